This is an optimization exercise on Yosys and OpenROAD, whose aim is a short achievable clock period and few clock cycles, not a production implementation. The RTL was checked by simulation tests, not by an equivalence proof against the original design. The runs stand in the order in which they began. Some may have run side by side, so a run need not build on the results above it, and the first need not be the original design. Not every run is shown, and edits may drop behaviour that the tests do not exercise. No activity file was given, so power comes from the tool's default toggle rates.

File: run.sh
#!/bin/bash
# synth_recipe.tcl (not shown) runs the flow's synth.tcl, then flattens the netlist and writes it again
# the make line also repeats each setting of config.mk as NAME=value (left out here)
make -C /OpenROAD-flow-scripts/flow DESIGN_CONFIG=/design/flow/config.mk WORK_HOME=/design/flow/orfs CLKGATE_MAP_FILE= SYNTH_SCRIPT=/design/flow/synth_recipe.tcl finish
File: config.mk
export PLATFORM = sky130hd
export DESIGN_NAME = rapid_cpu
export DESIGN_NICKNAME = rapid_cpu
export VERILOG_FILES = /design/flow/design.v
export SDC_FILE = /design/flow/constraint.sdc
export NUM_CORES = 4
export LEC_CHECK = 0
export CAP_MARGIN = 20
export CORE_MARGIN = 2
export CORE_UTILIZATION = 40
export SLEW_MARGIN = 20
File: constraint.sdc
create_clock -name core_clock -period 8.0 [get_ports {i_clk}]
set_input_delay 1.6000 -clock core_clock [delete_from_list [all_inputs] [get_ports {i_clk}]]
set_output_delay 1.6000 -clock core_clock [all_outputs]
set_load 0.01 [all_outputs]
File: design.v
`timescale 1ns/1ns
package rapid_isa_pkg;
    localparam int XLEN      = 32;
    localparam int REG_IDX_W = 4;
    localparam int IMM_W     = 16;
    typedef enum logic [3:0] {
        OP_NOP  = 4'd0,
        OP_ADD  = 4'd1,
        OP_SUB  = 4'd2,
        OP_AND  = 4'd3,
        OP_OR   = 4'd4,
        OP_XOR  = 4'd5,
        OP_SLT  = 4'd6,
        OP_ADDI = 4'd7,
        OP_LUI  = 4'd8,
        OP_LW   = 4'd9,
        OP_SW   = 4'd10,
        OP_BEQ  = 4'd11,
        OP_BNE  = 4'd12,
        OP_JAL  = 4'd13
    } opcode_e;
    typedef enum logic [2:0] {
        ALU_ADD,
        ALU_SUB,
        ALU_AND,
        ALU_OR,
        ALU_XOR,
        ALU_SLT,
        ALU_PASS_IMM
    } alu_op_e;
    typedef struct packed {
        opcode_e              opcode;
        logic [REG_IDX_W-1:0] rd;
        logic [REG_IDX_W-1:0] rs1;
        logic [REG_IDX_W-1:0] rs2;
        logic [IMM_W-1:0]     imm;
    } instr_s;
    typedef struct packed {
        logic                 valid;
        logic [XLEN-1:0]      pc;
        logic [REG_IDX_W-1:0] rd;
        logic                 rd_we;
        logic [REG_IDX_W-1:0] rs1;
        logic [REG_IDX_W-1:0] rs2;
        alu_op_e              alu_op;
        logic                 use_imm;
        logic                 is_load;
        logic                 is_store;
        logic                 is_branch_eq;
        logic                 is_branch_ne;
        logic                 is_jal;
        logic [XLEN-1:0]      imm;
    } decode_s;
    typedef struct packed {
        logic                 valid;
        logic [REG_IDX_W-1:0] rd;
        logic                 rd_we;
        logic [XLEN-1:0]      result;
        logic [XLEN-1:0]      store_data;
        logic                 is_load;
        logic                 is_store;
    } exec_s;
endpackage
`timescale 1ns/1ns
package rapid_bus_pkg;
    localparam int XLEN = 32;
    typedef struct packed {
        logic            cyc;
        logic            stb;
        logic            we;
        logic [XLEN-1:0] adr;
        logic [XLEN-1:0] dat;
    } wb_m2s_s;
    typedef struct packed {
        logic            ack;
        logic [XLEN-1:0] dat;
    } wb_s2m_s;
endpackage
`timescale 1ns/1ns
import rapid_isa_pkg::*;
module rapid_fetch #(
    parameter logic [XLEN-1:0] RESET_PC = '0
) (
    input  logic            i_clk,
    input  logic            i_arst_n,
    input  logic            i_advance,
    input  logic            i_pc_load,
    input  logic [XLEN-1:0] i_pc_target,
    output logic [XLEN-1:0] o_pc
);
    always_ff @(posedge i_clk or negedge i_arst_n) begin
        if (!i_arst_n) begin
            o_pc <= RESET_PC;
        end else if (i_advance) begin
            if (i_pc_load) begin
                o_pc <= i_pc_target;
            end else begin
                o_pc <= o_pc + 1'b1;
            end
        end
    end
endmodule
`timescale 1ns/1ns
import rapid_isa_pkg::*;
module rapid_decode (
    input  logic                 i_clk,
    input  logic                 i_arst_n,
    input  logic                 i_advance,
    input  logic                 i_flush,
    input  logic [XLEN-1:0]      i_pc,
    input  logic [XLEN-1:0]      i_instr,
    output logic [REG_IDX_W-1:0] o_rs1_idx,
    output logic [REG_IDX_W-1:0] o_rs2_idx,
    output rapid_isa_pkg::decode_s              o_dec
);
    rapid_isa_pkg::instr_s          instr_q;
    logic [XLEN-1:0] pc_q;
    logic            valid_q;
    logic [XLEN-1:0] imm_sext;
    logic [XLEN-1:0] imm_lui;
    always_ff @(posedge i_clk or negedge i_arst_n) begin
        if (!i_arst_n) begin
            instr_q <= '0;
            valid_q <= 1'b0;
        end else if (i_advance) begin
            instr_q <= i_instr;
            valid_q <= ~i_flush;
        end
    end
    always_ff @(posedge i_clk) begin
        if (i_advance) begin
            pc_q <= i_pc;
        end
    end
    assign o_rs1_idx = instr_q.rs1;
    assign o_rs2_idx = instr_q.rs2;
    assign imm_sext = {{(XLEN-IMM_W){instr_q.imm[IMM_W-1]}}, instr_q.imm};
    assign imm_lui  = {instr_q.imm, {(XLEN-IMM_W){1'b0}}};
    always_comb begin
        o_dec        = '0;
        o_dec.valid  = valid_q;
        o_dec.pc     = pc_q;
        o_dec.rd     = instr_q.rd;
        o_dec.rs1    = instr_q.rs1;
        o_dec.rs2    = instr_q.rs2;
        o_dec.alu_op = ALU_ADD;
        o_dec.imm    = imm_sext;
        case (instr_q.opcode)
            OP_ADD, OP_SUB, OP_AND, OP_OR, OP_XOR, OP_SLT: begin
                o_dec.rd_we  = 1'b1;
                case (instr_q.opcode)
                    OP_SUB:  o_dec.alu_op = ALU_SUB;
                    OP_AND:  o_dec.alu_op = ALU_AND;
                    OP_OR:   o_dec.alu_op = ALU_OR;
                    OP_XOR:  o_dec.alu_op = ALU_XOR;
                    OP_SLT:  o_dec.alu_op = ALU_SLT;
                    default: o_dec.alu_op = ALU_ADD;
                endcase
            end
            OP_ADDI: begin
                o_dec.rd_we   = 1'b1;
                o_dec.use_imm = 1'b1;
            end
            OP_LUI: begin
                o_dec.rd_we   = 1'b1;
                o_dec.use_imm = 1'b1;
                o_dec.alu_op  = ALU_PASS_IMM;
                o_dec.imm     = imm_lui;
            end
            OP_LW: begin
                o_dec.rd_we   = 1'b1;
                o_dec.use_imm = 1'b1;
                o_dec.is_load = 1'b1;
            end
            OP_SW: begin
                o_dec.use_imm  = 1'b1;
                o_dec.is_store = 1'b1;
            end
            OP_BEQ: o_dec.is_branch_eq = 1'b1;
            OP_BNE: o_dec.is_branch_ne = 1'b1;
            OP_JAL: begin
                o_dec.rd_we  = 1'b1;
                o_dec.is_jal = 1'b1;
            end
            default: ;
        endcase
    end
endmodule
`timescale 1ns/1ns
import rapid_isa_pkg::*;
module rapid_regfile (
    input  logic                 i_clk,
    input  logic                 i_arst_n,
    input  logic [REG_IDX_W-1:0] i_rs1_idx,
    input  logic [REG_IDX_W-1:0] i_rs2_idx,
    input  logic                 i_we,
    input  logic [REG_IDX_W-1:0] i_rd_idx,
    input  logic [XLEN-1:0]      i_rd_data,
    output logic [XLEN-1:0]      o_rs1_data,
    output logic [XLEN-1:0]      o_rs2_data
);
    logic [XLEN-1:0] regs [2**REG_IDX_W];
    always_ff @(posedge i_clk or negedge i_arst_n) begin
        if (!i_arst_n) begin
            for (int i = 0; i < 2**REG_IDX_W; i++) begin
                regs[i] <= '0;
            end
        end else if (i_we && (i_rd_idx != '0)) begin
            regs[i_rd_idx] <= i_rd_data;
        end
    end
    assign o_rs1_data = (i_rs1_idx == '0) ? '0 :
                        (i_we && (i_rd_idx == i_rs1_idx)) ? i_rd_data : regs[i_rs1_idx];
    assign o_rs2_data = (i_rs2_idx == '0) ? '0 :
                        (i_we && (i_rd_idx == i_rs2_idx)) ? i_rd_data : regs[i_rs2_idx];
endmodule
`timescale 1ns/1ns
import rapid_isa_pkg::*;
module rapid_execute (
    input  logic                 i_clk,
    input  logic                 i_arst_n,
    input  logic                 i_advance,
    input  rapid_isa_pkg::decode_s              i_dec,
    input  logic [XLEN-1:0]      i_rs1_data,
    input  logic [XLEN-1:0]      i_rs2_data,
    input  logic                 i_fwd_we,
    input  logic [REG_IDX_W-1:0] i_fwd_idx,
    input  logic [XLEN-1:0]      i_fwd_data,
    output logic                 o_pc_load,
    output logic [XLEN-1:0]      o_pc_target,
    output rapid_isa_pkg::exec_s                o_exec
);
    rapid_isa_pkg::decode_s         dec_q;
    logic [XLEN-1:0] rs1_q;
    logic [XLEN-1:0] rs2_q;
    logic            fwd_rs1;
    logic            fwd_rs2;
    logic [XLEN-1:0] op_a;
    logic [XLEN-1:0] op_b_reg;
    logic [XLEN-1:0] op_b;
    logic [XLEN-1:0] alu_res;
    logic            eq;
    rapid_isa_pkg::exec_s           exec_d;
    always_ff @(posedge i_clk or negedge i_arst_n) begin
        if (!i_arst_n) begin
            dec_q <= '0;
        end else if (i_advance) begin
            dec_q <= i_dec;
            dec_q.valid <= i_dec.valid & ~o_pc_load;
        end
    end
    always_ff @(posedge i_clk) begin
        if (i_advance) begin
            rs1_q <= i_rs1_data;
            rs2_q <= i_rs2_data;
        end
    end
    assign fwd_rs1 = i_fwd_we && (dec_q.rs1 != '0) && (dec_q.rs1 == i_fwd_idx);
    assign fwd_rs2 = i_fwd_we && (dec_q.rs2 != '0) && (dec_q.rs2 == i_fwd_idx);
    assign op_a     = fwd_rs1 ? i_fwd_data : rs1_q;
    assign op_b_reg = fwd_rs2 ? i_fwd_data : rs2_q;
    assign op_b     = dec_q.use_imm ? dec_q.imm : op_b_reg;
    always_comb begin
        case (dec_q.alu_op)
            ALU_SUB:      alu_res = op_a - op_b;
            ALU_AND:      alu_res = op_a & op_b;
            ALU_OR:       alu_res = op_a | op_b;
            ALU_XOR:      alu_res = op_a ^ op_b;
            ALU_SLT:      alu_res = {{(XLEN-1){1'b0}}, $signed(op_a) < $signed(op_b)};
            ALU_PASS_IMM: alu_res = op_b;
            default:      alu_res = op_a + op_b;
        endcase
    end
    assign eq = (op_a == op_b_reg);
    assign o_pc_load = dec_q.valid &
                       (dec_q.is_jal | (dec_q.is_branch_eq & eq) | (dec_q.is_branch_ne & ~eq));
    assign o_pc_target = dec_q.pc + dec_q.imm;
    always_comb begin
        exec_d.valid = dec_q.valid;
        exec_d.rd    = dec_q.rd;
        exec_d.rd_we = dec_q.rd_we;
        exec_d.result     = dec_q.is_jal ? dec_q.pc + 1'b1 : alu_res;
        exec_d.store_data = op_b_reg;
        exec_d.is_load    = dec_q.is_load;
        exec_d.is_store   = dec_q.is_store;
    end
    always_ff @(posedge i_clk or negedge i_arst_n) begin
        if (!i_arst_n) begin
            o_exec <= '0;
        end else if (i_advance) begin
            o_exec <= exec_d;
        end
    end
endmodule
`timescale 1ns/1ns
import rapid_isa_pkg::*;
import rapid_bus_pkg::*;
module rapid_result (
    input  logic                 i_clk,
    input  logic                 i_arst_n,
    input  rapid_isa_pkg::exec_s                i_exec,
    input  rapid_bus_pkg::wb_s2m_s              i_wb,
    output rapid_bus_pkg::wb_m2s_s              o_wb,
    output logic                 o_advance,
    output logic                 o_rf_we,
    output logic [REG_IDX_W-1:0] o_rf_idx,
    output logic [XLEN-1:0]      o_rf_data
);
    typedef enum logic {
        BUS_OPEN,
        BUS_GAP
    } bus_state_e;
    bus_state_e state_q;
    logic       mem_op;
    logic       req;
    logic       ack;
    assign mem_op = i_exec.valid & (i_exec.is_load | i_exec.is_store);
    assign req    = mem_op & (state_q == BUS_OPEN);
    assign ack    = req & i_wb.ack;
    always_comb begin
        o_wb.cyc = req;
        o_wb.stb = req;
        o_wb.we  = i_exec.is_store;
        o_wb.adr = i_exec.result;
        o_wb.dat = i_exec.store_data;
    end
    always_ff @(posedge i_clk or negedge i_arst_n) begin
        if (!i_arst_n) begin
            state_q <= BUS_OPEN;
        end else if (ack) begin
            state_q <= BUS_GAP;
        end else begin
            state_q <= BUS_OPEN;
        end
    end
    assign o_advance = ~mem_op | ack;
    assign o_rf_we   = i_exec.valid & i_exec.rd_we & o_advance;
    assign o_rf_idx  = i_exec.rd;
    assign o_rf_data = i_exec.is_load ? i_wb.dat : i_exec.result;
endmodule
`timescale 1ns/1ns
import rapid_isa_pkg::*;
import rapid_bus_pkg::*;
module rapid_cpu #(
    parameter logic [XLEN-1:0] RESET_PC = '0
) (
    input  logic            i_clk,
    input  logic            i_arst_n,
    output logic [XLEN-1:0] o_imem_addr,
    input  logic [XLEN-1:0] i_imem_data,
    output logic            o_wb_cyc,
    output logic            o_wb_stb,
    output logic            o_wb_we,
    output logic [XLEN-1:0] o_wb_adr,
    output logic [XLEN-1:0] o_wb_dat,
    input  logic            i_wb_ack,
    input  logic [XLEN-1:0] i_wb_dat
);
    rapid_bus_pkg::wb_m2s_s              o_wb;
    rapid_bus_pkg::wb_s2m_s              i_wb;
    assign o_wb_cyc = o_wb.cyc;
    assign o_wb_stb = o_wb.stb;
    assign o_wb_we  = o_wb.we;
    assign o_wb_adr = o_wb.adr;
    assign o_wb_dat = o_wb.dat;
    assign i_wb.ack = i_wb_ack;
    assign i_wb.dat = i_wb_dat;
    logic                 advance;
    logic                 pc_load;
    logic [XLEN-1:0]      pc_target;
    logic [REG_IDX_W-1:0] rs1_idx;
    logic [REG_IDX_W-1:0] rs2_idx;
    logic [XLEN-1:0]      rs1_data;
    logic [XLEN-1:0]      rs2_data;
    rapid_isa_pkg::decode_s              dec;
    rapid_isa_pkg::exec_s                exec;
    logic                 rf_we;
    logic [REG_IDX_W-1:0] rf_idx;
    logic [XLEN-1:0]      rf_data;
    rapid_fetch #(
        .RESET_PC(RESET_PC)
    ) u_fetch (
        .i_clk      (i_clk),
        .i_arst_n   (i_arst_n),
        .i_advance  (advance),
        .i_pc_load  (pc_load),
        .i_pc_target(pc_target),
        .o_pc       (o_imem_addr)
    );
    rapid_decode u_decode (
        .i_clk    (i_clk),
        .i_arst_n (i_arst_n),
        .i_advance(advance),
        .i_flush  (pc_load),
        .i_pc     (o_imem_addr),
        .i_instr  (i_imem_data),
        .o_rs1_idx(rs1_idx),
        .o_rs2_idx(rs2_idx),
        .o_dec    (dec)
    );
    rapid_regfile u_regfile (
        .i_clk     (i_clk),
        .i_arst_n  (i_arst_n),
        .i_rs1_idx (rs1_idx),
        .i_rs2_idx (rs2_idx),
        .i_we      (rf_we),
        .i_rd_idx  (rf_idx),
        .i_rd_data (rf_data),
        .o_rs1_data(rs1_data),
        .o_rs2_data(rs2_data)
    );
    rapid_execute u_execute (
        .i_clk      (i_clk),
        .i_arst_n   (i_arst_n),
        .i_advance  (advance),
        .i_dec      (dec),
        .i_rs1_data (rs1_data),
        .i_rs2_data (rs2_data),
        .i_fwd_we   (rf_we),
        .i_fwd_idx  (rf_idx),
        .i_fwd_data (rf_data),
        .o_pc_load  (pc_load),
        .o_pc_target(pc_target),
        .o_exec     (exec)
    );
    rapid_result u_result (
        .i_clk    (i_clk),
        .i_arst_n (i_arst_n),
        .i_exec   (exec),
        .i_wb     (i_wb),
        .o_wb     (o_wb),
        .o_advance(advance),
        .o_rf_we  (rf_we),
        .o_rf_idx (rf_idx),
        .o_rf_data(rf_data)
    );
endmodule
==> results.txt, run 1 <==
Yosys:
- The netlist area before placement is 0.04571 sq mm.
- The synthesized netlist cell count is 5248.
- The distinct cell type count of the synthesized netlist is 86.
- The sequential fraction of the synthesis area is 44.90%.
- After synthesis, the share of flip-flops with an asynchronous set or reset is 88.01%.
- The flop and latch count out of synthesis is 801.
- For this run, the leading register cell type out of synthesis is dfrtp_1.
- The number of enable-type register cells in the synthesized netlist is 96.
- The number of warnings reported in the yosys synthesis log is 6.
- In this run the mean area of a mapped cell was 8.710 sq um.

Worst setup path:
- STA puts the critical path data required time at 8.56 ns.
- The end point of the critical path is u_execute.o_exec[65].
- For the worst flop-to-flop path, the logic depth is 21.
- On the worst path, the slowest cell contributes a delay of approximately 0.55 ns.
- The number of buffer and inverter stages on the critical path is 5.
- The worst setup path is launched from an input port.
- The dominant cell type by count on the critical path is a21oi_1.
- For flop-to-flop paths, the worst setup slack is 1.80 ns.
- The worst setup path is captured at a flip-flop.
- Data arrives at the worst endpoint at 7.52 ns.
- The launch point of the worst reg-to-reg path is u_execute.o_exec[67].
- The critical path in this run is classified as in -> reg.
- On the critical path, the stage with the largest delay is an instance of a2111oi_0.
- The launching instance or port of the critical path is i_wb_ack.
- The endpoint identified for the worst register-to-register timing path is u_execute.o_exec[65].
- The signal on the critical path passes through clkdlybuf4s50_1, nor2b_1, o2111a_1, nand2_1, a21oi_1, nor2_1, a21oi_1, inv_1, ha_1, inv_1, a2111oi_0, a211oi_1, o41ai_1, buf_4, o311ai_0, buf_4, a21oi_1, o21ai_0, a21boi_0, xnor2_1, o21ai_0.
- The dominant delay contributor by cell family on the critical path is compound AO/OA/AOI/OAI gates.
- The critical path runs through a total of 21 cells.
- The largest driver fanout on the critical path is 13.

STA:
- The number of hold violations in the final report is 0.
- Setup violations remaining at the end of the flow were counted as 0.
- Headroom to the max-slew limit came out at a little under a quarter.
- The total negative slack for setup checks is 0 ns.
- The worst hold slack across all endpoints is 0.4042 ns.
- At the pin with the least slew margin, the transition time is around 1.1 ns.
- For the final database, setup skew stands at between 0.06 and 0.07 ns.
- The time the final worst path needs with I/O delays and setup is 6.961 ns.
- The post-route fraction of the period consumed by the critical path is 87.01%.
- The number of pins with negative max-slew slack in the final report is 0.
- Static timing analysis puts the maximum clock frequency at 143.7 MHz.
- Setup repair after global routing left no endpoint under its margin.

CTS:
- The maximum level of the CTS H-tree is 3.
- Clock latency on the worst-skew pair, taken at its later pin, is roughly 0.71 ns.
- For this design, the sink count on the clock tree is 801.
- The clock tree from TritonCTS is done.
- The buffer cell driving the clock tree root is clkbuf_16.
- Buffers inserted to repair hold after CTS numbered 0.
- The number of clock buffers added by TritonCTS is 90.
- The post-CTS resize count is 0.
- The setup fix buffers added after clock tree synthesis is 0.
- The buffer depth of the longest clock path is 3.
- The clock slew at the register clock pins of the worst setup and hold paths is 0.06 ns.

Global route:
- The number of antenna violations at the first check in global routing is 4.
- The overall routing resource usage is 31.89%.
- The first-pass GRT wire length is 277200 microns.
- The residual overflow from global routing is 0.
- The number of global-route vias before repair is around 40000.
- The pin count of the biggest net entering global routing is 205.

Route:
- In the routed layout, each cell is associated on average with a via count of 6.333.
- The total iterations of the first detailed-routing run is 10.
- The count of nets left with antenna violations once routing finished came out at 0.
- The total vias in the final route is 42680.
- In the routed design, unresolved DRC markers number 0.
- The wire length reported by the detailed router is 190200 microns.
- In this run, the number of DRC markers left after iteration 0 of detailed routing was between 5000 and 6000.
- After detailed routing, the average wire length per cell comes to 28.23 microns.

Power:
- Dividing total power by cell area gives a power density of 438.7 mW/mm^2.
- The worst-case IR drop observed on VDD is approximately 0.19 mV.
- The leakage power total is 21.46 nW.

Job:
- The number of maximum-capacitance violations is 0.

Finish:
- Summing all flip-flop and latch instances after layout gives 0.02053 sq mm.
- The utilization after layout is 45.52%.
- The fraction of layout cells with a size suffix above 1 is 7.542%.
- The number of nets in the finished design is between 5000 and 6000.
- The area of the multi-input gates is 0.02287 sq mm.
- The filler cell count is 11130.
- Relative to the synthesized area, the layout overhead comes to 13.40%.

Place:
- Once detailed placement completed, the half-perimeter wirelength came to 119300 microns.
- The final weighted congestion in routability-driven placement is 1.000.
- In this run the tool buffered the top-level ports with 165 buffer cells.

Die:
- From bottom edge to top edge, the die measures 342.1 microns.
- The number of top-level design ports is 166.
- The initial utilization of the core area, before any placement, comes to 40.14%.
- The number of placement rows is 124.
- The core region is 0.1139 sq mm.
- The floorplan step defined a die boundary enclosing 0.1170 sq mm.
- The die is 342.1 microns wide.

Hold path:
- The path category of the worst min-delay check is reg -> reg.

Run status:
- The run finished with no timing, DRC or antenna violations.
==> layout by cell type (no fill, tap or decap), types with 105 or more instances in the layout <==
cell | Yosys | layout
a211oi_1 | 105 | 105
a21oi_1 | 399 | 399
a22oi_1 | 327 | 327
buf_4 | 68 | 126
clkdlybuf4s50_1 | 0 | 164
dfrtp_1 | 705 | 701
ha_1 | 129 | 129
inv_1 | 144 | 143
nand2_1 | 801 | 795
nand3_1 | 175 | 175
nor2_1 | 370 | 344
nor3_1 | 129 | 115
o21ai_0 | 476 | 475
==> worst reg2reg max path: stages, from the launching register on <==
cell	delay, ns
dfrtp_1	0.75
xor2_1	0.24
nor3_4	0.21
buf_4	0.35
nand2_1	0.44
a21oi_1	0.36
nor2_1	0.06
a21oi_1	0.36
inv_1	0.10
ha_1	0.47
inv_1	0.15
a2111oi_0	0.55
a211oi_1	0.21
o41ai_1	0.37
buf_4	0.22
o311ai_0	0.11
buf_4	0.18
a21oi_1	0.25
o21ai_0	0.24
a21boi_0	0.25
xnor2_1	0.14
o21ai_0	0.11
==> power breakdown <==
group / switching [W] / internal (W) / total [W]
sequential: 0.00185 / 0.00601 / 0.00786
combinational: 0.00658 / 0.00385 / 0.0104
clock: 0.00183 / 0.00262 / 0.00445
==> state kept, by name (all words and copies together), names as in the netlist <==
name	cells
u_execute.rs2_q	32
u_decode.pc_q	32
u_execute.rs1_q	32
u_decode.valid_q	1
u_fetch.o_pc	32
u_regfile.regs	480
u_decode.instr_q	32
u_result.state_q	1
u_execute.dec_q	87
u_execute.o_exec	72
==> final cells by class <==
cell class,instances,share of cell area [%]
multi-input combinational,3808,44.13
sequential,801,39.61
timing repair buffer,301,5.405
clock buffer,121,4.861
tap,1512,3.650
clock inverter,48,1.265
inverter,145,1.064
antenna,4,0.01931
==> stage by stage <==
stage / setup slack [ns] / std cells / total power, W / instance area (sq um)
floorplan: 1.355 / 5248 / 0.01400 / 45710
global placement: 0.5981 / 6565 / 0.01784 / 48610
detailed placement: 0.5042 / 6565 / 0.01797 / 48610
CTS: 1.201 / 6734 / 0.02246 / 51790
global route: 0.6355 / 6736 / 0.02404 / 51820
finish: 1.039 / 6740 / 0.02274 / 51830
==> synthesized netlist by cell type, types with 9 or more instances <==
cell type    n  area [sq um]
a2111oi_0   12         105.1
a211oi_1   105         788.3
a21o_1      52         390.4
a21oi_1    399          1997
a221oi_1    64         560.5
a222oi_1    65         650.6
a22o_1      38         332.8
a22oi_1    327          2455
a311oi_1    10         87.58
and2_1      16         100.1
and3_1      47         294.0
buf_1       17         63.81
buf_2       29         145.1
buf_4       68         510.5
clkbuf_1   377          1415
dfrtp_1    705         17640
edfxtp_1    96          2883
ha_1       129          1614
inv_1      144         540.5
mux2i_1     51         510.5
nand2_1    801          3007
nand2b_1    29         181.4
nand3_1    175         875.8
nand4_1     50         312.8
nand4b_1     9         78.83
nor2_1     370          1389
nor2b_1     14         87.58
nor3_1     129         645.6
nor4_1      19         118.9
o2111ai_1   14         122.6
o211ai_1    34         255.2
o21a_1      15         112.6
o21ai_0    476          2382
o21bai_1    30         225.2
o221ai_1    11         96.34
o22ai_1     25         156.4
o31ai_1     19         142.6
or2_2       11         68.82
or3_1       12         75.07
or4_1       15         112.6
xnor2_1     77         674.4
xor2_1      28         245.2
==> worst min path at each step <==
| stage | from | end | slack, ns | depth (start not counted) |
|---|---|---|---|---|
| after floorplan | u_decode.pc_q[24] | u_execute.dec_q[78] | 0.42 | 2 |
| after global placement | u_decode.pc_q[15] | u_execute.dec_q[69] | 0.42 | 2 |
| after detailed placement | u_decode.pc_q[4] | u_execute.dec_q[58] | 0.43 | 2 |
| after CTS | u_decode.pc_q[2] | u_execute.dec_q[56] | 0.42 | 2 |
| after global routing | u_decode.pc_q[2] | u_execute.dec_q[56] | 0.46 | 2 |
| final | u_decode.pc_q[2] | u_execute.dec_q[56] | 0.40 | 2 |
==> per-layer routing <==
metal / GRT usage [%] / part of all wire [%] / wire (microns) / vias up
li1: - / - / - / 18840
met1: 41.65 / 39 / 74850 / 20850
met2: 48.07 / 44 / 83110 / 2415
met3: 7.601 / 10 / 19430 / 571
met4: 18.91 / 6.7 / 12840 / 2
met5: 0.2859 / 0.0042 / 8 / -
==> cell families after synthesis <==
| group | share of synthesized area [%] |
|---|---|
| and+or+nand+nor | 16.57 |
| buffers and inverters | 5.934 |
| DFF | 44.90 |
| AOI/OAI and AO/OA | 25.66 |
| adders and majority gates | 3.662 |
| muxes | 1.265 |
| xor gates and xnor gates | 2.012 |
Testbench counts, summed over its fixed seeds: cycles 71,938.
==> inputs of run 2 (changes only) <==
==> design.v (replaced) <==
`timescale 1ns/1ns
package rapid_isa_pkg;
    localparam int XLEN      = 32;
    localparam int REG_IDX_W = 4;
    localparam int IMM_W     = 16;
    typedef enum logic [3:0] {
        OP_NOP  = 4'd0,
        OP_ADD  = 4'd1,
        OP_SUB  = 4'd2,
        OP_AND  = 4'd3,
        OP_OR   = 4'd4,
        OP_XOR  = 4'd5,
        OP_SLT  = 4'd6,
        OP_ADDI = 4'd7,
        OP_LUI  = 4'd8,
        OP_LW   = 4'd9,
        OP_SW   = 4'd10,
        OP_BEQ  = 4'd11,
        OP_BNE  = 4'd12,
        OP_JAL  = 4'd13
    } opcode_e;
    typedef enum logic [2:0] {
        ALU_ADD,
        ALU_SUB,
        ALU_AND,
        ALU_OR,
        ALU_XOR,
        ALU_SLT,
        ALU_PASS_IMM
    } alu_op_e;
    typedef struct packed {
        opcode_e              opcode;
        logic [REG_IDX_W-1:0] rd;
        logic [REG_IDX_W-1:0] rs1;
        logic [REG_IDX_W-1:0] rs2;
        logic [IMM_W-1:0]     imm;
    } instr_s;
    typedef struct packed {
        logic                 valid;
        logic [XLEN-1:0]      pc;
        logic [REG_IDX_W-1:0] rd;
        logic                 rd_we;
        logic [REG_IDX_W-1:0] rs1;
        logic [REG_IDX_W-1:0] rs2;
        alu_op_e              alu_op;
        logic                 use_imm;
        logic                 is_load;
        logic                 is_store;
        logic                 is_branch_eq;
        logic                 is_branch_ne;
        logic                 is_jal;
        logic [XLEN-1:0]      imm;
    } decode_s;
    typedef struct packed {
        logic                 valid;
        logic [REG_IDX_W-1:0] rd;
        logic                 rd_we;
        logic [XLEN-1:0]      result;
        logic [XLEN-1:0]      store_data;
        logic                 is_load;
        logic                 is_store;
    } exec_s;
endpackage
`timescale 1ns/1ns
package rapid_bus_pkg;
    localparam int XLEN = 32;
    typedef struct packed {
        logic            cyc;
        logic            stb;
        logic            we;
        logic [XLEN-1:0] adr;
        logic [XLEN-1:0] dat;
    } wb_m2s_s;
    typedef struct packed {
        logic            ack;
        logic [XLEN-1:0] dat;
    } wb_s2m_s;
endpackage
`timescale 1ns/1ns
`timescale 1ns/1ns
`timescale 1ns/1ns
import rapid_isa_pkg::*;
module rapid_regfile (
    input  logic                 i_clk,
    input  logic                 i_arst_n,
    input  logic [REG_IDX_W-1:0] i_rs1_idx,
    input  logic [REG_IDX_W-1:0] i_rs2_idx,
    input  logic                 i_wa_en,
    input  logic [REG_IDX_W-1:0] i_wa_idx,
    input  logic [XLEN-1:0]      i_wa_data,
    input  logic                 i_wb_en,
    input  logic [REG_IDX_W-1:0] i_wb_idx,
    input  logic [XLEN-1:0]      i_wb_data,
    output logic [XLEN-1:0]      o_rs1_data,
    output logic [XLEN-1:0]      o_rs2_data
);
    logic [XLEN-1:0] regs [1:2**REG_IDX_W-1];
    always_ff @(posedge i_clk or negedge i_arst_n) begin
        if (!i_arst_n) begin
            for (int i = 1; i < 2**REG_IDX_W; i++) begin
                regs[i] <= '0;
            end
        end else begin
            for (int i = 1; i < 2**REG_IDX_W; i++) begin
                if (i_wb_en && (i_wb_idx == REG_IDX_W'(i))) begin
                    regs[i] <= i_wb_data;
                end else if (i_wa_en && (i_wa_idx == REG_IDX_W'(i))) begin
                    regs[i] <= i_wa_data;
                end
            end
        end
    end
    assign o_rs1_data = (i_rs1_idx == '0) ? '0 : regs[i_rs1_idx];
    assign o_rs2_data = (i_rs2_idx == '0) ? '0 : regs[i_rs2_idx];
endmodule
`timescale 1ns/1ns
`timescale 1ns/1ns
`timescale 1ns/1ns
import rapid_isa_pkg::*;
import rapid_bus_pkg::*;
module rapid_cpu #(
    parameter logic [XLEN-1:0] RESET_PC = '0,
    parameter int              QDEPTH   = 3
) (
    input  logic            i_clk,
    input  logic            i_arst_n,
    output logic [XLEN-1:0] o_imem_addr,
    input  logic [XLEN-1:0] i_imem_data,
    output logic            o_wb_cyc,
    output logic            o_wb_stb,
    output logic            o_wb_we,
    output logic [XLEN-1:0] o_wb_adr,
    output logic [XLEN-1:0] o_wb_dat,
    input  logic            i_wb_ack,
    input  logic [XLEN-1:0] i_wb_dat
);
    logic [XLEN-1:0]      pc_q;
    logic                 d_valid;
    logic [XLEN-1:0]      d_ir;
    logic                 d_pred;
    logic [XLEN-1:0]      d_pc;
    logic                 e_valid;
    logic                 e_early;
    logic                 e_wr;
    logic [REG_IDX_W-1:0] e_rd;
    logic                 e_lw;
    logic                 e_sw;
    logic                 e_br;
    logic                 e_bne;
    logic                 e_jal;
    logic                 e_pred;
    logic                 e_sub;
    logic                 e_and;
    logic                 e_or;
    logic                 e_xor;
    logic                 e_slt;
    logic [XLEN-1:0]      e_a;
    logic [XLEN-1:0]      e_b;
    logic [XLEN-1:0]      e_sd;
    logic [XLEN-1:0]      e_alt;
    logic [15:0]          pend_q;
    logic [QDEPTH-1:0]    qv;
    logic                 qwe  [QDEPTH];
    logic [XLEN-1:0]      qadr [QDEPTH];
    logic [XLEN-1:0]      qdat [QDEPTH];
    logic [REG_IDX_W-1:0] qrd  [QDEPTH];
    logic                 stall;
    logic                 flush;
    logic [XLEN-1:0]      alu_res;
    logic [3:0]      f_op;
    logic            f_same;
    logic            f_back;
    logic            f_pred;
    logic [16:0]     f_lo;
    logic            f_near;
    logic            f_take;
    logic [XLEN-1:0] pc_inc;
    assign o_imem_addr = pc_q;
    assign f_op   = i_imem_data[31:28];
    assign f_same = i_imem_data[23:20] == i_imem_data[19:16];
    assign f_back = i_imem_data[15];
    assign f_pred = (f_op == OP_JAL) |
                    ((f_op == OP_BEQ) & (f_same | f_back)) |
                    ((f_op == OP_BNE) & ~f_same);
    assign f_lo   = {1'b0, pc_q[15:0]} + {1'b0, i_imem_data[15:0]};
    assign f_near = f_lo[16] == f_back;
    assign f_take = f_pred & f_near;
    assign pc_inc = pc_q + 32'd1;
    always_ff @(posedge i_clk or negedge i_arst_n) begin
        if (!i_arst_n) begin
            pc_q    <= RESET_PC;
            d_valid <= 1'b0;
            d_ir    <= '0;
            d_pred  <= 1'b0;
        end else if (flush) begin
            pc_q    <= e_alt;
            d_valid <= 1'b0;
        end else if (!stall) begin
            pc_q    <= f_take ? {pc_q[XLEN-1:16], f_lo[15:0]} : pc_inc;
            d_valid <= 1'b1;
            d_ir    <= i_imem_data;
            d_pred  <= f_take;
        end
    end
    always_ff @(posedge i_clk) begin
        if (!flush && !stall) begin
            d_pc <= pc_q;
        end
    end
    logic [3:0]           d_op;
    logic [REG_IDX_W-1:0] d_rd;
    logic [REG_IDX_W-1:0] d_rs1;
    logic [REG_IDX_W-1:0] d_rs2;
    logic [XLEN-1:0]      d_simm;
    logic                 d_rr;
    logic                 d_addi;
    logic                 d_lui;
    logic                 d_lw;
    logic                 d_sw;
    logic                 d_br;
    logic                 d_jal;
    logic                 d_use1;
    logic [XLEN-1:0]      d_pc1;
    logic [XLEN-1:0]      d_alt;
    logic                 d_use2;
    logic                 d_wr;
    logic                 d_mem;
    logic                 q_room;
    logic                 issue;
    logic [XLEN-1:0]      rs1_rf;
    logic [XLEN-1:0]      rs2_rf;
    logic                 byp1;
    logic                 byp2;
    logic [XLEN-1:0]      a_base;
    logic [XLEN-1:0]      b_base;
    logic                 a_byp;
    logic                 b_byp;
    assign d_op   = d_ir[31:28];
    assign d_rd   = d_ir[27:24];
    assign d_rs1  = d_ir[23:20];
    assign d_rs2  = d_ir[19:16];
    assign d_simm = {{(XLEN-IMM_W){d_ir[IMM_W-1]}}, d_ir[IMM_W-1:0]};
    assign d_rr   = (d_op >= OP_ADD) && (d_op <= OP_SLT);
    assign d_addi = d_op == OP_ADDI;
    assign d_lui  = d_op == OP_LUI;
    assign d_lw   = d_op == OP_LW;
    assign d_sw   = d_op == OP_SW;
    assign d_br   = (d_op == OP_BEQ) || (d_op == OP_BNE);
    assign d_jal  = d_op == OP_JAL;
    assign d_use1 = d_rr | d_addi | d_lw | d_sw | d_br;
    assign d_use2 = d_rr | d_sw | d_br;
    assign d_wr   = (d_rr | d_addi | d_lui | d_lw | d_jal) & (d_rd != '0);
    assign d_mem  = d_lw | d_sw;
    assign d_pc1  = d_pc + 32'd1;
    assign d_alt  = d_pred ? d_pc1 : (d_pc + d_simm);
    logic e_late;
    assign e_late = e_valid & (e_lw | e_sw) & ~e_early;
    generate
        if (QDEPTH == 1) begin : g_room1
            assign q_room = ~qv[0] & ~e_late;
        end else begin : g_room
            assign q_room = e_late ? ~qv[QDEPTH-2] : ~qv[QDEPTH-1];
        end
    endgenerate
    logic       ld_ack;
    logic [15:0] pend_now;
    assign ld_ack = i_wb_ack & qv[0] & ~qwe[0];
    always_comb begin
        pend_now = pend_q;
        if (ld_ack) pend_now[qrd[0]] = 1'b0;
    end
    assign stall = d_valid & ((d_use1 & pend_now[d_rs1]) |
                              (d_use2 & pend_now[d_rs2]) |
                              (d_wr   & pend_q[d_rd])  |
                              (d_mem  & ~q_room));
    assign issue = d_valid & ~stall & ~flush;
    rapid_regfile u_regfile (
        .i_clk     (i_clk),
        .i_arst_n  (i_arst_n),
        .i_rs1_idx (d_rs1),
        .i_rs2_idx (d_rs2),
        .i_wa_en   (e_valid & e_wr),
        .i_wa_idx  (e_rd),
        .i_wa_data (alu_res),
        .i_wb_en   (i_wb_ack & qv[0] & ~qwe[0]),
        .i_wb_idx  (qrd[0]),
        .i_wb_data (i_wb_dat),
        .o_rs1_data(rs1_rf),
        .o_rs2_data(rs2_rf)
    );
    assign byp1 = e_valid & e_wr & (e_rd == d_rs1);
    assign byp2 = e_valid & e_wr & (e_rd == d_rs2);
    logic ldb1;
    logic ldb2;
    assign ldb1 = ld_ack & pend_q[d_rs1] & (qrd[0] == d_rs1);
    assign ldb2 = ld_ack & pend_q[d_rs2] & (qrd[0] == d_rs2);
    logic [XLEN-1:0] rs1_v;
    logic [XLEN-1:0] rs2_v;
    assign rs1_v = ldb1 ? i_wb_dat : rs1_rf;
    assign rs2_v = ldb2 ? i_wb_dat : rs2_rf;
    assign a_base = d_lui ? '0 : (d_jal ? d_pc1 : rs1_v);
    assign a_byp  = byp1 & ~d_lui & ~d_jal;
    assign b_base = (d_addi | d_lw | d_sw) ? d_simm :
                    d_lui ? {d_ir[IMM_W-1:0], {(XLEN-IMM_W){1'b0}}} :
                    d_jal ? '0 : rs2_v;
    assign b_byp  = byp2 & (d_rr | d_br);
    logic            d_early;
    logic [XLEN-1:0] d_adr;
    logic [XLEN-1:0] d_sd;
    assign d_early = d_valid & d_mem & ~stall & ~byp1 & ~ldb1 & ~e_late;
    assign d_adr   = rs1_rf + d_simm;
    assign d_sd    = byp2 ? alu_res : rs2_v;
    always_ff @(posedge i_clk or negedge i_arst_n) begin
        if (!i_arst_n) begin
            e_early <= 1'b0;
            e_valid <= 1'b0;
            e_wr    <= 1'b0;
            e_lw    <= 1'b0;
            e_sw    <= 1'b0;
            e_br    <= 1'b0;
        end else begin
            e_valid <= issue;
            e_early <= d_early;
            e_wr    <= d_wr;
            e_lw    <= d_lw;
            e_sw    <= d_sw;
            e_br    <= d_br | d_jal;
        end
    end
    always_ff @(posedge i_clk) begin
        e_rd   <= d_rd;
        e_bne  <= d_op == OP_BNE;
        e_jal  <= d_jal;
        e_pred <= d_pred;
        e_sub  <= d_op == OP_SUB;
        e_and  <= d_op == OP_AND;
        e_or   <= d_op == OP_OR;
        e_xor  <= d_op == OP_XOR;
        e_slt  <= d_op == OP_SLT;
        e_alt  <= d_alt;
        e_a    <= a_byp ? alu_res : a_base;
        e_b    <= b_byp ? alu_res : b_base;
        e_sd   <= d_sd;
    end
    logic            e_neg;
    logic [XLEN-1:0] e_bx;
    logic [XLEN-1:0] e_sum;
    logic            e_lt;
    logic            e_eq;
    logic            e_taken;
    assign e_neg = e_sub | e_slt;
    assign e_bx  = e_b ^ {XLEN{e_neg}};
    assign e_sum = e_a + e_bx + {{(XLEN-1){1'b0}}, e_neg};
    assign e_lt  = (e_a[XLEN-1] ^ e_b[XLEN-1]) ? e_a[XLEN-1] : e_sum[XLEN-1];
    always_comb begin
        if (e_and)      alu_res = e_a & e_b;
        else if (e_or)  alu_res = e_a | e_b;
        else if (e_xor) alu_res = e_a ^ e_b;
        else if (e_slt) alu_res = {{(XLEN-1){1'b0}}, e_lt};
        else            alu_res = e_sum;
    end
    assign e_eq    = e_a == e_b;
    assign e_taken = e_jal | (e_bne ? ~e_eq : e_eq);
    assign flush   = e_valid & e_br & (e_taken != e_pred);
    always_ff @(posedge i_clk or negedge i_arst_n) begin
        if (!i_arst_n) begin
            pend_q <= '0;
        end else begin
            for (int r = 1; r < 16; r++) begin
                if (issue && d_lw && (d_rd == REG_IDX_W'(r))) begin
                    pend_q[r] <= 1'b1;
                end else if (i_wb_ack && qv[0] && !qwe[0] && (qrd[0] == REG_IDX_W'(r))) begin
                    pend_q[r] <= 1'b0;
                end
            end
        end
    end
    logic              enq;
    logic              pop;
    logic [QDEPTH-1:0] qv_pop;
    logic [QDEPTH-1:0] qv_nxt;
    logic                 enq_d;
    logic                 n_we;
    logic [XLEN-1:0]      n_adr;
    logic [XLEN-1:0]      n_dat;
    logic [REG_IDX_W-1:0] n_rd;
    assign enq_d = d_early & ~flush;
    assign enq   = e_late | enq_d;
    assign n_we  = e_late ? e_sw  : d_sw;
    assign n_adr = e_late ? e_sum : d_adr;
    assign n_dat = e_late ? e_sd  : d_sd;
    assign n_rd  = e_late ? e_rd  : d_rd;
    assign pop = qv[0] & i_wb_ack;
    always_comb begin
        for (int i = 0; i < QDEPTH; i++) begin
            qv_pop[i] = pop ? ((i + 1 < QDEPTH) ? qv[(i + 1) % QDEPTH] : 1'b0) : qv[i];
        end
        for (int i = 0; i < QDEPTH; i++) begin
            qv_nxt[i] = qv_pop[i] | (enq & ((i == 0) ? 1'b1 : qv_pop[(i + QDEPTH - 1) % QDEPTH]));
        end
    end
    always_ff @(posedge i_clk or negedge i_arst_n) begin
        if (!i_arst_n) begin
            qv <= '0;
        end else begin
            qv <= qv_nxt;
        end
    end
    always_ff @(posedge i_clk) begin
        for (int i = 0; i < QDEPTH; i++) begin
            if (!qv_pop[i] && enq && ((i == 0) || qv_pop[(i + QDEPTH - 1) % QDEPTH])) begin
                qwe[i]  <= n_we;
                qadr[i] <= n_adr;
                qdat[i] <= n_dat;
                qrd[i]  <= n_rd;
            end else if (pop && (i + 1 < QDEPTH)) begin
                qwe[i]  <= qwe[(i + 1) % QDEPTH];
                qadr[i] <= qadr[(i + 1) % QDEPTH];
                qdat[i] <= qdat[(i + 1) % QDEPTH];
                qrd[i]  <= qrd[(i + 1) % QDEPTH];
            end
        end
    end
    assign o_wb_cyc = qv[0];
    assign o_wb_stb = qv[0];
    assign o_wb_we  = qwe[0];
    assign o_wb_adr = qadr[0];
    assign o_wb_dat = qdat[0];
endmodule
--- a/config.mk
+++ b/config.mk
@@ -10,2 +10,3 @@
 export CORE_UTILIZATION = 40
+export SETUP_SLACK_MARGIN = 4
 export SLEW_MARGIN = 20
==> run 2 against run 1 <==
Critical path depth is the same. Design area is 42% higher. Die area rose by 26%. Sequential cell count grew 148. Critical endpoint is now qadr[1][30]. Highest routed layer unchanged.
==> results.txt, run 2 <==
CTS:
- TritonCTS built the clock tree.
- The buffer depth of the longest clock path is 3 (unchanged).
- The clock insertion delay at the later pin of the skew report is 0.81 ns (+0.10 ns).
- The total clock buffers created by CTS was 109 (+21%).
- The maximum level of the CTS H-tree came to 3 (unchanged).
- The buffer cell driving the clock tree root is clkbuf_16.
- The clock slew at the register clock pins of the worst setup and hold paths is 0.06 ns (about the same).
- The number of clock sinks is 949 (+18%).

Finish:
- The number of flip-flops under the largest register name came to 480 (unchanged).
- u_regfile.regs holds more flip-flops than any other register.
- The area added between synthesis and finish is 27.53%.
- In the layout the commonest cells are nand2_1, nor2_1, dfrtp_1.
- The fraction of layout cells with a size suffix above 1 came to 21.92% (+14 points).
- Leaving out fill and tap cells, the most frequent cell in the layout is nand2_1.
- The largest registers in the layout are u_regfile.regs (480), qadr (96), qdat (96).
- The number of nets in the finished design came to 7171 (+34%).

Yosys:
- The flop and latch count out of synthesis is 949 (+18%).
- The number of enable-type register cells in the synthesized netlist is 239 (+150%).
- The most common cell in the synthesized netlist is nand2_1.
- The netlist area before placement came to 0.05761 sq mm (+26%).
- The post-synthesis area per instance came to 8.636 sq um (-0.85%).
- The most used flip-flop cell after synthesis is dfrtp_1.
- The distinct cell type count of the synthesized netlist is 102 (+19%).
- By area the synthesized netlist is led by dfrtp_1, edfxtp_1, nand2_1.
- The synthesized netlist cell count is 6671 (+27%).
- The sequential fraction of the synthesis area was 42.08% (-2.8 points).
- The fraction of post-synthesis cell area in the top cell type by area is 24.76% (-14 points).
- The async set or reset register ratio after synthesis came to 60.06% (-28 points).
- After synthesis, the most frequently instantiated cells are nand2_1, nor2_1, a21oi_1, dfrtp_1, o21ai_0.
- Of all cell types, the one taking the most synthesized area is dfrtp_1.
- The number of warnings reported in the yosys synthesis log is 43 (+37).

Place:
- The count of buffers from port buffering is 165 (unchanged).
- The detailed placement HPWL is 185300 microns (+55%).
- The final weighted congestion in routability-driven placement is 1.023 (+2.3%).

STA:
- The number of hold violations in the final report is 0 (unchanged).
- The worst setup skew after layout was 0.06320 ns (+0.001506 ns).
- The post-route fraction of the period consumed by the critical path is 59.34% (-28 points).
- The number of endpoints failing setup at the final stage came to 0 (unchanged).
- The transition time of the tightest slew-check pin was 1.232 ns (+0.09493 ns).
- Setup repair after global routing could not meet its margin everywhere.
- The peak clock frequency supported by timing was 210.6 MHz (+47%).
- The number of pins with negative max-slew slack in the final report is 0 (unchanged).
- The time the final worst path needs with I/O delays and setup is 4.748 ns (-2.213 ns).
- The worst max-slew margin expressed relative to the limit is 17.54% (-6.4 points).
- The total negative slack for setup checks was 0 ns (unchanged).

Route:
- The total vias in the final route is 60490 (+42%).
- The detailed-route DRC error count came to 0 (unchanged).
- The remaining number of nets flagged by the antenna check after routing is 0 (unchanged).
- The total iterations of the first detailed-routing run is 13 (+3).
- The number of violations reported at the end of detailed-routing iteration 0 is 10910 (+91%).
- The mean number of vias per cell was 6.771 (+6.9%).
- The wire length reported by the detailed router is 300500 microns (+58%).
- The routed wirelength normalized by instance count is 33.63 microns (+19%).

Die:
- The die extent in x is 383.5 microns (+12%).
- The number of placement rows is 139 (+12%).
- The floorplan die area was 0.1471 sq mm (+26%).
- The number of top-level design ports is 166 (unchanged).
- The height of the chip is 383.5 microns (+12%).
- The effective utilization at floorplan came to 40.20% (+0.060 points).
- The floorplan core area came to 0.1433 sq mm (+26%).

Worst setup path:
- The arrival time at the worst endpoint is 5.25 ns (-2.27 ns).
- The classification of the worst setup path is reg -> reg.
- The worst path required time is 8.51 ns (-0.05 ns).
- The worst setup path is launched from a flip-flop.
- STA classifies the critical path endpoint as a flip-flop.
- The largest driver fanout on the critical path is 10 (-3).

Global route:
- The first-pass GRT wire length is 412800 microns (+49%).
- The pin count of the biggest net entering global routing was 153 (-25%).
- The residual overflow from global routing is 0 (unchanged).
- The number of antenna violations at the first check in global routing is 29 (+25).
- The number of global-route vias before repair came to 55290 (+38%).
- The overall routing resource usage came to 38.91% (+7.0 points).

Job:
- The number of maximum-capacitance violations was 0 (unchanged).

Run status:
- The run finished with no timing, DRC or antenna violations.

Hold path:
- The tightest min-delay check is of the reg -> reg type.
==> run 2: changes by cell type in the layout (fill, tap and decap cells not counted), sizes merged, moves of 125 or more <==
cell	previous run	this run
dfxtp	0	140
nand2	801	927
mux2	6	159
edfxtp	96	239
nor2	372	684
a22oi	328	203
a31oi	8	220
dfrtp	705	570
a21oi	399	642
buf	137	508
==> run 2: kinds of logic after synthesis <==
family	after synthesis	synth area share (%)
AO/OA/AOI/OAI	2271	25.05
AND/OR/NAND/NOR	2121	16.13
flip-flops	949	42.08
buffers and inverters	717	4.982
multiplexers	256	5.095
adder cells (fa/ha/maj)	182	4.005
XOR/XNOR	175	2.660
==> run 2: through the flow <==
step / utilization, % / instances / area [sq um] / hold slack, ns / setup slack (ns)
2_1_floorplan: - / 6671 / 58260 / 0.3454 / 3.521
3_3_place_gp: 43.19 / 8386 / 61890 / 0.4184 / 1.931
3_5_place_dp: 43.19 / 8386 / 61900 / 0.4233 / 1.828
4_1_cts: 49.06 / 8807 / 70310 / 0.4364 / 3.294
5_1_grt: 51.25 / 8924 / 73440 / 0.4508 / 3.212
6_report: 51.27 / 8934 / 73470 / 0.4327 / 3.252
==> run 2: worst paths after layout <==
| path | end | startpoint | depth (start not counted) | slack [ns] |
|---|---|---|---|---|
| max in group asynchronous | d_ir[16] | i_arst_n | 2 | 5.56 |
| worst max register to register | qadr[1][30] | d_ir[22] | 21 | 3.25 |
| min in group asynchronous | u_regfile.regs[7][13] | i_arst_n | 1 | 0.84 |
| worst max-delay path | qadr[1][30] | d_ir[22] | 21 | 3.25 |
| worst min-delay path | pc_q[15] | e_alt[15] | 2 | 0.43 |
| worst min register to register | pc_q[15] | e_alt[15] | 2 | 0.43 |
==> run 2: critical path: stages, from the launching register on <==
cell and delay, ns:
dfrtp_2 0.44, buf_12 0.14, nand2_4 0.19, nor2_4 0.06, buf_4 0.24, a22o_1 0.29, a221oi_2 0.20, a31oi_2 0.17
ha_2 0.24, fa_2 0.39, a211oi_4 0.25, o21ai_2 0.11, a211o_1 0.34, a31oi_4 0.21, buf_4 0.13, buf_6 0.08
a31o_4 0.14, nand3_2 0.07, and4_1 0.19, a211oi_2 0.24, a32o_2 0.23, a2bb2oi_1 0.06
==> run 2: cell type report <==
class,count,area [sq um]
fillers,12970,69840
multi-input cells,5022,35160
flip-flops and latches,949,24340
repair buffers,685,7211
clock buffers,156,3161
well taps,1903,2381
inverters,154,589.3
clock inverters,48,588.1
diodes,16,40.04
repair inverters,1,7.507
==> run 2: what timing repair did <==
| item | in CTS | in global routing |
|---|---|---|
| hold buffers | 0 | 0 |
| setup endpoints to repair | 958 | 686 |
| gates cloned | 31 | 8 |
| pin swaps | 120 | 156 |
| setup buffers | 186 | 103 |
| gates resized for setup | 475 | 458 |
==> run 2: metal layers <==
metal	vias up	track usage (%)	share of wire (%)
met5	-	0.5523	0.083
met3	1433	16.64	15
met2	4964	53.55	39
li1	24840	-	-
met4	24	25.20	8.8
met1	29230	49.45	37
Testbench counts for the RTL of run 2, summed over its fixed seeds: cycles 53,091.
Power of run 2 is left out: the tool's default activity adds up to more than one toggle a clock period on the data nets, which glitch-free logic cannot reach.
==> inputs of run 3 (changes only) <==
--- a/design.v
+++ b/design.v
@@ -85,4 +85,6 @@
     input  logic                 i_arst_n,
-    input  logic [REG_IDX_W-1:0] i_rs1_idx,
-    input  logic [REG_IDX_W-1:0] i_rs2_idx,
+    input  logic [15:0]          i_hot0,
+    input  logic [15:0]          i_hot1,
+    input  logic [15:0]          i_hot2,
+    input  logic [15:0]          i_hot3,
     input  logic                 i_wa_en,
@@ -90,7 +92,8 @@
     input  logic [XLEN-1:0]      i_wa_data,
-    input  logic                 i_wb_en,
-    input  logic [REG_IDX_W-1:0] i_wb_idx,
+    input  logic [15:0]          i_wb_en,
     input  logic [XLEN-1:0]      i_wb_data,
-    output logic [XLEN-1:0]      o_rs1_data,
-    output logic [XLEN-1:0]      o_rs2_data
+    output logic [XLEN-1:0]      o_data0,
+    output logic [XLEN-1:0]      o_data1,
+    output logic [XLEN-1:0]      o_data2,
+    output logic [XLEN-1:0]      o_data3
 );
@@ -104,3 +107,3 @@
             for (int i = 1; i < 2**REG_IDX_W; i++) begin
-                if (i_wb_en && (i_wb_idx == REG_IDX_W'(i))) begin
+                if (i_wb_en[i]) begin
                     regs[i] <= i_wb_data;
@@ -112,6 +115,41 @@
     end
-    assign o_rs1_data = (i_rs1_idx == '0) ? '0 : regs[i_rs1_idx];
-    assign o_rs2_data = (i_rs2_idx == '0) ? '0 : regs[i_rs2_idx];
+    always_comb begin
+        o_data0 = '0;
+        o_data1 = '0;
+        o_data2 = '0;
+        o_data3 = '0;
+        for (int i = 1; i < 2**REG_IDX_W; i++) begin
+            o_data0 = o_data0 | (regs[i] & {XLEN{i_hot0[i]}});
+            o_data1 = o_data1 | (regs[i] & {XLEN{i_hot1[i]}});
+            o_data2 = o_data2 | (regs[i] & {XLEN{i_hot2[i]}});
+            o_data3 = o_data3 | (regs[i] & {XLEN{i_hot3[i]}});
+        end
+    end
 endmodule
 `timescale 1ns/1ns
+module rapid_ks_add #(parameter int W = 32, parameter int L = 5) (
+    input  logic [W-1:0] i_a,
+    input  logic [W-1:0] i_b,
+    input  logic         i_c,
+    output logic [W-1:0] o_s
+);
+    logic [W-1:0] g [L+1];
+    logic [W-1:0] p [L+1];
+    logic [W-1:0] x;
+    assign x = i_a ^ i_b;
+    assign g[0] = (i_a & i_b) | {{(W-1){1'b0}}, i_c & x[0]};
+    assign p[0] = x;
+    for (genvar l = 0; l < L; l++) begin : g_lvl
+        for (genvar i = 0; i < W; i++) begin : g_bit
+            if (i >= (1 << l)) begin : g_op
+                assign g[l+1][i] = g[l][i] | (p[l][i] & g[l][i - (1 << l)]);
+                assign p[l+1][i] = p[l][i] & p[l][i - (1 << l)];
+            end else begin : g_pass
+                assign g[l+1][i] = g[l][i];
+                assign p[l+1][i] = p[l][i];
+            end
+        end
+    end
+    assign o_s = x ^ {g[L][W-2:0], i_c};
+endmodule
 `timescale 1ns/1ns
@@ -140,3 +178,8 @@
     logic                 d_pred;
+    logic                 d_far;
+    logic                 d_farfix;
+    logic [XLEN-1:0]      d_target;
     logic [XLEN-1:0]      d_pc;
+    logic [XLEN-1:0]      d_op1;
+    logic [XLEN-1:0]      d_op2;
     logic                 e_valid;
@@ -149,5 +192,4 @@
     logic                 e_bne;
-    logic                 e_jal;
     logic                 e_pred;
-    logic                 e_sub;
+    logic                 e_neg;
     logic                 e_and;
@@ -160,2 +202,5 @@
     logic [XLEN-1:0]      e_alt;
+    logic                 w_we;
+    logic [REG_IDX_W-1:0] w_rd;
+    logic [XLEN-1:0]      w_res;
     logic [15:0]          pend_q;
@@ -165,4 +210,5 @@
     logic [XLEN-1:0]      qdat [QDEPTH];
-    logic [REG_IDX_W-1:0] qrd  [QDEPTH];
+    logic [15:0]          qhot [QDEPTH];
     logic                 stall;
+    logic                 d_redir;
     logic                 flush;
@@ -173,2 +219,7 @@
     logic            f_pred;
+    logic            f_loop;
+    logic            f_lz;
+    logic            f_zero;
+    logic [XLEN-1:0] z_b;
+    logic [XLEN-1:0] z_x;
     logic [16:0]     f_lo;
@@ -177,34 +228,6 @@
     logic [XLEN-1:0] pc_inc;
-    assign o_imem_addr = pc_q;
-    assign f_op   = i_imem_data[31:28];
-    assign f_same = i_imem_data[23:20] == i_imem_data[19:16];
-    assign f_back = i_imem_data[15];
-    assign f_pred = (f_op == OP_JAL) |
-                    ((f_op == OP_BEQ) & (f_same | f_back)) |
-                    ((f_op == OP_BNE) & ~f_same);
-    assign f_lo   = {1'b0, pc_q[15:0]} + {1'b0, i_imem_data[15:0]};
-    assign f_near = f_lo[16] == f_back;
-    assign f_take = f_pred & f_near;
-    assign pc_inc = pc_q + 32'd1;
-    always_ff @(posedge i_clk or negedge i_arst_n) begin
-        if (!i_arst_n) begin
-            pc_q    <= RESET_PC;
-            d_valid <= 1'b0;
-            d_ir    <= '0;
-            d_pred  <= 1'b0;
-        end else if (flush) begin
-            pc_q    <= e_alt;
-            d_valid <= 1'b0;
-        end else if (!stall) begin
-            pc_q    <= f_take ? {pc_q[XLEN-1:16], f_lo[15:0]} : pc_inc;
-            d_valid <= 1'b1;
-            d_ir    <= i_imem_data;
-            d_pred  <= f_take;
-        end
-    end
-    always_ff @(posedge i_clk) begin
-        if (!flush && !stall) begin
-            d_pc <= pc_q;
-        end
-    end
+    logic [REG_IDX_W-1:0] n_rs1;
+    logic [REG_IDX_W-1:0] n_rs2;
+    logic [XLEN-1:0]      f_op1;
+    logic [XLEN-1:0]      f_op2;
     logic [3:0]           d_op;
@@ -222,2 +245,3 @@
     logic                 d_use1;
+    logic                 d_neg;
     logic [XLEN-1:0]      d_pc1;
@@ -229,6 +253,6 @@
     logic                 issue;
-    logic [XLEN-1:0]      rs1_rf;
-    logic [XLEN-1:0]      rs2_rf;
     logic                 byp1;
     logic                 byp2;
+    logic [XLEN-1:0]      rs1_e;
+    logic [XLEN-1:0]      rs2_e;
     logic [XLEN-1:0]      a_base;
@@ -237,2 +261,116 @@
     logic                 b_byp;
+    logic e_late;
+    logic        ack_v;
+    logic [15:0] ld_done;
+    logic [15:0] pend_now;
+    logic        stall_q;
+    logic ldb1;
+    logic ldb2;
+    logic            a_ld;
+    logic            b_ld;
+    logic            e_arith;
+    logic            d_cmp_rf;
+    logic            d_cmp_sum;
+    logic            d_res;
+    logic            d_eq;
+    logic [XLEN-1:0] sb;
+    logic            d_early;
+    logic [XLEN-1:0] d_adr;
+    logic [XLEN-1:0] d_sd;
+    logic [XLEN-1:0] e_sum;
+    logic            e_lt;
+    logic            e_eq;
+    logic            e_taken;
+    logic [XLEN-1:0] e_dif;
+    logic              enq;
+    logic              pop;
+    logic [QDEPTH-1:0] qv_pop;
+    logic [QDEPTH-1:0] qv_nxt;
+    logic                 enq_d;
+    logic                 n_we;
+    logic [XLEN-1:0]      n_adr;
+    logic [XLEN-1:0]      n_dat;
+    logic [REG_IDX_W-1:0] n_rd;
+    assign o_imem_addr = pc_q;
+    assign f_op   = i_imem_data[31:28];
+    assign f_same = i_imem_data[23:20] == i_imem_data[19:16];
+    assign f_back = i_imem_data[15];
+    assign f_loop = f_lz & (((i_imem_data[23:20] == d_rd) & (i_imem_data[19:16] == '0)) |
+                            ((i_imem_data[19:16] == d_rd) & (i_imem_data[23:20] == '0)));
+    assign f_pred = (f_op == OP_JAL) |
+                    ((f_op == OP_BEQ) & (f_loop ? f_zero : (f_same | f_back))) |
+                    ((f_op == OP_BNE) & (f_loop ? ~f_zero : ~f_same));
+    assign f_lo   = {1'b0, pc_q[15:0]} + {1'b0, i_imem_data[15:0]};
+    assign f_near = f_lo[16] == f_back;
+    assign f_take = f_pred;
+    assign pc_inc = pc_q + 32'd1;
+    always_ff @(posedge i_clk or negedge i_arst_n) begin
+        if (!i_arst_n) begin
+            pc_q    <= RESET_PC;
+            d_valid <= 1'b0;
+            d_ir    <= '0;
+            d_pred  <= 1'b0;
+            d_far   <= 1'b0;
+        end else begin
+            if (flush) begin
+                pc_q <= e_alt;
+            end else if (d_redir | d_farfix) begin
+                pc_q <= d_redir ? d_alt : d_target;
+            end else if (!stall) begin
+                pc_q <= f_take ? {pc_q[XLEN-1:16], f_lo[15:0]} : pc_inc;
+            end
+            if (flush | d_redir | d_farfix) begin
+                d_valid <= 1'b0;
+            end else if (!stall) begin
+                d_valid <= 1'b1;
+            end
+            if (!stall) begin
+                d_ir   <= i_imem_data;
+                d_pred <= f_take;
+                d_far  <= f_take & ~f_near;
+            end
+        end
+    end
+    always_ff @(posedge i_clk) begin
+        if (!stall) begin
+            d_pc <= pc_q;
+        end
+    end
+    logic [REG_IDX_W-1:0] f_rs  [4];
+    logic [XLEN-1:0]      f_rf  [4];
+    logic [XLEN-1:0]      f_val [4];
+    assign f_rs[0] = i_imem_data[23:20];
+    assign f_rs[1] = i_imem_data[19:16];
+    assign f_rs[2] = d_ir[23:20];
+    assign f_rs[3] = d_ir[19:16];
+    logic [3:0] f_hite;
+    always_comb begin
+        for (int k = 0; k < 4; k++) begin
+            f_hite[k] = e_valid & e_wr & (e_rd == f_rs[k]);
+            if (ack_v && qhot[0][f_rs[k]]) begin
+                f_val[k] = i_wb_dat;
+            end else if (w_we && (w_rd == f_rs[k])) begin
+                f_val[k] = w_res;
+            end else begin
+                f_val[k] = f_rf[k];
+            end
+        end
+    end
+    assign n_rs1 = stall ? f_rs[2] : f_rs[0];
+    assign n_rs2 = stall ? f_rs[3] : f_rs[1];
+    assign f_op1 = (stall ? f_hite[2] : f_hite[0]) ? alu_res : (stall ? f_val[2] : f_val[0]);
+    assign f_op2 = (stall ? f_hite[3] : f_hite[1]) ? alu_res : (stall ? f_val[3] : f_val[1]);
+    always_ff @(posedge i_clk) begin
+        d_op1 <= f_op1;
+        d_op2 <= f_op2;
+    end
+    always_ff @(posedge i_clk or negedge i_arst_n) begin
+        if (!i_arst_n) begin
+            byp1  <= 1'b0;
+            byp2  <= 1'b0;
+        end else begin
+            byp1  <= issue & d_wr & ~d_lw & (d_rd == n_rs1);
+            byp2  <= issue & d_wr & ~d_lw & (d_rd == n_rs2);
+        end
+    end
     assign d_op   = d_ir[31:28];
@@ -253,5 +391,12 @@
     assign d_mem  = d_lw | d_sw;
+    assign d_neg  = d_op == OP_SUB;
     assign d_pc1  = d_pc + 32'd1;
-    assign d_alt  = d_pred ? d_pc1 : (d_pc + d_simm);
-    logic e_late;
+    assign d_target = d_pc + d_simm;
+    assign d_alt    = d_pred ? d_pc1 : d_target;
+    assign d_farfix = d_valid & d_far & ~stall;
+    assign z_b    = d_addi ? d_simm : d_op2;
+    assign z_x    = d_op1 ^ z_b;
+    assign f_zero = z_x == {d_op1[XLEN-2:0] | z_b[XLEN-2:0], 1'b0};
+    assign f_lz   = d_valid & (d_rd != '0) & ~byp1 & ~stall_q &
+                    (d_addi | ((d_op == OP_ADD) & ~byp2));
     assign e_late = e_valid & (e_lw | e_sw) & ~e_early;
@@ -264,9 +409,9 @@
     endgenerate
-    logic       ld_ack;
-    logic [15:0] pend_now;
-    assign ld_ack = i_wb_ack & qv[0] & ~qwe[0];
-    always_comb begin
-        pend_now = pend_q;
-        if (ld_ack) pend_now[qrd[0]] = 1'b0;
-    end
+    assign ack_v    = i_wb_ack & qv[0];
+    assign ld_done  = {16{ack_v}} & qhot[0];
+    assign pend_now = pend_q & ~ld_done;
+    assign stall_q = d_valid & ((d_use1 & pend_q[d_rs1]) |
+                                (d_use2 & pend_q[d_rs2]) |
+                                (d_wr   & pend_q[d_rd])  |
+                                (d_mem  & ~q_room));
     assign stall = d_valid & ((d_use1 & pend_now[d_rs1]) |
@@ -279,35 +424,64 @@
         .i_arst_n  (i_arst_n),
-        .i_rs1_idx (d_rs1),
-        .i_rs2_idx (d_rs2),
-        .i_wa_en   (e_valid & e_wr),
-        .i_wa_idx  (e_rd),
-        .i_wa_data (alu_res),
-        .i_wb_en   (i_wb_ack & qv[0] & ~qwe[0]),
-        .i_wb_idx  (qrd[0]),
+        .i_hot0    (16'h1 << f_rs[0]),
+        .i_hot1    (16'h1 << f_rs[1]),
+        .i_hot2    (16'h1 << f_rs[2]),
+        .i_hot3    (16'h1 << f_rs[3]),
+        .i_wa_en   (w_we),
+        .i_wa_idx  (w_rd),
+        .i_wa_data (w_res),
+        .i_wb_en   (ld_done),
         .i_wb_data (i_wb_dat),
-        .o_rs1_data(rs1_rf),
-        .o_rs2_data(rs2_rf)
+        .o_data0   (f_rf[0]),
+        .o_data1   (f_rf[1]),
+        .o_data2   (f_rf[2]),
+        .o_data3   (f_rf[3])
     );
-    assign byp1 = e_valid & e_wr & (e_rd == d_rs1);
-    assign byp2 = e_valid & e_wr & (e_rd == d_rs2);
-    logic ldb1;
-    logic ldb2;
-    assign ldb1 = ld_ack & pend_q[d_rs1] & (qrd[0] == d_rs1);
-    assign ldb2 = ld_ack & pend_q[d_rs2] & (qrd[0] == d_rs2);
-    logic [XLEN-1:0] rs1_v;
-    logic [XLEN-1:0] rs2_v;
-    assign rs1_v = ldb1 ? i_wb_dat : rs1_rf;
-    assign rs2_v = ldb2 ? i_wb_dat : rs2_rf;
-    assign a_base = d_lui ? '0 : (d_jal ? d_pc1 : rs1_v);
+    assign rs1_e = d_op1;
+    assign rs2_e = d_op2;
+    assign ldb1 = ack_v & qhot[0][d_rs1];
+    assign ldb2 = ack_v & qhot[0][d_rs2];
+    assign a_base = d_lui ? '0 : (d_jal ? d_pc1 : rs1_e);
     assign a_byp  = byp1 & ~d_lui & ~d_jal;
+    assign a_ld   = ldb1 & ~d_lui & ~d_jal;
     assign b_base = (d_addi | d_lw | d_sw) ? d_simm :
                     d_lui ? {d_ir[IMM_W-1:0], {(XLEN-IMM_W){1'b0}}} :
-                    d_jal ? '0 : rs2_v;
+                    d_jal ? '0 : rs2_e;
     assign b_byp  = byp2 & (d_rr | d_br);
-    logic            d_early;
-    logic [XLEN-1:0] d_adr;
-    logic [XLEN-1:0] d_sd;
-    assign d_early = d_valid & d_mem & ~stall & ~byp1 & ~ldb1 & ~e_late;
-    assign d_adr   = rs1_rf + d_simm;
-    assign d_sd    = byp2 ? alu_res : rs2_v;
+    assign b_ld   = ldb2 & (d_rr | d_br);
+    assign e_arith   = ~e_and & ~e_or & ~e_xor & ~e_slt;
+    assign d_cmp_rf  = ~byp1 & ~byp2;
+    assign d_cmp_sum = (byp1 ^ byp2) & e_arith;
+    assign d_res     = d_valid & d_br & ~stall_q & (d_cmp_rf | d_cmp_sum);
+    logic [XLEN-1:0] sx;
+    logic [XLEN-1:0] sr2;
+    logic [XLEN-1:0] sg2;
+    logic [XLEN-1:0] sr1;
+    logic [XLEN-1:0] sg1;
+    logic            eq_rf;
+    logic            eq_k2;
+    logic            eq_k1;
+    logic            r_eq;
+    logic            r_ne;
+    assign sb        = e_b ^ {XLEN{e_neg}};
+    assign sx        = e_a ^ sb;
+    assign sr2       = sx ^ rs2_e;
+    assign sg2       = {(~sx[XLEN-2:0] & e_a[XLEN-2:0]) | (sx[XLEN-2:0] & ~rs2_e[XLEN-2:0]), e_neg};
+    assign sr1       = sx ^ rs1_e;
+    assign sg1       = {(~sx[XLEN-2:0] & e_a[XLEN-2:0]) | (sx[XLEN-2:0] & ~rs1_e[XLEN-2:0]), e_neg};
+    assign eq_rf     = rs1_e == rs2_e;
+    assign eq_k2     = sr2 == sg2;
+    assign eq_k1     = sr1 == sg1;
+    assign d_eq      = d_cmp_rf ? eq_rf : (byp1 ? eq_k2 : eq_k1);
+    assign r_eq      = (d_op != OP_BNE) != d_pred;
+    assign r_ne      = (d_op == OP_BNE) != d_pred;
+    assign d_redir   = d_res & (d_eq ? r_eq : r_ne);
+    assign d_early = d_valid & d_mem & ~stall_q & ~byp1 & ~(d_sw & byp2) & ~e_late &
+                     ~(e_valid & e_br);
+    rapid_ks_add u_agu (
+        .i_a(rs1_e),
+        .i_b(d_simm),
+        .i_c(1'b0),
+        .o_s(d_adr)
+    );
+    assign d_sd    = byp2 ? alu_res : (ldb2 ? i_wb_dat : rs2_e);
     always_ff @(posedge i_clk or negedge i_arst_n) begin
@@ -323,6 +497,6 @@
             e_early <= d_early;
-            e_wr    <= d_wr;
+            e_wr    <= d_wr & ~d_lw;
             e_lw    <= d_lw;
             e_sw    <= d_sw;
-            e_br    <= d_br | d_jal;
+            e_br    <= d_br & ~d_res;
         end
@@ -332,5 +506,3 @@
         e_bne  <= d_op == OP_BNE;
-        e_jal  <= d_jal;
         e_pred <= d_pred;
-        e_sub  <= d_op == OP_SUB;
         e_and  <= d_op == OP_AND;
@@ -340,25 +512,28 @@
         e_alt  <= d_alt;
-        e_a    <= a_byp ? alu_res : a_base;
-        e_b    <= b_byp ? alu_res : b_base;
+        e_a    <= a_byp ? alu_res : (a_ld ? i_wb_dat : a_base);
+        e_b    <= b_byp ? alu_res : (b_ld ? i_wb_dat : b_base);
+        e_neg  <= d_neg;
         e_sd   <= d_sd;
     end
-    logic            e_neg;
-    logic [XLEN-1:0] e_bx;
-    logic [XLEN-1:0] e_sum;
-    logic            e_lt;
-    logic            e_eq;
-    logic            e_taken;
-    assign e_neg = e_sub | e_slt;
-    assign e_bx  = e_b ^ {XLEN{e_neg}};
-    assign e_sum = e_a + e_bx + {{(XLEN-1){1'b0}}, e_neg};
-    assign e_lt  = (e_a[XLEN-1] ^ e_b[XLEN-1]) ? e_a[XLEN-1] : e_sum[XLEN-1];
-    always_comb begin
-        if (e_and)      alu_res = e_a & e_b;
-        else if (e_or)  alu_res = e_a | e_b;
-        else if (e_xor) alu_res = e_a ^ e_b;
-        else if (e_slt) alu_res = {{(XLEN-1){1'b0}}, e_lt};
-        else            alu_res = e_sum;
-    end
+    rapid_ks_add u_add (
+        .i_a(e_a),
+        .i_b(e_b),
+        .i_c(1'b0),
+        .o_s(e_sum)
+    );
+    rapid_ks_add u_sub (
+        .i_a(e_a),
+        .i_b(~e_b),
+        .i_c(1'b1),
+        .o_s(e_dif)
+    );
+    assign e_lt  = (e_a[XLEN-1] ^ e_b[XLEN-1]) ? e_a[XLEN-1] : e_dif[XLEN-1];
+    assign alu_res = ({XLEN{e_and}}   & (e_a & e_b)) |
+                     ({XLEN{e_or}}    & (e_a | e_b)) |
+                     ({XLEN{e_xor}}   & (e_a ^ e_b)) |
+                     {{(XLEN-1){1'b0}}, e_slt & e_lt} |
+                     ({XLEN{e_neg}}   & e_dif) |
+                     ({XLEN{e_arith & ~e_neg}} & e_sum);
     assign e_eq    = e_a == e_b;
-    assign e_taken = e_jal | (e_bne ? ~e_eq : e_eq);
+    assign e_taken = e_bne ? ~e_eq : e_eq;
     assign flush   = e_valid & e_br & (e_taken != e_pred);
@@ -366,2 +541,13 @@
         if (!i_arst_n) begin
+            w_we <= 1'b0;
+        end else begin
+            w_we <= e_valid & e_wr;
+        end
+    end
+    always_ff @(posedge i_clk) begin
+        w_rd  <= e_rd;
+        w_res <= alu_res;
+    end
+    always_ff @(posedge i_clk or negedge i_arst_n) begin
+        if (!i_arst_n) begin
             pend_q <= '0;
@@ -371,3 +557,3 @@
                     pend_q[r] <= 1'b1;
-                end else if (i_wb_ack && qv[0] && !qwe[0] && (qrd[0] == REG_IDX_W'(r))) begin
+                end else if (ld_done[r]) begin
                     pend_q[r] <= 1'b0;
@@ -377,12 +563,3 @@
     end
-    logic              enq;
-    logic              pop;
-    logic [QDEPTH-1:0] qv_pop;
-    logic [QDEPTH-1:0] qv_nxt;
-    logic                 enq_d;
-    logic                 n_we;
-    logic [XLEN-1:0]      n_adr;
-    logic [XLEN-1:0]      n_dat;
-    logic [REG_IDX_W-1:0] n_rd;
-    assign enq_d = d_early & ~flush;
+    assign enq_d = d_early;
     assign enq   = e_late | enq_d;
@@ -390,3 +567,3 @@
     assign n_adr = e_late ? e_sum : d_adr;
-    assign n_dat = e_late ? e_sd  : d_sd;
+    assign n_dat = e_late ? e_sd  : rs2_e;
     assign n_rd  = e_late ? e_rd  : d_rd;
@@ -414,3 +591,3 @@
                 qdat[i] <= n_dat;
-                qrd[i]  <= n_rd;
+                qhot[i] <= (n_we || n_rd == '0) ? 16'h0 : (16'h1 << n_rd);
             end else if (pop && (i + 1 < QDEPTH)) begin
@@ -419,3 +596,3 @@
                 qdat[i] <= qdat[(i + 1) % QDEPTH];
-                qrd[i]  <= qrd[(i + 1) % QDEPTH];
+                qhot[i] <= qhot[(i + 1) % QDEPTH];
             end
--- a/config.mk
+++ b/config.mk
@@ -9,4 +9,6 @@
 export CORE_MARGIN = 2
-export CORE_UTILIZATION = 40
-export SETUP_SLACK_MARGIN = 4
+export CORE_UTILIZATION = 30
+export PLACE_DENSITY = 0.5
+export SETUP_SLACK_MARGIN = 5
 export SLEW_MARGIN = 20
+export TNS_END_PERCENT = 20
==> run 3 against run 2 <==
Maximum frequency increased by 5.0%. Global-route usage decreased by 6.8 points. Cell count increased by 39%. Core utilization decreased by 14 points. Count of clock-buffer cells in the layout increased by 19. Clock skew decreased by 0.015 ns. Largest cell class unchanged. Highest routed layer unchanged.
==> results.txt, run 3 <==
Run status:
- The flow ran to the end and the layout has no timing, DRC or antenna violations.

Global route:
- The met2 layer usage reported by global route came to 46.86% (-6.7 points).
- met2 is the most crowded layer.
- The number of antenna violations at the first check in global routing is 23 (-21%).
- The number of global-route vias before repair is 74470 (+35%).
- The global routing usage on met3 is 11.33% (-5.3 points).
- The first-pass GRT wire length is 594200 microns (+44%).
- The pin count of the biggest net entering global routing came to 161 (+5.2%).
- The residual overflow from global routing is 0 (unchanged).
- The overall routing resource usage is 32.12% (-6.8 points).
- The fraction of met1 tracks used by global routing is 39.53% (-9.9 points).

Hold path:
- The tightest min-delay check is of the reg -> reg type.

Place:
- The post-place setup slack is 1.557 ns (-0.2717 ns).
- The count of buffers from port buffering was 165 (unchanged).
- The final weighted congestion in routability-driven placement is 0.9934 (-2.9%).
- The detailed placement HPWL was 263900 microns (+42%).

Yosys:
- The number of enable-type register cells in the synthesized netlist came to 275 (+15%).
- The synthesized netlist cell count was 8841 (+33%).
- The flop and latch count out of synthesis is 1088 (+15%).
- The number of warnings reported in the yosys synthesis log is 19 (-56%).
- nor2_1 is the most common cell in the netlist.
- The sequential fraction of the synthesis area was 36.20% (-5.9 points).
- The commonest cells after synthesis are nor2_1, nand2_1, clkbuf_1, a21oi_1, o21ai_0.
- The post-synthesis area per instance came to 8.563 sq um (-0.85%).
- Ranked by total cell area, the synthesized netlist is headed by dfrtp_1, edfxtp_1, mux2i_1.
- The most used flip-flop cell after synthesis is dfrtp_1.
- The distinct cell type count of the synthesized netlist is 98 (-3.9%).
- The netlist area before placement is 0.07570 sq mm (+31%).
- The fraction of post-synthesis cell area in the top cell type by area came to 18.97% (-5.8 points).
- The synthesized design spends more area on one cell type than any other, namely dfrtp_1.
- The async set or reset register ratio after synthesis is 52.76% (-7.3 points).

Worst setup path:
- Tracing the worst setup path back leads to its startpoint at d_ir[31].
- The largest driver fanout on the critical path is 7 (-3).
- On the critical path, the stage with the largest delay is an instance of dfrtp_2.
- The end point of the critical path is pc_q[30].
- The critical path in this run is classified as reg -> reg.
- The worst-case reg-to-reg path depth is 19 (-9.5%).
- The worst path required time came to 8.74 ns (+0.23 ns).
- The endpoint class of the critical path is a flip-flop.
- In this run the critical register-to-register path is captured at pc_q[30].
- In this run the critical register-to-register path is launched from d_ir[31].
- The arrival time at the worst endpoint is 5.26 ns (about the same).
- The cell that appears most often on the critical path is buf_12.
- The register-to-register path setup slack is 3.48 ns (+0.23 ns).
- The biggest cell delay along the critical path came to 0.41 ns (-0.03 ns).
- The kind of launch point of the worst setup path is a flip-flop.
- The signal on the critical path passes through nand4b_1, buf_12, buf_12, mux2i_1, ha_1, xnor2_2, nor4_4, nand4_1, nor3_4, o21bai_1, and4b_1, a211o_4, buf_12, nand4b_4, buf_4, buf_4, nor3_1, a21oi_1, a31oi_1.

Finish:
- The filler cell count is 25150 (+94%).
- The largest registers in the layout are u_regfile.regs (480), qadr (96), qdat (96).
- Ranked by flip-flop count, first place goes to u_regfile.regs.
- The area growth from synthesis to layout is 23.06%.
- The number of nets in the finished design is 9212 (+28%).
- The top cell types in the final layout, fill and taps aside, are nor2_1, nand2_1, a21oi_1.
- The fraction of layout cells with a size suffix above 1 came to 16.43% (-5.5 points).
- The most frequent standard cell in the layout excluding fill and tap cells is nor2_1.
- The utilization after layout is 37.09% (-14 points).
- The number of flip-flops under the largest register name is 480 (unchanged).

CTS:
- The total clock buffers created by CTS came to 137 (+26%).
- The buffer cell driving the clock tree root is clkbuf_16.
- The clock insertion delay at the later pin of the skew report is 0.85 ns (+0.04 ns).
- The clock tree from TritonCTS is done.
- The buffer depth of the longest clock path is 3 (unchanged).
- The clock slew at the register clock pins of the worst setup and hold paths is 0.06 ns (about the same).
- The number of hold buffers added after CTS is 0 (unchanged).
- The maximum level of the CTS H-tree is 4 (+1).
- The number of clock sinks is 1088 (+15%).

Route:
- The mean number of vias per cell is 6.413 (-5.3%).
- The detailed-route DRC error count came to 0 (unchanged).
- The total vias in the final route is 79490 (+31%).
- The remaining number of nets flagged by the antenna check after routing came to 0 (unchanged).
- The number of violations reported at the end of detailed-routing iteration 0 is 15070 (+38%).
- The total iterations of the first detailed-routing run was 15 (+2).
- The wire length reported by the detailed router is 432500 microns (+44%).
- The routed wirelength normalized by instance count is 34.89 microns (+3.7%).

STA:
- The worst hold slack across all endpoints is 0.4531 ns (+0.02038 ns).
- The number of endpoints failing setup at the final stage came to 0 (unchanged).
- The post-route fraction of the period consumed by the critical path is 56.50% (-2.8 points).
- The worst setup margin was 3.480 ns (+0.2275 ns).
- The worst setup skew after layout is 0.04796 ns (-0.01524 ns).
- The number of pins with negative max-slew slack in the final report is 0 (unchanged).
- The worst max-slew margin expressed relative to the limit is 5.138% (-12 points).
- The transition time of the tightest slew-check pin is 1.418 ns (+0.1856 ns).
- Setup repair after global routing could not meet its margin everywhere.
- The peak clock frequency supported by timing is 221.2 MHz (+5.0%).
- The number of hold violations in the final report is 0 (unchanged).
- The total negative slack for setup checks is 0 ns (unchanged).
- The time the final worst path needs with I/O delays and setup is 4.520 ns (-0.2275 ns).

Job:
- The number of maximum-capacitance violations is 0 (unchanged).

Die:
- The number of placement rows is 184 (+32%).
- The effective utilization at floorplan is 30.14% (-10 points).
- The number of top-level design ports is 166 (unchanged).
- The die extent in x was 506.3 microns (+32%).
- The height of the chip was 506.3 microns (+32%).
- The floorplan core area is 0.2512 sq mm (+75%).
- The floorplan die area is 0.2564 sq mm (+74%).
run 3: cell types whose count changed in the layout (fill, tap and decap cells not counted), moves of 68 or more:
cell      delta
a21oi_1    +112
a222oi_1    +68
a22oi_1    +405
a31oi_1    -139
dfxtp_1    +104
inv_1      +127
mux2_4      -78
mux2i_1    +513
nand2_1    -195
nand3_1    +200
nor2_1     +135
o211ai_1   +102
xnor2_1    +186
xor2_1     +109
run 3: layout make-up:
class | count | area, sq um | share of cell area [%]
antenna | 13 | 32.53 | 0.03492
clock buffer | 175 | 3797 | 4.076
clock inverter | 67 | 721.9 | 0.7750
inverter | 292 | 1131 | 1.214
multi-input combinational | 6691 | 47750 | 51.25
sequential | 1088 | 27550 | 29.58
tap | 3348 | 4189 | 4.497
timing repair buffer | 722 | 7986 | 8.573
run 3: how the worst min path moves through the flow:
stage / start / end / slack (ns) / cells after the start
floorplan: d_ir[25] / e_rd[1] / 0.34 / 0
global placement: e_alt[19] / pc_q[19] / 0.45 / 2
detailed placement: e_alt[19] / pc_q[19] / 0.45 / 2
CTS: e_alt[19] / pc_q[19] / 0.45 / 2
global route: e_alt[19] / pc_q[19] / 0.49 / 2
finish: e_alt[19] / pc_q[19] / 0.45 / 2
run 3: timing repair:
action	4_1_cts	5_1_grt
pin swaps	154	98
hold endpoints to repair	0	0
endpoints found under the setup margin	1336	925
gates cloned	47	20
setup buffers	208	61
resized for setup	687	299
run 3: metal layers:
layer  vias up  wire (microns)
li1      32840               -
met1     38810          163500
met2      5925          180100
met3      1905           50760
met4        16           37850
met5         -             211
run 3: cell families (layout without fill, tap and decap cells):
group           count (synthesis)  after routing  synth area share, %
compound gates               2828           2828                24.51
xor+xnor                      467            467                5.639
fa+ha+maj                     256            256                4.148
buf+inv                      1083           1256                5.462
flops                        1088           1088                36.20
mux                           685            685                9.685
other cells                     1             14             0.004954
simple gates                 2433           2454                14.35
run 3: worst max-delay path, delay by kind of cell (launching register included):
| kind | cells | cell delay [ns] |
|---|---|---|
| and+or+nand+nor | 7 | 1.84 |
| adders and majority gates | 1 | 0.38 |
| xor gates and xnor gates | 1 | 0.19 |
| buffers and inverters | 5 | 0.83 |
| DFF | 1 | 0.41 |
| muxes | 1 | 0.12 |
| AOI/OAI and AO/OA | 4 | 0.62 |
run 3: metrics by stage:
step / cell area, sq um / instances
after floorplan: 75940 / 8841
after global placement: 81300 / 11800
after detailed placement: 81360 / 11800
after CTS: 91200 / 12300
after global routing: 93140 / 12390
final: 93160 / 12400
Testbench counts for the RTL of run 3, summed over its fixed seeds: cycles 50,606.
Power of run 3 is not shown: the default activity estimate is doubtful for this run.
==> inputs of run 4 (changes only) <==
--- a/design.v
+++ b/design.v
@@ -155,2 +155,12 @@
 `timescale 1ns/1ns
+module rapid_mux2 #(
+    parameter int W = 32
+) (
+    input  logic         i_sel,
+    input  logic [W-1:0] i_a,
+    input  logic [W-1:0] i_b,
+    output logic [W-1:0] o_y
+);
+    assign o_y = i_sel ? i_a : i_b;
+endmodule
 `timescale 1ns/1ns
@@ -220,2 +230,5 @@
     logic            f_loop;
+    logic            f_go;
+    logic [XLEN-1:0] pc_base;
+    logic [XLEN-1:0] pc_nxt;
     logic            f_lz;
@@ -278,3 +291,2 @@
     logic [XLEN-1:0] d_adr;
-    logic [XLEN-1:0] d_sd;
     logic [XLEN-1:0] e_sum;
@@ -306,2 +318,17 @@
     assign pc_inc = pc_q + 32'd1;
+    always_comb begin
+        if (flush) begin
+            pc_base = e_alt;
+        end else if (d_redir) begin
+            pc_base = d_alt;
+        end else if (d_farfix) begin
+            pc_base = d_target;
+        end else if (stall) begin
+            pc_base = pc_q;
+        end else begin
+            pc_base = pc_inc;
+        end
+    end
+    assign f_go = f_take & ~flush & ~d_redir & ~d_farfix & ~stall;
+    rapid_mux2 u_pcsel (.i_sel(f_go), .i_a({pc_q[XLEN-1:16], f_lo[15:0]}), .i_b(pc_base), .o_y(pc_nxt));
     always_ff @(posedge i_clk or negedge i_arst_n) begin
@@ -314,9 +341,3 @@
         end else begin
-            if (flush) begin
-                pc_q <= e_alt;
-            end else if (d_redir | d_farfix) begin
-                pc_q <= d_redir ? d_alt : d_target;
-            end else if (!stall) begin
-                pc_q <= f_take ? {pc_q[XLEN-1:16], f_lo[15:0]} : pc_inc;
-            end
+            pc_q <= pc_nxt;
             if (flush | d_redir | d_farfix) begin
@@ -360,4 +381,8 @@
     assign n_rs2 = stall ? f_rs[3] : f_rs[1];
-    assign f_op1 = (stall ? f_hite[2] : f_hite[0]) ? alu_res : (stall ? f_val[2] : f_val[0]);
-    assign f_op2 = (stall ? f_hite[3] : f_hite[1]) ? alu_res : (stall ? f_val[3] : f_val[1]);
+    logic [XLEN-1:0] f_old1;
+    logic [XLEN-1:0] f_old2;
+    rapid_mux2 u_fsel1 (.i_sel(stall), .i_a(f_val[2]), .i_b(f_val[0]), .o_y(f_old1));
+    rapid_mux2 u_fsel2 (.i_sel(stall), .i_a(f_val[3]), .i_b(f_val[1]), .o_y(f_old2));
+    rapid_mux2 u_fexe1 (.i_sel(stall ? f_hite[2] : f_hite[0]), .i_a(alu_res), .i_b(f_old1), .o_y(f_op1));
+    rapid_mux2 u_fexe2 (.i_sel(stall ? f_hite[3] : f_hite[1]), .i_a(alu_res), .i_b(f_old2), .o_y(f_op2));
     always_ff @(posedge i_clk) begin
@@ -396,7 +421,6 @@
     assign d_farfix = d_valid & d_far & ~stall;
-    assign z_b    = d_addi ? d_simm : d_op2;
+    assign z_b    = d_simm;
     assign z_x    = d_op1 ^ z_b;
     assign f_zero = z_x == {d_op1[XLEN-2:0] | z_b[XLEN-2:0], 1'b0};
-    assign f_lz   = d_valid & (d_rd != '0) & ~byp1 & ~stall_q &
-                    (d_addi | ((d_op == OP_ADD) & ~byp2));
+    assign f_lz   = d_valid & d_addi & (d_rd != '0) & ~byp1 & ~stall_q;
     assign e_late = e_valid & (e_lw | e_sw) & ~e_early;
@@ -485,3 +509,8 @@
     );
-    assign d_sd    = byp2 ? alu_res : (ldb2 ? i_wb_dat : rs2_e);
+    logic [XLEN-1:0] e_a_d;
+    logic [XLEN-1:0] e_b_d;
+    logic [XLEN-1:0] e_sd_d;
+    rapid_mux2 u_abyp (.i_sel(a_byp), .i_a(alu_res), .i_b(a_ld ? i_wb_dat : a_base), .o_y(e_a_d));
+    rapid_mux2 u_bbyp (.i_sel(b_byp), .i_a(alu_res), .i_b(b_ld ? i_wb_dat : b_base), .o_y(e_b_d));
+    rapid_mux2 u_sbyp (.i_sel(byp2),  .i_a(alu_res), .i_b(ldb2 ? i_wb_dat : rs2_e),  .o_y(e_sd_d));
     always_ff @(posedge i_clk or negedge i_arst_n) begin
@@ -512,6 +541,6 @@
         e_alt  <= d_alt;
-        e_a    <= a_byp ? alu_res : (a_ld ? i_wb_dat : a_base);
-        e_b    <= b_byp ? alu_res : (b_ld ? i_wb_dat : b_base);
+        e_a    <= e_a_d;
+        e_b    <= e_b_d;
         e_neg  <= d_neg;
-        e_sd   <= d_sd;
+        e_sd   <= e_sd_d;
     end
--- a/config.mk
+++ b/config.mk
@@ -8,2 +8,4 @@
 export CAP_MARGIN = 20
+export CELL_PAD_IN_SITES_DETAIL_PLACEMENT = 1
+export CELL_PAD_IN_SITES_GLOBAL_PLACEMENT = 1
 export CORE_MARGIN = 2
@@ -13,2 +15,3 @@
 export SLEW_MARGIN = 20
+export SYNTH_HIERARCHICAL = 1
 export TNS_END_PERCENT = 20
==> run 4 against run 3 <==
The layout now fails its checks (max-capacitance violations, max-slew violations). Maximum frequency grew 5.1%. Global-route usage grew 4.9 points. Core utilization shrank 0.16 points. Die area grew 6.1%. Area after synthesis grew 6.2%. Wire length grew 22%.
==> results.txt, run 4 <==
Run status:
- The flow ran to the end, but the layout failed its checks.
- The reasons given for failing layout checks are max-capacitance violations, max-slew violations.

Die:
- The number of top-level design ports was 166 (unchanged).
- The effective utilization at floorplan is 30.08% (-0.058 points).
- The number of placement rows is 190 (+3.3%).
- The floorplan core area came to 0.2672 sq mm (+6.4%).
- The floorplan die area is 0.2721 sq mm (+6.1%).
- The die extent in x is 521.6 microns (+3.0%).
- The height of the chip was 521.6 microns (+3.0%).

Place:
- The placed cell count came to 12150 (+2.9%).
- The detailed placement HPWL is 318200 microns (+21%).
- The count of buffers from port buffering is 165 (unchanged).
- The final weighted congestion in routability-driven placement is 0.9764 (-1.7%).

Yosys:
- The netlist area before placement is 0.08038 sq mm (+6.2%).
- The post-synthesis area per instance came to 8.937 sq um (+4.4%).
- The number of warnings reported in the yosys synthesis log came to 25 (+6).
- The synthesized netlist cell count is 8994 (+1.7%).

STA:
- The number of hold violations in the final report is 0 (unchanged).
- The post-route fraction of the period consumed by the critical path is 53.78% (-2.7 points).
- The transition time of the tightest slew-check pin is 1.597 ns (+0.1794 ns).
- The worst max-slew margin expressed relative to the limit is -6.891% (-12 points).
- The number of endpoints failing setup at the final stage is 0 (unchanged).
- The time the final worst path needs with I/O delays and setup is 4.302 ns (-0.2178 ns).
- The number of pins with negative max-slew slack in the final report was 16 (+16).
- The total negative slack for setup checks is 0 ns (unchanged).
- The peak clock frequency supported by timing is 232.4 MHz (+5.1%).
- The worst setup skew after layout came to 0.06473 ns (+0.01677 ns).
- Setup repair after global routing could not meet its margin everywhere.

Finish:
- The area growth from synthesis to layout is 22.78%.
- The fraction of layout cells with a size suffix above 1 is 19.97% (+3.5 points).
- The largest registers in the layout are u_regfile.regs (480), qadr (96), qdat (96).
- The filler cell count came to 29920 (+19%).
- The number of nets in the finished design is 9408 (+2.1%).
- The library cells used most frequently in the layout, excluding fill and tap cells, are a21oi_1, a22oi_1, o21ai_0.
- The count of placed standard cells in the final layout, fillers left out is 12780 (+3.1%).
- The number of flip-flops under the largest register name came to 480 (unchanged).
- The register name with the most flops is u_regfile.regs.
- The library cell used most frequently in the layout, excluding fill and tap cells, is a21oi_1.

Worst setup path:
- The arrival time at the worst endpoint is 5.03 ns (-0.23 ns).
- The endpoint of the lowest-slack register-to-register path is pc_q[2].
- The largest driver fanout on the critical path is 8 (+1).
- The worst-case reg-to-reg path depth was 17 (-2).
- The worst setup path is captured at a flip-flop.
- The worst path required time came to 8.73 ns (about the same).
- The register-to-register path setup slack is 3.70 ns (+0.22 ns).
- The classification of the worst setup path is reg -> reg.
- The worst setup path is launched from a flip-flop.
- The worst register-to-register path begins at d_op1[8].

Route:
- The total iterations of the first detailed-routing run is 10 (-5).
- The detailed-route DRC error count is 0 (unchanged).
- The routed wirelength normalized by instance count is 41.22 microns (+18%).
- The wire length reported by the detailed router is 526800 microns (+22%).
- The total vias in the final route is 85500 (+7.6%).
- The mean number of vias per cell came to 6.689 (+4.3%).
- The number of violations reported at the end of detailed-routing iteration 0 is 12820 (-15%).
- The remaining number of nets flagged by the antenna check after routing was 0 (unchanged).

Hold path:
- The cell count of the worst hold path was 2 (unchanged).
- The path category of the worst min-delay check is reg -> reg.
- The launch point of the worst hold path is qadr[1][19].
- The end point of the worst hold path is qadr[0][19].

CTS:
- The total clock buffers created by CTS was 145 (+5.8%).
- The tree is rooted in a clkbuf_16.
- The clock insertion delay at the later pin of the skew report is 0.89 ns (+0.04 ns).
- The clock slew at the register clock pins of the worst setup and hold paths is 0.06 ns (about the same).
- The buffer depth of the longest clock path is 3 (unchanged).
- The number of hold buffers added after CTS was 0 (unchanged).
- The number of clock sinks is 1088 (unchanged).
- The maximum level of the CTS H-tree came to 4 (unchanged).
- TritonCTS built the clock tree.

Global route:
- The number of antenna violations at the first check in global routing was 39 (+70%).
- The overall routing resource usage is 37.05% (+4.9 points).
- The pin count of the biggest net entering global routing is 129 (-20%).
- The first-pass GRT wire length came to 714200 microns (+20%).
- The number of global-route vias before repair came to 84070 (+13%).
- The residual overflow from global routing is 0 (unchanged).

Job:
- The number of maximum-capacitance violations was 1 (+1).
run 4: per-stage QoR:
step / setup WS, ns / area [sq um] / utilization, % / hold slack (ns)
after floorplan: 3.600 / 80660 / - / 0.3454
after global placement: 1.400 / 85600 / 32.03 / 0.5075
after detailed placement: 1.369 / 85680 / 32.07 / 0.5153
after CTS: 3.634 / 95660 / 35.80 / 0.4979
after global routing: 3.680 / 98670 / 36.93 / 0.5259
final: 3.698 / 98690 / 36.93 / 0.5166
run 4: area by class of cell:
type	count	area, sq um	share of cell area, %
Timing Repair inverter	1	8.758	0.008875
Inverter	304	1217	1.234
Timing Repair Buffer	749	8586	8.700
Multi-Input combinational cell	6809	51650	52.33
Clock buffer	213	4227	4.283
Antenna cell	14	35.03	0.03550
Sequential cell	1088	27600	27.96
Tap cell	3552	4444	4.503
Clock inverter	52	925.9	0.9382
run 4: repair_timing:
action / CTS / global route
gates cloned: 62 / 25
setup endpoints to repair: 1293 / 1235
pin swaps: 87 / 141
setup buffers: 148 / 123
resized for setup: 543 / 386
run 4: worst max-delay path by stage:
| stage | start | end | depth (start not counted) |
|---|---|---|---|
| floorplan | i_wb_ack | d_op2[0] | 14 |
| global placement | i_wb_ack | d_op1[29] | 14 |
| detailed placement | i_wb_ack | d_op1[29] | 14 |
| CTS | e_neg | pc_q[8] | 17 |
| global route | d_op1[8] | pc_q[8] | 17 |
| finish | d_op1[8] | pc_q[2] | 17 |
run 4: routing by layer:
layer	routed length [microns]	vias up	track usage, %
met2	228200	5486	55.93
li1	-	34170	-
met3	48620	1885	9.760
met5	222	-	0.2808
met4	43990	26	26.01
met1	205800	43930	45.82
run 4: worst max-delay path, stage by stage, from the launching register on:
cell and delay [ns]:
dfxtp_4 0.45, clkinvlp_4 0.28, ha_4 0.35, xor2_1 0.14
nand4_1 0.15, nor4_2 0.30, nand4_1 0.49, o21ai_2 0.34
a21oi_2 0.06, nor3b_2 0.19, o21ai_1 0.08, a21oi_1 0.16
buf_4 0.20, nor3b_4 0.24, buf_12 0.16, buf_12 0.10
buf_16 0.15, mux2_4 0.32
Testbench counts for the RTL of run 4, summed over its fixed seeds: cycles 50,606.
Power of run 4 is not shown: the default activity estimate is doubtful for this run.
==> inputs of run 5 (changes only) <==
--- a/design.v
+++ b/design.v
@@ -311,5 +311,11 @@
                             ((i_imem_data[19:16] == d_rd) & (i_imem_data[23:20] == '0)));
-    assign f_pred = (f_op == OP_JAL) |
-                    ((f_op == OP_BEQ) & (f_loop ? f_zero : (f_same | f_back))) |
-                    ((f_op == OP_BNE) & (f_loop ? ~f_zero : ~f_same));
+    logic f_pz;
+    logic f_pnz;
+    assign f_pz   = (f_op == OP_JAL) |
+                    ((f_op == OP_BEQ) & (f_loop | f_same | f_back)) |
+                    ((f_op == OP_BNE) & ~f_loop & ~f_same);
+    assign f_pnz  = (f_op == OP_JAL) |
+                    ((f_op == OP_BEQ) & ~f_loop & (f_same | f_back)) |
+                    ((f_op == OP_BNE) & (f_loop | ~f_same));
+    rapid_mux2 #(.W(1)) u_fpred (.i_sel(f_zero), .i_a(f_pz), .i_b(f_pnz), .o_y(f_pred));
     assign f_lo   = {1'b0, pc_q[15:0]} + {1'b0, i_imem_data[15:0]};
@@ -331,3 +337,5 @@
     end
-    assign f_go = f_take & ~flush & ~d_redir & ~d_farfix & ~stall;
+    logic f_ok;
+    assign f_ok = ~flush & ~d_redir & ~d_farfix & ~stall;
+    rapid_mux2 #(.W(1)) u_fgo (.i_sel(f_zero), .i_a(f_pz & f_ok), .i_b(f_pnz & f_ok), .o_y(f_go));
     rapid_mux2 u_pcsel (.i_sel(f_go), .i_a({pc_q[XLEN-1:16], f_lo[15:0]}), .i_b(pc_base), .o_y(pc_nxt));
@@ -385,4 +393,6 @@
     rapid_mux2 u_fsel2 (.i_sel(stall), .i_a(f_val[3]), .i_b(f_val[1]), .o_y(f_old2));
-    rapid_mux2 u_fexe1 (.i_sel(stall ? f_hite[2] : f_hite[0]), .i_a(alu_res), .i_b(f_old1), .o_y(f_op1));
-    rapid_mux2 u_fexe2 (.i_sel(stall ? f_hite[3] : f_hite[1]), .i_a(alu_res), .i_b(f_old2), .o_y(f_op2));
+    logic [1:0] f_hs;
+    rapid_mux2 #(.W(2)) u_fhit (.i_sel(stall), .i_a(f_hite[3:2]), .i_b(f_hite[1:0]), .o_y(f_hs));
+    rapid_mux2 u_fexe1 (.i_sel(f_hs[0]), .i_a(alu_res), .i_b(f_old1), .o_y(f_op1));
+    rapid_mux2 u_fexe2 (.i_sel(f_hs[1]), .i_a(alu_res), .i_b(f_old2), .o_y(f_op2));
     always_ff @(posedge i_clk) begin
--- a/config.mk
+++ b/config.mk
@@ -11,4 +11,4 @@
 export CORE_MARGIN = 2
-export CORE_UTILIZATION = 30
-export PLACE_DENSITY = 0.5
+export CORE_UTILIZATION = 35
+export PLACE_DENSITY = 0.55
 export SETUP_SLACK_MARGIN = 5
==> run 5 against run 4 <==
Setup slack improved by 0.20 ns. Clock skew increased by 0.034 ns. Critical path type unchanged. Now clean on timing, DRC and antenna. Highest routed layer unchanged. Synthesized cell count increased by 0.89%. Wire length decreased by 3.8%. Count of clock-buffer cells in the layout decreased by 17. Sequential share of layout area decreased by 0.19 points. First-iteration DRC count decreased by 0.95%. Register-to-register slack improved by 0.20 ns.
==> results.txt, run 5 <==
Run status:
- The flow ran to the end and the layout has no timing, DRC or antenna violations.

Die:
- The number of top-level design ports is 166 (unchanged).
- The floorplan die area is 0.2349 sq mm (-14%).
- The die extent in x is 484.7 microns (-7.1%).
- The height of the chip is 484.7 microns (-7.1%).
- The number of placement rows came to 176 (-7.4%).
- The floorplan core area is 0.2299 sq mm (-14%).
- The effective utilization at floorplan is 35.17% (+5.1 points).

Global route:
- The number of antenna violations at the first check in global routing is 35 (-10%).
- The overall routing resource usage is 41.18% (+4.1 points).
- The number of global-route vias before repair is 85320 (+1.5%).
- The first-pass GRT wire length is 693600 microns (-2.9%).
- The residual overflow from global routing is 0 (unchanged).
- The pin count of the biggest net entering global routing is 129 (unchanged).

STA:
- The peak clock frequency supported by timing is 243.5 MHz (+4.8%).
- The number of hold violations in the final report is 0 (unchanged).
- The transition time of the tightest slew-check pin is 1.451 ns (-0.1465 ns).
- The worst setup margin is 3.894 ns (+0.1961 ns).
- The number of endpoints failing setup at the final stage came to 0 (unchanged).
- The number of pins with negative max-slew slack in the final report is 0 (-16).
- Setup repair after global routing could not meet its margin everywhere.
- The worst setup skew after layout is 0.09858 ns (+0.03384 ns).
- The post-route fraction of the period consumed by the critical path is 51.33% (-2.5 points).
- The time the final worst path needs with I/O delays and setup is 4.106 ns (-0.1961 ns).
- The worst max-slew margin expressed relative to the limit came to 3.046% (+9.9 points).
- The total negative slack for setup checks is 0 ns (unchanged).

Yosys:
- The number of warnings reported in the yosys synthesis log is 25 (unchanged).
- The synthesized netlist cell count is 9074 (+0.89%).
- The post-synthesis area per instance is 8.912 sq um (-0.29%).
- The netlist area before placement is 0.08086 sq mm (+0.60%).

Finish:
- Leaving out fill and tap cells, the most frequent cell in the layout is a21oi_1.
- Leaving out fill and tap cells, the most frequent cells in the layout are a21oi_1, a22oi_1, o21ai_0.
- The count of placed standard cells in the final layout, fillers left out is 12400 (-3.0%).
- Ranked by flip-flop count, first place goes to u_regfile.regs.
- The number of flip-flops under the largest register name is 480 (unchanged).
- The number of nets in the finished design is 9525 (+1.2%).
- From synthesis to final layout, the design area changed by 23.15%.
- The largest registers in the layout are u_regfile.regs (480), qadr (96), qdat (96).
- The filler cell count is 25530 (-15%).
- The fraction of layout cells with a size suffix above 1 came to 21.59% (+1.6 points).

CTS:
- The buffer depth of the longest clock path is 3 (unchanged).
- The maximum level of the CTS H-tree is 4 (unchanged).
- The number of clock sinks is 1088 (unchanged).
- TritonCTS built the clock tree.
- The total clock buffers created by CTS was 141 (-2.8%).
- The buffer cell driving the clock tree root is clkbuf_16.
- The number of hold buffers added after CTS came to 0 (unchanged).
- The clock insertion delay at the later pin of the skew report came to 0.89 ns (about the same).
- The clock slew at the register clock pins of the worst setup and hold paths is 0.07 ns (about the same).

Place:
- The count of buffers from port buffering came to 165 (unchanged).
- The post-place setup slack is 1.572 ns (+0.2031 ns).
- The placed cell count is 11670 (-3.9%).
- The final weighted congestion in routability-driven placement is 0.9599 (-1.7%).
- The detailed placement HPWL is 301000 microns (-5.4%).

Hold path:
- The end point of the worst hold path is d_pc[20].
- In this run the most critical hold path is launched from pc_q[20].
- The cell count of the worst hold path came to 0 (-2).
- The path category of the worst min-delay check is reg -> reg.

Job:
- The number of maximum-capacitance violations is 0 (-1).

Worst setup path:
- The register-to-register path setup slack is 3.89 ns (+0.20 ns).
- The biggest cell delay along the critical path is 0.72 ns (+0.23 ns).
- The worst-case reg-to-reg path depth is 14 (-3).
- The worst path required time is 8.74 ns (about the same).
- The worst-path cell with the longest stage delay is dfrtp_1.
- The kind of launch point of the worst setup path is a flip-flop.
- The number of buffer and inverter stages on the critical path is 4 (-1).
- The arrival time at the worst endpoint is 4.85 ns (-0.18 ns).
- In this design, the largest share of critical-path delay is due to simple AND/OR/NAND/NOR gates.
- The startpoint identified for the worst register-to-register timing path is byp1.
- The endpoint class of the critical path is a flip-flop.
- The endpoint of the lowest-slack register-to-register path is pc_q[31].
- The signal on the critical path passes through inv_1, ha_1, nand4b_1, nor4_1, nand4_1, buf_4, o221ai_4, nand3_4, buf_12, nor3_4, and3_4, mux2_4, buf_12, mux2_2.
- Among the stages of the critical path, the cell type that occurs most often is buf_12.
- The largest driver fanout on the critical path was 5 (-3).
- The classification of the worst setup path is reg -> reg.

Route:
- The mean number of vias per cell is 6.989 (+4.5%).
- The number of violations reported at the end of detailed-routing iteration 0 is 12700 (-0.95%).
- The total vias in the final route is 86690 (+1.4%).
- The detailed-route DRC error count was 0 (unchanged).
- The routed wirelength normalized by instance count was 40.85 microns (-0.89%).
- The remaining number of nets flagged by the antenna check after routing was 0 (unchanged).
- The total iterations of the first detailed-routing run is 10 (unchanged).
- The wire length reported by the detailed router is 506700 microns (-3.8%).
[run 5: per-stage QoR]
| stage | hold slack [ns] | utilization (%) | instance area (sq um) |
|---|---|---|---|
| floorplan | 0.3290 | - | 81100 |
| global placement | 0.5054 | 37.00 | 85060 |
| detailed placement | 0.5120 | 37.02 | 85110 |
| CTS | 0.5149 | 42.02 | 96610 |
| global route | 0.5221 | 43.28 | 99510 |
| finish | 0.5100 | 43.32 | 99590 |
[run 5: repair_timing]
action	in CTS	in global routing
gates resized for setup	806	417
endpoints found under the hold margin	0	0
pin swaps	140	99
gates cloned	64	32
setup endpoints to repair	1345	1129
setup buffers	212	117
[run 5: cell type report]
class | instances | area, sq um | share of cell area, %
antenna | 43 | 107.6 | 0.1080
clock buffer | 196 | 3998 | 4.014
clock inverter | 67 | 904.6 | 0.9084
inverter | 288 | 1105 | 1.109
multi-input combinational | 6891 | 52540 | 52.75
sequential | 1088 | 27660 | 27.77
tap | 3026 | 3786 | 3.802
timing repair buffer | 805 | 9490 | 9.530
[run 5: per-layer routing]
layer	global-route usage (%)	wire length [microns]	up-vias
met5	0.5920	115	-
met4	30.31	43520	16
met3	11.60	49710	1963
met2	61.10	218400	5963
met1	50.89	195000	44110
li1	-	-	34640
[run 5: worst max-delay path by stage]
| stage | startpoint | to | slack, ns | cells after the start |
|---|---|---|---|---|
| after floorplan | i_wb_ack | qadr[2][0] | 3.71 | 6 |
| after detailed placement | i_wb_ack | pc_q[26] | 1.57 | 13 |
| after global placement | i_wb_ack | pc_q[26] | 1.61 | 13 |
| after CTS | e_neg | pc_q[18] | 3.99 | 16 |
| after global routing | e_neg | pc_q[31] | 3.81 | 17 |
| final | byp1 | pc_q[31] | 3.89 | 14 |
Testbench counts for the RTL of run 5, summed over its fixed seeds: cycles 50,606.
Power of run 5 is not shown: the default activity estimate is doubtful for this run.
==> inputs of run 6 (changes only) <==
--- a/design.v
+++ b/design.v
@@ -165,2 +165,15 @@
 endmodule
+module rapid_mux4oh #(
+    parameter int W = 32
+) (
+    input  logic [3:0]   i_sel,
+    input  logic [W-1:0] i_a3,
+    input  logic [W-1:0] i_a2,
+    input  logic [W-1:0] i_a1,
+    input  logic [W-1:0] i_a0,
+    output logic [W-1:0] o_y
+);
+    assign o_y = ({W{i_sel[3]}} & i_a3) | ({W{i_sel[2]}} & i_a2) |
+                 ({W{i_sel[1]}} & i_a1) | ({W{i_sel[0]}} & i_a0);
+endmodule
 `timescale 1ns/1ns
@@ -192,2 +205,5 @@
     logic [XLEN-1:0]      d_pc;
+    logic [15:0]          d_rs1h;
+    logic [15:0]          d_rs2h;
+    logic [15:0]          d_rdh;
     logic [XLEN-1:0]      d_op1;
@@ -288,3 +304,2 @@
     logic            d_eq;
-    logic [XLEN-1:0] sb;
     logic            d_early;
@@ -325,7 +340,3 @@
     always_comb begin
-        if (flush) begin
-            pc_base = e_alt;
-        end else if (d_redir) begin
-            pc_base = d_alt;
-        end else if (d_farfix) begin
+        if (d_farfix) begin
             pc_base = d_target;
@@ -337,6 +348,18 @@
     end
-    logic f_ok;
-    assign f_ok = ~flush & ~d_redir & ~d_farfix & ~stall;
+    logic            f_ok;
+    assign f_ok = ~d_farfix & ~stall;
     rapid_mux2 #(.W(1)) u_fgo (.i_sel(f_zero), .i_a(f_pz & f_ok), .i_b(f_pnz & f_ok), .o_y(f_go));
-    rapid_mux2 u_pcsel (.i_sel(f_go), .i_a({pc_q[XLEN-1:16], f_lo[15:0]}), .i_b(pc_base), .o_y(pc_nxt));
+    logic [3:0] pc_sel;
+    assign pc_sel[3] = flush;
+    assign pc_sel[2] = d_redir & ~flush;
+    assign pc_sel[1] = f_go & ~d_redir & ~flush;
+    assign pc_sel[0] = ~f_go & ~d_redir & ~flush;
+    rapid_mux4oh u_pcsel (
+        .i_sel(pc_sel),
+        .i_a3 (e_alt),
+        .i_a2 (d_alt),
+        .i_a1 ({pc_q[XLEN-1:16], f_lo[15:0]}),
+        .i_a0 (pc_base),
+        .o_y  (pc_nxt)
+    );
     always_ff @(posedge i_clk or negedge i_arst_n) begin
@@ -346,2 +369,5 @@
             d_ir    <= '0;
+            d_rs1h  <= '0;
+            d_rs2h  <= '0;
+            d_rdh   <= '0;
             d_pred  <= 1'b0;
@@ -357,2 +383,5 @@
                 d_ir   <= i_imem_data;
+                d_rs1h <= 16'h1 << i_imem_data[23:20];
+                d_rs2h <= 16'h1 << i_imem_data[19:16];
+                d_rdh  <= 16'h1 << i_imem_data[27:24];
                 d_pred <= f_take;
@@ -446,9 +475,9 @@
     assign pend_now = pend_q & ~ld_done;
-    assign stall_q = d_valid & ((d_use1 & pend_q[d_rs1]) |
-                                (d_use2 & pend_q[d_rs2]) |
-                                (d_wr   & pend_q[d_rd])  |
+    assign stall_q = d_valid & ((d_use1 & |(pend_q & d_rs1h)) |
+                                (d_use2 & |(pend_q & d_rs2h)) |
+                                (d_wr   & |(pend_q & d_rdh))  |
                                 (d_mem  & ~q_room));
-    assign stall = d_valid & ((d_use1 & pend_now[d_rs1]) |
-                              (d_use2 & pend_now[d_rs2]) |
-                              (d_wr   & pend_q[d_rd])  |
+    assign stall = d_valid & ((d_use1 & |(pend_now & d_rs1h)) |
+                              (d_use2 & |(pend_now & d_rs2h)) |
+                              (d_wr   & |(pend_q & d_rdh))  |
                               (d_mem  & ~q_room));
@@ -474,4 +503,4 @@
     assign rs2_e = d_op2;
-    assign ldb1 = ack_v & qhot[0][d_rs1];
-    assign ldb2 = ack_v & qhot[0][d_rs2];
+    assign ldb1 = ack_v & |(qhot[0] & d_rs1h);
+    assign ldb2 = ack_v & |(qhot[0] & d_rs2h);
     assign a_base = d_lui ? '0 : (d_jal ? d_pc1 : rs1_e);
@@ -489,2 +518,3 @@
     logic [XLEN-1:0] sx;
+    logic [XLEN-1:0] e_sx;
     logic [XLEN-1:0] sr2;
@@ -498,4 +528,3 @@
     logic            r_ne;
-    assign sb        = e_b ^ {XLEN{e_neg}};
-    assign sx        = e_a ^ sb;
+    assign sx        = e_sx;
     assign sr2       = sx ^ rs2_e;
@@ -553,2 +582,3 @@
         e_b    <= e_b_d;
+        e_sx   <= e_a_d ^ e_b_d ^ {XLEN{d_neg}};
         e_neg  <= d_neg;
--- a/config.mk
+++ b/config.mk
@@ -7,3 +7,3 @@
 export LEC_CHECK = 0
-export CAP_MARGIN = 20
+export CAP_MARGIN = 30
 export CELL_PAD_IN_SITES_DETAIL_PLACEMENT = 1
@@ -14,3 +14,3 @@
 export SETUP_SLACK_MARGIN = 5
-export SLEW_MARGIN = 20
+export SLEW_MARGIN = 30
 export SYNTH_HIERARCHICAL = 1
==> run 6 against run 5 <==
Still clean. Wire length is 0.14% higher. Clock skew is 0.019 ns lower. Cell count is 1.8% higher. Sequential cell count is 79 higher. Register-to-register slack better by 0.21 ns. Synthesized cell count is 0.90% higher. Via count is 0.51% higher. Die area is 1.3% higher. Design area is 1.8% higher. Hold slack worse by 0.034 ns. Core utilization is 0.22 points higher. Largest cell class unchanged.
==> results.txt, run 6 <==
Run status:
- The run finished with no timing, DRC or antenna violations.

Finish:
- The number of flip-flops under the largest register name was 480 (unchanged).
- Leaving out fill and tap cells, the most frequent cells in the layout are a21oi_1, o21ai_0, a22oi_1.
- The most frequent standard cell in the layout excluding fill and tap cells is a21oi_1.
- The number of nets in the finished design is 9675 (+1.6%).
- The register name with the most flops is u_regfile.regs.
- The count of placed standard cells in the final layout, fillers left out is 12630 (+1.8%).
- The fraction of layout cells with a size suffix above 1 is 21.37% (-0.21 points).
- The largest registers in the layout are u_regfile.regs (480), qadr (96), qdat (96).
- The area added between synthesis and finish is 23.70%.
- The utilization after layout is 43.54% (+0.22 points).

Yosys:
- The netlist area before placement is 0.08192 sq mm (+1.3%).
- The post-synthesis area per instance was 8.948 sq um (+0.40%).
- The number of warnings reported in the yosys synthesis log is 25 (unchanged).
- The synthesized netlist cell count was 9156 (+0.90%).

CTS:
- The clock slew at the register clock pins of the worst setup and hold paths is 0.06 ns (about the same).
- TritonCTS built the clock tree.
- The total clock buffers created by CTS is 150 (+6.4%).
- The buffer depth of the longest clock path was 3 (unchanged).
- The number of clock sinks came to 1167 (+7.3%).
- The tree is rooted in a clkbuf_16.
- The maximum level of the CTS H-tree is 4 (unchanged).
- The clock insertion delay at the later pin of the skew report was 0.90 ns (about the same).

Place:
- The post-place setup slack came to 1.184 ns (-0.3887 ns).
- The placed cell count came to 11910 (+2.1%).
- The count of buffers from port buffering is 165 (unchanged).
- The detailed placement HPWL is 307900 microns (+2.3%).
- The final weighted congestion in routability-driven placement is 0.9803 (+2.1%).

Route:
- The mean number of vias per cell is 6.900 (-1.3%).
- The remaining number of nets flagged by the antenna check after routing is 0 (unchanged).
- The total vias in the final route was 87140 (+0.51%).
- The routed wirelength normalized by instance count is 40.18 microns (-1.6%).
- The number of violations reported at the end of detailed-routing iteration 0 was 13200 (+3.9%).
- The wire length reported by the detailed router is 507400 microns (+0.14%).
- The detailed-route DRC error count came to 0 (unchanged).
- The total iterations of the first detailed-routing run is 13 (+3).

Die:
- The number of placement rows is 177 (+0.57%).
- The floorplan die area came to 0.2380 sq mm (+1.3%).
- The die extent in x is 487.8 microns (+0.65%).
- The floorplan core area is 0.2328 sq mm (+1.2%).
- The effective utilization at floorplan is 35.20% (about the same).
- The number of top-level design ports came to 166 (unchanged).
- The height of the chip is 487.8 microns (+0.65%).

STA:
- The number of hold violations in the final report came to 0 (unchanged).
- The peak clock frequency supported by timing is 256.5 MHz (+5.3%).
- Setup repair after global routing could not meet its margin everywhere.
- The worst setup margin was 4.101 ns (+0.2074 ns).
- The time the final worst path needs with I/O delays and setup is 3.899 ns (-0.2074 ns).
- The worst max-slew margin expressed relative to the limit is 21.05% (+18 points).
- The number of endpoints failing setup at the final stage is 0 (unchanged).
- The transition time of the tightest slew-check pin is 1.184 ns (-0.2666 ns).
- The total negative slack for setup checks was 0 ns (unchanged).
- The number of pins with negative max-slew slack in the final report was 0 (unchanged).
- The worst setup skew after layout is 0.07911 ns (-0.01947 ns).
- The post-route fraction of the period consumed by the critical path is 48.73% (-2.6 points).

Global route:
- The pin count of the biggest net entering global routing came to 139 (+7.8%).
- The number of antenna violations at the first check in global routing is 34 (-2.9%).
- The first-pass GRT wire length is 690200 microns (-0.49%).
- The global routing usage on met3 is 11.31% (-0.28 points).
- The fraction of met1 tracks used by global routing is 50.95% (+0.062 points).
- The residual overflow from global routing is 0 (unchanged).
- The met2 layer usage reported by global route is 61.03% (-0.068 points).
- The overall routing resource usage was 40.63% (-0.56 points).
- The number of global-route vias before repair is 85630 (+0.36%).
- In this run the most used layer during global routing was met2.

Worst setup path:
- The worst path required time came to 8.80 ns (+0.06 ns).
- The critical path starts at d_op1[5].
- The biggest cell delay along the critical path is 0.65 ns (-0.07 ns).
- The register-to-register path setup slack is 4.10 ns (+0.21 ns).
- The largest driver fanout on the critical path is 8 (+3).
- The worst setup path is launched from a flip-flop.
- The endpoint identified for the worst register-to-register timing path is pc_q[26].
- Walking the worst path, the cells encountered are inv_1, a21boi_0, o211ai_1, o2111ai_1, nor4_2, nor3_1, o21ai_2, nand2b_1, nor2_4, buf_12, buf_16, a22oi_2, nand2_1.
- The startpoint identified for the worst register-to-register timing path is d_op1[5].
- The endpoint class of the critical path is a flip-flop.
- In this run the worst setup path terminates at pc_q[26].
- The arrival time at the worst endpoint came to 4.70 ns (-0.15 ns).
- The worst-case reg-to-reg path depth came to 13 (-1).
- The worst-path cell with the longest stage delay is o211ai_1.
- The classification of the worst setup path is reg -> reg.

Hold path:
- The path category of the worst min-delay check is reg -> reg.
- The launch point of the worst hold path is d_rdh[15].

Job:
- The number of maximum-capacitance violations was 0 (unchanged).
-- run 6: layer usage --
layer,up-vias,wire [microns]
met5,-,249
met4,24,42400
met3,2025,53450
met2,5935,215800
met1,44210,195500
li1,34940,-
-- run 6: cell type report --
cell class	instances	area (sq um)
antenna	8	20.02
clock buffer	221	4363
clock inverter	54	932.1
fill	25870	131400
inverter	272	1062
multi-input combinational	6909	51880
sequential	1167	29370
tap	3132	3919
timing repair buffer	860	9726
timing repair inverter	5	70.07
-- run 6: through the flow --
stage	hold slack [ns]	cell area, sq um
3_3_place_gp	0.4554	86670
6_report	0.4755	101300
5_1_grt	0.4909	101300
4_1_cts	0.4641	97280
2_1_floorplan	0.3290	82050
3_5_place_dp	0.4601	86900
-- run 6: what timing repair did --
item / 4_1_cts / 5_1_grt
resized for setup: 647 / 504
pin swaps: 152 / 158
setup endpoints to repair: 1365 / 1221
setup buffers: 159 / 197
gates cloned: 57 / 17
hold buffers: 0 / 0
-- run 6: worst max-delay path, delay by kind of cell (launching register included) --
| kind | cells | cell delay, ns |
|---|---|---|
| compound gates | 5 | 1.65 |
| buf+inv | 3 | 0.49 |
| flops | 1 | 0.54 |
| simple gates | 5 | 1.13 |
-- run 6: worst min-delay path by stage --
stage	endpoint	slack, ns	depth (start not counted)
global route	pc_q[19]	0.49	2
CTS	pc_q[0]	0.46	2
detailed placement	pc_q[16]	0.46	2
floorplan	w_rd[2]	0.33	0
global placement	pc_q[16]	0.46	2
finish	d_rdh[15]	0.48	2
Testbench counts for the RTL of run 6, summed over its fixed seeds: cycles 50,606.
Power of run 6 is not shown: the default activity estimate is doubtful for this run.
==> inputs of run 7 (changes only) <==
--- a/config.mk
+++ b/config.mk
@@ -7,3 +7,3 @@
 export LEC_CHECK = 0
-export CAP_MARGIN = 30
+export CAP_MARGIN = 20
 export CELL_PAD_IN_SITES_DETAIL_PLACEMENT = 1
@@ -14,3 +14,3 @@
 export SETUP_SLACK_MARGIN = 5
-export SLEW_MARGIN = 30
+export SLEW_MARGIN = 20
 export SYNTH_HIERARCHICAL = 1
==> run 7 against run 6 <==
Wire length fell by 1.3%. Highest routed layer unchanged. Via count fell by 0.73%. Synthesized cell count did not move. Die area did not move.
==> results.txt, run 7 <==
Run status:
- The flow ran to the end and the layout has no timing, DRC or antenna violations.

Route:
- The remaining number of nets flagged by the antenna check after routing was 0 (unchanged).
- The mean number of vias per cell is 6.894 (about the same).
- The routed wirelength normalized by instance count is 39.89 microns (-0.71%).
- The detailed-route DRC error count is 0 (unchanged).
- The total iterations of the first detailed-routing run is 14 (+1).
- The wire length reported by the detailed router came to 500500 microns (-1.3%).
- The number of violations reported at the end of detailed-routing iteration 0 came to 12770 (-3.2%).
- The total vias in the final route is 86500 (-0.73%).

STA:
- The transition time of the tightest slew-check pin came to 1.291 ns (+0.1065 ns).
- The worst max-slew margin expressed relative to the limit is 13.86% (-7.2 points).
- The number of hold violations in the final report is 0 (unchanged).
- The number of pins with negative max-slew slack in the final report is 0 (unchanged).
- The total negative slack for setup checks is 0 ns (unchanged).
- Setup repair after global routing could not meet its margin everywhere.
- The peak clock frequency supported by timing came to 260.4 MHz (+1.5%).
- The time the final worst path needs with I/O delays and setup is 3.840 ns (-0.05857 ns).
- The number of endpoints failing setup at the final stage is 0 (unchanged).
- The worst hold slack across all endpoints is 0.4734 ns (-0.002097 ns).
- The post-route fraction of the period consumed by the critical path is 48.00% (-0.73 points).
- The worst setup skew after layout is 0.06094 ns (-0.01817 ns).

Finish:
- The area added between synthesis and finish is 20.82%.
- The fraction of layout cells with a size suffix above 1 is 18.88% (-2.5 points).
- In the layout the commonest cells are a21oi_1, o21ai_0, dfrtp_1.
- u_regfile.regs holds more flip-flops than any other register.
- The number of flip-flops under the largest register name is 480 (unchanged).
- The number of nets in the finished design came to 9577 (-1.0%).
- The cell area after layout came to 0.09898 sq mm (-2.3%).
- The most frequent standard cell in the layout excluding fill and tap cells is a21oi_1.
- The largest registers in the layout are u_regfile.regs (480), qadr (96), qdat (96).

Global route:
- The number of antenna violations at the first check in global routing came to 36 (+5.9%).
- The residual overflow from global routing is 0 (unchanged).
- The first-pass GRT wire length was 683900 microns (-0.90%).
- The number of global-route vias before repair is 84830 (-0.94%).
- The overall routing resource usage is 40.24% (-0.38 points).
- The pin count of the biggest net entering global routing was 139 (unchanged).

CTS:
- The clock insertion delay at the later pin of the skew report is 0.89 ns (about the same).
- The total clock buffers created by CTS is 150 (unchanged).
- The maximum level of the CTS H-tree is 4 (unchanged).
- The clock slew at the register clock pins of the worst setup and hold paths is 0.07 ns (about the same).
- The clock tree from TritonCTS is done.
- The number of clock sinks is 1167 (unchanged).
- The buffer depth of the longest clock path was 3 (unchanged).
- The tree is rooted in a clkbuf_16.

Yosys:
- The number of warnings reported in the yosys synthesis log is 25 (unchanged).
- The netlist area before placement is 0.08192 sq mm (unchanged).
- The synthesized netlist cell count is 9156 (unchanged).
- The post-synthesis area per instance was 8.948 sq um (unchanged).

Place:
- The final weighted congestion in routability-driven placement is 0.9803 (unchanged).
- The detailed placement HPWL was 307500 microns (-0.13%).
- The count of buffers from port buffering was 165 (unchanged).
- The cell area reported after detailed placement is 0.08675 sq mm (-0.17%).

Die:
- The effective utilization at floorplan is 35.20% (unchanged).
- The number of placement rows is 177 (unchanged).
- The height of the chip is 487.8 microns (unchanged).
- The number of top-level design ports is 166 (unchanged).
- The floorplan die area is 0.2380 sq mm (unchanged).
- The floorplan core area came to 0.2328 sq mm (unchanged).
- The die extent in x is 487.8 microns (unchanged).

Job:
- The number of maximum-capacitance violations came to 0 (unchanged).

Worst setup path:
- The worst setup path is launched from a flip-flop.
- The worst path required time is 8.73 ns (-0.07 ns).
- The classification of the worst setup path is reg -> reg.
- The largest driver fanout on the critical path is 3 (-5).
- The arrival time at the worst endpoint was 4.57 ns (-0.13 ns).
- The endpoint class of the critical path is a flip-flop.

Hold path:
- The path class of the tightest hold or removal check is reg -> reg.
-- run 7: layout make-up --
type                            count  area (sq um)
Clock buffer                      221          4277
Tap cell                         3132          3919
Inverter                          272          1059
Antenna cell                       24         60.06
Multi-Input combinational cell   6922         51120
Timing Repair inverter              4         63.81
Sequential cell                  1167         29320
Fill cell                       25950        133800
Clock inverter                     55         922.1
Timing Repair Buffer              750          8245
-- run 7: what timing repair did --
action                     4_1_cts  5_1_grt
gates resized for setup        524      296
gates cloned                    42       31
setup buffers                  148      115
pin swaps                      117      124
hold buffers                     0        0
setup endpoints to repair     1378     1242
-- run 7: routing by layer --
layer	global-route usage [%]	up-vias	wire length [microns]
met4	26.25	14	40390
met1	50.48	43940	195600
met5	0.4082	-	230
met2	60.12	5854	212900
li1	-	34760	-
met3	11.53	1941	51520
-- run 7: final timing paths --
kind / cells after the start / end / from / slack [ns]
min in group asynchronous: 1 / u_regfile.regs[2][5] / i_arst_n / 0.79
max in group asynchronous: 3 / u_regfile.regs[6][13] / i_arst_n / 5.36
max reg2reg: 14 / e_sx[0] / e_b[0] / 4.16
min reg2reg: 2 / pc_q[16] / e_alt[16] / 0.47
max: 14 / e_sx[0] / e_b[0] / 4.16
min: 2 / pc_q[16] / e_alt[16] / 0.47
-- run 7: stage by stage --
| step | setup slack (ns) | cells | utilization, % |
|---|---|---|---|
| 6_report | 4.160 | 12550 | 42.53 |
| 5_1_grt | 4.078 | 12530 | 42.50 |
| 4_1_cts | 4.177 | 12380 | 41.34 |
| 3_5_place_dp | 1.219 | 11910 | 37.27 |
| 3_3_place_gp | 1.198 | 11910 | 37.24 |
| 2_1_floorplan | 3.114 | 9158 | - |
-- run 7: worst max-delay path: stages (launching register included) --
cell and delay [ns]:
dfxtp_4 0.38, inv_4 0.04, fa_2 0.37, a211o_1 0.32, a211oi_4 0.33, nor3_4 0.11
o21ai_4 0.23, o22ai_4 0.12, a41oi_4 0.35, xnor2_2 0.11, mux2_4 0.32, a221o_4 0.41
mux2_4 0.30, xnor2_2 0.20, xnor2_1 0.08
Power of run 7 is not shown: the default activity estimate is doubtful for this run.
==> inputs of run 8 (changes only) <==
--- a/config.mk
+++ b/config.mk
@@ -7,3 +7,3 @@
 export LEC_CHECK = 0
-export CAP_MARGIN = 20
+export CAP_MARGIN = 30
 export CELL_PAD_IN_SITES_DETAIL_PLACEMENT = 1
@@ -11,6 +11,6 @@
 export CORE_MARGIN = 2
-export CORE_UTILIZATION = 35
-export PLACE_DENSITY = 0.55
+export CORE_UTILIZATION = 40
+export PLACE_DENSITY = 0.6
 export SETUP_SLACK_MARGIN = 5
-export SLEW_MARGIN = 20
+export SLEW_MARGIN = 30
 export SYNTH_HIERARCHICAL = 1
==> run 8 against run 7 <==
Highest routed layer unchanged. Die area decreased by 12%. Still clean. Area after synthesis unchanged. Sequential cell count unchanged. First-iteration DRC count increased by 15%. Setup slack got worse by 0.15 ns. Critical path type is now in -> reg. Cell count decreased by 3.5%. Via count increased by 2.2%. Design area increased by 0.99%.
==> results.txt, run 8 <==
Run status:
- The flow ran to the end and the layout has no timing, DRC or antenna violations.

Global route:
- The number of global-route vias before repair was 85250 (+0.50%).
- The number of antenna violations at the first check in global routing came to 24 (-33%).
- The overall routing resource usage is 44.95% (+4.7 points).
- The pin count of the biggest net entering global routing was 139 (unchanged).
- The residual overflow from global routing is 0 (unchanged).
- The first-pass GRT wire length was 675200 microns (-1.3%).

Worst setup path:
- The worst setup path is captured at a flip-flop.
- The worst-case reg-to-reg path depth is 11 (-3).
- The critical path ends at pc_q[26].
- The register-to-register path setup slack is 4.01 ns (-0.15 ns).
- The largest driver fanout on the critical path is 8 (+5).
- STA classifies the critical path startpoint as an input port.
- The classification of the worst setup path is in -> reg.
- The launching instance or port of the critical path is i_imem_data[16].
- The worst path required time is 8.80 ns (+0.07 ns).
- The worst register-to-register path ends at pend_q[12].
- The arrival time at the worst endpoint is 4.79 ns (+0.22 ns).
- The launch point of the worst reg-to-reg path is e_b[30].

Finish:
- The fraction of layout cells with a size suffix above 1 was 20.26% (+1.4 points).
- The number of nets in the finished design is 9590 (+0.14%).
- The filler cell count is 22480 (-13%).
- Counting flops per register, the top entry is u_regfile.regs.
- The area added between synthesis and finish is 22.02%.
- In the final layout, the registers with the most flip-flops are u_regfile.regs (480), qadr (96), qdat (96).
- The cell area after layout came to 0.09996 sq mm (+0.99%).
- The area of the multi-input gates is 0.05212 sq mm (+2.0%).
- In the layout the commonest cells are a21oi_1, o21ai_0, dfrtp_1.
- The storage element area is 0.02933 sq mm (about the same).
- The number of flip-flops under the largest register name came to 480 (unchanged).
- The library cell used most frequently in the layout, excluding fill and tap cells, is a21oi_1.

Hold path:
- The path class of the tightest hold or removal check is reg -> reg.

Die:
- The effective utilization at floorplan is 40.13% (+4.9 points).
- The number of placement rows is 166 (-6.2%).
- The floorplan core area is 0.2042 sq mm (-12%).
- The die extent in x is 456.6 microns (-6.4%).
- The floorplan die area is 0.2084 sq mm (-12%).
- The number of top-level design ports was 166 (unchanged).
- The height of the chip is 456.6 microns (-6.4%).

Route:
- The detailed-route DRC error count is 0 (unchanged).
- The total iterations of the first detailed-routing run is 12 (-2).
- The total vias in the final route is 88420 (+2.2%).
- The mean number of vias per cell is 7.305 (+6.0%).
- The routed wirelength normalized by instance count came to 41.09 microns (+3.0%).
- The wire length reported by the detailed router was 497400 microns (-0.62%).
- The remaining number of nets flagged by the antenna check after routing was 0 (unchanged).
- The number of violations reported at the end of detailed-routing iteration 0 is 14750 (+15%).

Job:
- The number of maximum-capacitance violations is 0 (unchanged).

CTS:
- The clock slew at the register clock pins of the worst setup and hold paths is 0.07 ns (about the same).
- The total clock buffers created by CTS was 145 (-3.3%).
- The maximum level of the CTS H-tree came to 4 (unchanged).
- The clock insertion delay at the later pin of the skew report is 0.87 ns (-0.02 ns).
- The number of clock sinks is 1167 (unchanged).
- The tree is rooted in a clkbuf_16.
- The buffer depth of the longest clock path is 3 (unchanged).
- The clock tree from TritonCTS is done.

STA:
- The number of hold violations in the final report is 0 (unchanged).
- The peak clock frequency supported by timing is 250.7 MHz (-3.7%).
- The time the final worst path needs with I/O delays and setup was 3.989 ns (+0.1484 ns).
- The total negative slack for setup checks came to 0 ns (unchanged).
- Setup repair after global routing could not meet its margin everywhere.
- The number of pins with negative max-slew slack in the final report came to 0 (unchanged).
- The post-route fraction of the period consumed by the critical path came to 49.86% (+1.9 points).
- The worst max-slew margin expressed relative to the limit came to 28.03% (+14 points).
- The transition time of the tightest slew-check pin is 1.078 ns (-0.2126 ns).
- The worst setup skew after layout is 0.06807 ns (+0.007130 ns).
- The number of endpoints failing setup at the final stage is 0 (unchanged).

Place:
- The cell area reported after detailed placement was 0.08626 sq mm (-0.57%).
- The count of buffers from port buffering came to 165 (unchanged).
- The detailed placement HPWL was 295800 microns (-3.8%).
- The final weighted congestion in routability-driven placement came to 0.9884 (+0.83%).

Yosys:
- The number of warnings reported in the yosys synthesis log came to 25 (unchanged).
- The netlist area before placement came to 0.08192 sq mm (unchanged).
- The post-synthesis area per instance is 8.948 sq um (unchanged).
- The synthesized netlist cell count is 9156 (unchanged).
==> run 8: worst min-delay path by stage <==
| stage | start | endpoint | slack [ns] | cells after the start |
|---|---|---|---|---|
| floorplan | e_rd[2] | w_rd[2] | 0.33 | 0 |
| CTS | e_alt[26] | pc_q[26] | 0.45 | 2 |
| finish | e_alt[20] | pc_q[20] | 0.47 | 2 |
| global placement | e_alt[4] | pc_q[4] | 0.45 | 2 |
| detailed placement | e_alt[25] | pc_q[25] | 0.46 | 2 |
| global route | e_alt[0] | pc_q[0] | 0.48 | 2 |
==> run 8: what timing repair did <==
item                       in CTS  in global routing
setup endpoints to repair    1304               1145
cloned                         47                 38
resized for setup             655                475
hold endpoints to repair        0                  0
setup buffers                 150                122
pin swaps                     102                173
hold buffers                    0                  0
==> run 8: routing by layer <==
| metal | up-vias | wire (microns) | track usage (%) |
|---|---|---|---|
| li1 | 34840 | - | - |
| met1 | 44640 | 189500 | 57.15 |
| met2 | 6720 | 204600 | 64.18 |
| met3 | 2208 | 58140 | 13.94 |
| met4 | 18 | 45080 | 32.45 |
| met5 | - | 132 | 0.1148 |
==> run 8: critical path, stage by stage <==
cell	delay, ns
buf_12	0.12
buf_8	0.13
xor2_1	0.13
nor4_1	0.65
o21ai_0	0.22
o21ai_1	0.74
and2_4	0.26
mux2_4	0.19
inv_4	0.04
nor2_4	0.20
buf_6	0.17
buf_16	0.15
a22oi_2	0.08
nand2_1	0.10
==> run 8: layout make-up <==
| type | count | share of cell area (%) |
|---|---|---|
| inverter | 272 | 1.079 |
| timing repair inverter | 3 | 0.04506 |
| clock inverter | 62 | 0.8837 |
| timing repair buffer | 771 | 8.998 |
| multi-input combinational | 6920 | 52.14 |
| sequential | 1167 | 29.34 |
| clock buffer | 204 | 4.105 |
| tap | 2688 | 3.365 |
| antenna | 18 | 0.04506 |
==> run 8: through the flow <==
step	setup WS, ns	hold slack, ns	utilization, %	std cells
after floorplan	3.114	0.3290	-	9158
after global placement	1.092	0.4539	42.14	11460
after detailed placement	1.022	0.4574	42.25	11460
after CTS	4.116	0.4516	47.07	11920
after global routing	4.051	0.4797	48.94	12090
final	4.011	0.4717	48.96	12110
Power of run 8 is not shown: the default activity estimate is doubtful for this run.

==> port drivers added, routing unchanged <==
How much do the figures lean on ideal ports? The routed layouts below were timed once more, with nothing changed but the port constraints.
Step 1 (the two cells are an assumption about what drives the block):
set clk [get_ports {i_clk}]
set_driving_cell -lib_cell sky130_fd_sc_hd__clkbuf_16 $clk
set_driving_cell -lib_cell sky130_fd_sc_hd__buf_2 [delete_from_list [all_inputs] $clk]
Step 2 adds t to the input delays and takes it off the output delays; t is the mean of the earliest and latest rising clock arrival at the registers after step 1. Input paths then give back, and output paths get back, about the clock's delay inside the block.
Three values: ideal ports, drivers, drivers and shift; two values: the first two.
| run | shift t [ns] | setup slack, ns | hold slack, ns |
|---|---|---|---|
| run 1 | 0.743 | 1.039 / 1.077 / 0.334 | 0.404 / 0.404 / 0.404 |
| run 2 | 0.861 | 3.252 / 3.252 / 3.229 | 0.433 / 0.433 / 0.433 |
| run 3 | 0.935 | 3.480 / 3.480 / 2.905 | 0.453 / 0.453 / 0.453 |
| run 4 | 0.958 | 3.698 / 3.698 / 2.814 | 0.517 / 0.517 / 0.517 |
| run 5 | 0.942 | 3.894 / 3.894 / 3.042 | 0.510 / 0.510 / 0.510 |
| run 6 | 0.966 | 4.101 / 4.101 / 3.161 | 0.476 / 0.476 / 0.476 |
| run 7 | 0.953 | 4.160 / 4.153 / 3.201 | 0.473 / 0.473 / 0.473 |
| run 8 | 0.932 | 4.011 / 4.014 / 3.113 | 0.472 / 0.472 / 0.472 |
For run 7, which loses most, drivers alone change the setup slack by -0.007 ns; drivers and shift together by -0.959 ns.
